This design comes from an exercise in tuning for small area on the open sky130 flow, not from production work. Function was checked by simulation only, so behaviour that the tests miss may differ from the original. Runs are listed by start time; runs that overlapped did not see each other's results, and the first one shown may already differ from the original design. Not every run is shown, and edits may drop behaviour that the tests do not exercise. No activity file was given, so power comes from the tool's default toggle rates.

## flow/constraint.sdc

```tcl
create_clock -name core_clock -period 8.0 [get_ports {clk}]
set_input_delay 1.6000 -clock core_clock [delete_from_list [all_inputs] [get_ports {clk}]]
set_output_delay 1.6000 -clock core_clock [all_outputs]
set_load 0.01 [all_outputs]
```

## flow/run.sh

```bash
#!/bin/bash
# synth_recipe.tcl (not shown) runs the flow's synth.tcl, then flattens the netlist and writes it again
# the make line also repeats each setting of config.mk as NAME=value (left out here)
make -C /OpenROAD-flow-scripts/flow DESIGN_CONFIG=/design/flow/config.mk WORK_HOME=/design/flow/orfs CLKGATE_MAP_FILE= SYNTH_SCRIPT=/design/flow/synth_recipe.tcl finish
```

## flow/design.v

```verilog
`default_nettype none
package fpPrepPkg;
    typedef enum logic [1:0] {
        MODE_FP16 = 2'b00,
        MODE_FP32 = 2'b01,
        MODE_RSVD = 2'b10,
        MODE_OFF  = 2'b11
    } precMode_t;
    typedef enum logic {
        TILE_HHLL = 1'b0,   
        TILE_HLHL = 1'b1    
    } tileOrder_t;
    localparam int LANES       = 16;   
    localparam int GROUP_LANES = 4;    
    localparam int OPERAND_W   = 256;
    localparam int FP16_W      = 16;
    localparam int FP16_EXP_W  = 5;
    localparam int FP16_FRAC_W = 10;
    localparam int FP32_W      = 32;
    localparam int FP32_EXP_W  = 8;
    localparam int FP32_FRAC_W = 23;
    localparam int TILE_W    = 13;
    localparam int TILE_LO_W = 13;   
    typedef logic [7:0]        expField_t;   
    typedef logic [9:0]        expSum_t;     
    typedef logic [TILE_W-1:0] manTile_t;
    localparam logic [GROUP_LANES*10-1:0] FP32_LANE_OFFSET = {
        10'd0,
        10'd13,
        10'd13,
        10'd26
    };
endpackage
`default_nettype wire
`default_nettype none
module operandUnpack #(
    parameter logic TileOrder = fpPrepPkg::TILE_HHLL
) (
    input  wire logic [fpPrepPkg::OPERAND_W-1:0] i_word,
    input  wire fpPrepPkg::precMode_t            i_mode,
    output logic [fpPrepPkg::LANES-1:0]          o_sign,   
    output fpPrepPkg::expField_t [fpPrepPkg::LANES-1:0] o_exp,   
    output logic [fpPrepPkg::LANES-1:0]          o_zero,   
    output fpPrepPkg::manTile_t [fpPrepPkg::LANES-1:0] o_tile   
);
    localparam int HiFracW = fpPrepPkg::FP32_FRAC_W - fpPrepPkg::TILE_LO_W;        
    localparam int HiPadW  = fpPrepPkg::TILE_W - 1 - HiFracW;           
    localparam int HalfPadW = fpPrepPkg::TILE_W - 1 - fpPrepPkg::FP16_FRAC_W;      
    for (genvar lane = 0; lane < fpPrepPkg::LANES; lane++) begin : gLane
        localparam int Grp = lane / fpPrepPkg::GROUP_LANES;             
        localparam int Pos = lane % fpPrepPkg::GROUP_LANES;             
        localparam bit UseHi = (TileOrder == fpPrepPkg::TILE_HHLL) ? (Pos < 2) : ((Pos % 2) == 0);
        logic [fpPrepPkg::FP16_W-1:0]    halfWord;
        logic [fpPrepPkg::FP32_W-1:0]    singleWord;
        logic                 hid16;
        logic                 hid32;
        logic                 zero16;
        logic                 zero32;
        fpPrepPkg::manTile_t             tile16;
        fpPrepPkg::manTile_t             tileHi;
        fpPrepPkg::manTile_t             tileLo;
        logic                 laneSign;
        fpPrepPkg::expField_t            laneExp;
        logic                 laneZero;
        fpPrepPkg::manTile_t             laneTile;
        assign halfWord   = i_word[lane*fpPrepPkg::FP16_W +: fpPrepPkg::FP16_W];
        assign singleWord = i_word[Grp*fpPrepPkg::FP32_W +: fpPrepPkg::FP32_W];   
        assign hid16 = |halfWord[fpPrepPkg::FP16_W-2 -: fpPrepPkg::FP16_EXP_W];
        assign hid32 = |singleWord[fpPrepPkg::FP32_W-2 -: fpPrepPkg::FP32_EXP_W];
        assign zero16 = ~hid16 && (halfWord[fpPrepPkg::FP16_FRAC_W-1:0] == '0);
        assign zero32 = ~hid32 && (singleWord[fpPrepPkg::FP32_FRAC_W-1:0] == '0);
        assign tile16 = {{HalfPadW{1'b0}}, hid16, halfWord[fpPrepPkg::FP16_FRAC_W-1:0]};
        assign tileHi = {{HiPadW{1'b0}}, hid32, singleWord[fpPrepPkg::FP32_FRAC_W-1:fpPrepPkg::TILE_LO_W]};
        assign tileLo = singleWord[fpPrepPkg::TILE_LO_W-1:0];
        always_comb begin
            case (i_mode)
                fpPrepPkg::MODE_FP16: begin
                    laneSign = halfWord[fpPrepPkg::FP16_W-1];
                    laneExp  = fpPrepPkg::expField_t'(halfWord[fpPrepPkg::FP16_W-2 -: fpPrepPkg::FP16_EXP_W]);
                    laneZero = zero16;
                    laneTile = tile16;
                end
                fpPrepPkg::MODE_FP32: begin
                    laneSign = singleWord[fpPrepPkg::FP32_W-1];
                    laneExp  = fpPrepPkg::expField_t'(singleWord[fpPrepPkg::FP32_W-2 -: fpPrepPkg::FP32_EXP_W]);
                    laneZero = zero32;
                    laneTile = UseHi ? tileHi : tileLo;
                end
                default: begin   
                    laneSign = 1'b0;
                    laneExp  = '0;
                    laneZero = 1'b1;
                    laneTile = '0;
                end
            endcase
        end
        assign o_sign[lane] = laneSign;
        assign o_exp[lane]  = laneExp;
        assign o_zero[lane] = laneZero;
        assign o_tile[lane] = laneTile;
    end
endmodule
`default_nettype wire
`default_nettype none
module productPrepStage (
    input  wire logic                                   clk,
    input  wire logic                                   rstn,
    input  wire fpPrepPkg::precMode_t                   i_mode,
    input  wire logic [fpPrepPkg::LANES-1:0]            i_signA,
    input  wire fpPrepPkg::expField_t [fpPrepPkg::LANES-1:0] i_expA,
    input  wire logic [fpPrepPkg::LANES-1:0]            i_zeroA,
    input  wire fpPrepPkg::manTile_t [fpPrepPkg::LANES-1:0] i_tileA,
    input  wire logic [fpPrepPkg::LANES-1:0]            i_signB,
    input  wire fpPrepPkg::expField_t [fpPrepPkg::LANES-1:0] i_expB,
    input  wire logic [fpPrepPkg::LANES-1:0]            i_zeroB,
    input  wire fpPrepPkg::manTile_t [fpPrepPkg::LANES-1:0] i_tileB,
    output logic [fpPrepPkg::LANES-1:0]                 o_sign,
    output fpPrepPkg::expSum_t  [fpPrepPkg::LANES-1:0]  o_exp,
    output fpPrepPkg::manTile_t [fpPrepPkg::LANES-1:0]  o_manA,
    output fpPrepPkg::manTile_t [fpPrepPkg::LANES-1:0]  o_manB,
    output fpPrepPkg::precMode_t                        o_mode
);
    logic    [fpPrepPkg::LANES-1:0] anyZero;    
    logic    [fpPrepPkg::LANES-1:0] signNext;
    fpPrepPkg::expSum_t [fpPrepPkg::LANES-1:0] expNext;
    logic                addOffset;   
    assign anyZero   = i_zeroA | i_zeroB;
    assign signNext  = ~anyZero & (i_signA ^ i_signB);
    assign addOffset = (i_mode == fpPrepPkg::MODE_FP32);
    always_comb begin
        for (int lane = 0; lane < fpPrepPkg::LANES; lane++) begin
            if (anyZero[lane]) begin
                expNext[lane] = '0;
            end else if (addOffset) begin
                expNext[lane] = fpPrepPkg::expSum_t'(i_expA[lane]) + fpPrepPkg::expSum_t'(i_expB[lane])
                              + fpPrepPkg::FP32_LANE_OFFSET[(lane % fpPrepPkg::GROUP_LANES)*10 +: 10];
            end else begin
                expNext[lane] = fpPrepPkg::expSum_t'(i_expA[lane]) + fpPrepPkg::expSum_t'(i_expB[lane]);
            end
        end
    end
    always_ff @(posedge clk or negedge rstn) begin
        if (!rstn) begin
            o_sign <= '0;
            o_exp  <= '0;
        end else begin
            o_sign <= signNext;
            o_exp  <= expNext;
        end
    end
    always_ff @(posedge clk or negedge rstn) begin
        if (!rstn) begin
            o_manA <= '0;
            o_manB <= '0;
        end else begin
            o_manA <= i_tileA;
            o_manB <= i_tileB;
        end
    end
    always_ff @(posedge clk or negedge rstn) begin
        if (!rstn) begin
            o_mode <= fpPrepPkg::MODE_OFF;
        end else begin
            o_mode <= i_mode;
        end
    end
endmodule
`default_nettype wire
`default_nettype none
module fpMulPrepTop (
    input  wire logic                                   clk,
    input  wire logic                                   rstn,
    input  wire logic [fpPrepPkg::OPERAND_W-1:0]        i_a,
    input  wire logic [fpPrepPkg::OPERAND_W-1:0]        i_b,
    input  wire fpPrepPkg::precMode_t                   i_mode,
    output logic [fpPrepPkg::LANES-1:0]                 o_sign,
    output fpPrepPkg::expSum_t  [fpPrepPkg::LANES-1:0]  o_exp,
    output fpPrepPkg::manTile_t [fpPrepPkg::LANES-1:0]  o_manA,
    output fpPrepPkg::manTile_t [fpPrepPkg::LANES-1:0]  o_manB,
    output fpPrepPkg::precMode_t                        o_mode
);
    logic      [fpPrepPkg::LANES-1:0] signA, signB;
    fpPrepPkg::expField_t [fpPrepPkg::LANES-1:0] expA,  expB;
    logic      [fpPrepPkg::LANES-1:0] zeroA, zeroB;
    fpPrepPkg::manTile_t  [fpPrepPkg::LANES-1:0] tileA, tileB;
    operandUnpack #(
        .TileOrder (fpPrepPkg::TILE_HHLL)
    ) unpackA (
        .i_word (i_a),
        .i_mode (i_mode),
        .o_sign (signA),
        .o_exp  (expA),
        .o_zero (zeroA),
        .o_tile (tileA)
    );
    operandUnpack #(
        .TileOrder (fpPrepPkg::TILE_HLHL)
    ) unpackB (
        .i_word (i_b),
        .i_mode (i_mode),
        .o_sign (signB),
        .o_exp  (expB),
        .o_zero (zeroB),
        .o_tile (tileB)
    );
    productPrepStage prepStage (
        .clk    (clk),
        .rstn   (rstn),
        .i_mode (i_mode),
        .i_signA (signA),
        .i_expA  (expA),
        .i_zeroA (zeroA),
        .i_tileA (tileA),
        .i_signB (signB),
        .i_expB  (expB),
        .i_zeroB (zeroB),
        .i_tileB (tileB),
        .o_sign (o_sign),
        .o_exp  (o_exp),
        .o_manA (o_manA),
        .o_manB (o_manB),
        .o_mode (o_mode)
    );
endmodule
`default_nettype wire
```

## flow/config.mk

```make
export PLATFORM = sky130hd
export DESIGN_NAME = fpMulPrepTop
export DESIGN_NICKNAME = fpMulPrepTop
export VERILOG_FILES = /design/flow/design.v
export SDC_FILE = /design/flow/constraint.sdc
export NUM_CORES = 4
export LEC_CHECK = 0
export CAP_MARGIN = 20
export CORE_AREA = 5 5 435 435
export DIE_AREA = 0 0 440 440
export SLEW_MARGIN = 20
```

==> flow_summary.ini, run 1 <==
[run_status]
outcome = no timing/DRC/antenna violations

[run]
cap_violations = 0

[synthesis]
async_flop_share_pct = 100
avgSynthCellArea_sq_um = 8.60
netlist_top_cells_count = nand2_1 (774), a21oi_1 (552), dfrtp_1 (540), nor2_1 (249), clkbuf_1 (162)
syn-instance-count = 3404
synthTopCellsByArea = dfrtp_1 (46%), nand2_1 (9.9%), a21oi_1 (9.4%)
yosysTopAreaCell = dfrtp_1
ys_warn_count = 3
ys_seq_area_share_pct = 46.3
synth_cell_type_count = 81
synth_edf_count = 0
ys_seq_elements = 542
synth_most_common_cell = nand2_1
synth_ff_type = dfrtp_1
synth_top_area_share_pct = 46.1
synth.cell_area_sq_um = 29300

[routing]
dr.pass1.iters = 6
num_vias = 32000
drt-total-wl_microns = 253000
drt_drc_violations_left = 0
initialDrtViolationCount = 3376
viasPerCell = 4.60
ant_nets = 0
routedWlPerCell_microns = 36.4

[critical_path]
required_ns = 8.58
arrival_ns = 5.43
endpoint_kind = flop
cp-start-kind = input pin
worstSetupPathType = input pin to flop
cp_max_fo = 85

[global_route]
grt_pass1_wl_microns = 321000
grt_overflow = 0
grt_pass1_vias = 31800
grt_usage_pct = 25.0
grt_max_degree = 177
grt_antenna_before_repair = 61

[place]
place_hpwl_microns = 213000
port_buffers = 1073
routabilityCongestion = 0.993

[pwr]
total_power_mw = 8.79
max-vdd-ir-drop_uv = 148
p_leak_nw = 18.9
power_density_nw_per_um2 = 193

[sta]
relSlewSlack_pct = 21.5
tightest_slew_ns = 1.17
timing.final.crit_share_pct = 60.7
finalSetupTns_ns = 0
fin_crit_ns = 4.85
rsz0062_at_grt = no
fmax_mhz = 206
maxSlewViolCount = 0
hold_violations = 0
setup_viol = 0

[cts]
cts_tree = built
cts-root-buf = clkbuf_16
htreeDepth = 3
clock_sinks = 542
cts_resized = 0
hold_buffers = 0
cts_made_buffers = 72
cts_buffer_depth = 3
cts_setup_buffers = 0
clk_pin_slew_ns = 0.06

[finish]
area_growth_syn_to_layout_pct = 55.2
layout-drive-gt1-share_pct = 5.44
nets = 5045
multi_input_area_sq_um = 14800
fillCellCount = 20100
regArea_sq_um = 13600

[floorplan]
ios = 1110
die_h_microns = 440
die-width_microns = 440
dieArea_sq_um = 194000
coreArea_sq_um = 183000
num_rows = 157
start_util_pct = 16.0

[min_path]
min_path_type = input pin to asynchronous set/reset pin
[kinds of logic after synthesis]
logic type	after synthesis	synth area share [%]
other	1	0.0128
muxes	4	0.141
adders and majority gates	120	5.54
and+or+nand+nor	1433	21.9
DFF	542	46.3
xor gates and xnor gates	148	4.43
buffers and inverters	283	4.37
AOI/OAI and AO/OA	873	17.3
[where the power goes]
part / total (mW) / internal (mW) / switching [mW]
Sequential: 3.04 / 2.93 / 0.108
Combinational: 2.26 / 0.873 / 1.39
Clock: 3.49 / 1.98 / 1.52
Total: 8.79 / 5.78 / 3.01
[metrics by stage]
step | hold slack [ns] | cell area, sq um | util (%) | instances | setup slack, ns
detailed placement | 1.75 | 42900 | 23.4 | 6799 | 2.50
global placement | 1.74 | 42800 | 23.3 | 6794 | 1.92
floorplan | 1.30 | 29400 | - | 3439 | 3.10
finish | 0.927 | 45500 | 24.8 | 6961 | 3.15
global route | 0.972 | 45400 | 24.8 | 6943 | 2.92
CTS | 0.929 | 45400 | 24.7 | 6929 | 3.24
[cell usage in the layout, fill, tap and decap left out, drive strengths merged, types with 31 or more instances in the layout]
cell           Yosys  final
diode              0     32
inv               45     48
a211oi            33     33
ha               104    104
nor3              83     83
nor4              83     83
clkbuf           163     92
nand2            777    777
o21ai             93     93
nand3             31     31
a21o              34     34
buf               75     64
dfrtp            540    540
nor2             249    249
xnor2             78     78
clkdlybuf4s50      0   1070
xor2              70     70
conb               1     36
a21oi            552    552
and2              51     51
[registers in the layout (all words and copies together), names as in the netlist]
register / cells
prepStage.o_manB: 184
prepStage.o_mode: 2
prepStage.o_exp: 156
prepStage.o_manA: 184
prepStage.o_sign: 16
[area by class of cell]
type                    instances  area share [%]
multi-input cells            2614            32.5
flip-flops and latches        542            29.8
repair buffers               1134            24.8
well taps                    2464            6.78
clock buffers                  92            4.33
clock inverters                38            1.21
inverters                      45           0.388
diodes                         32           0.176
[routing by layer]
metal  global-route usage, %  up-vias  wire length (microns)
met3                    4.22      416                  14700
met2                    43.6     1606                 125000
li1                        -    13700                      -
met5                       0        -                     45
met4                    14.7        6                  17600
met1                    28.9    16300                  95700
[worst max-delay path, cell delays in order]
cell and delay, ns:
buf_8 0.38, buf_4 0.78, a21oi_1 0.11, ha_1 0.26
fa_1 0.41, a211o_1 0.32, and2_1 0.18, o311ai_0 0.58
and4bb_2 0.35, mux2_2 0.35
[final timing paths]
check                          start                              end
setup / recovery           i_mode[1]    prepStage.o_exp[58]$_DFF_PN0_
min in group core_clock    i_mode[1]    prepStage.o_mode[1]$_DFF_PN1_
hold / removal                  rstn  prepStage.o_manA[109]$_DFF_PN0_
max in group asynchronous       rstn   prepStage.o_manB[10]$_DFF_PN0_
==> run 2: changes to the inputs <==
==> flow/design.v (replaced) <==
`default_nettype none
package fpPrepPkg;
    typedef enum logic [1:0] {
        MODE_FP16 = 2'b00,
        MODE_FP32 = 2'b01,
        MODE_RSVD = 2'b10,
        MODE_OFF  = 2'b11
    } precMode_t;
    typedef enum logic {
        TILE_HHLL = 1'b0,   
        TILE_HLHL = 1'b1    
    } tileOrder_t;
    localparam int LANES       = 16;   
    localparam int GROUP_LANES = 4;    
    localparam int OPERAND_W   = 256;
    localparam int FP16_W      = 16;
    localparam int FP16_EXP_W  = 5;
    localparam int FP16_FRAC_W = 10;
    localparam int FP32_W      = 32;
    localparam int FP32_EXP_W  = 8;
    localparam int FP32_FRAC_W = 23;
    localparam int TILE_W    = 13;
    localparam int TILE_LO_W = 13;   
    typedef logic [7:0]        expField_t;   
    typedef logic [9:0]        expSum_t;     
    typedef logic [TILE_W-1:0] manTile_t;
    localparam logic [GROUP_LANES*10-1:0] FP32_LANE_OFFSET = {
        10'd0,
        10'd13,
        10'd13,
        10'd26
    };
endpackage
`default_nettype wire
`default_nettype none
module fpMulPrepTop (
    input  wire logic                                   clk,
    input  wire logic                                   rstn,
    input  wire logic [fpPrepPkg::OPERAND_W-1:0]        i_a,
    input  wire logic [fpPrepPkg::OPERAND_W-1:0]        i_b,
    input  wire fpPrepPkg::precMode_t                   i_mode,
    output logic [fpPrepPkg::LANES-1:0]                 o_sign,
    output fpPrepPkg::expSum_t  [fpPrepPkg::LANES-1:0]  o_exp,
    output fpPrepPkg::manTile_t [fpPrepPkg::LANES-1:0]  o_manA,
    output fpPrepPkg::manTile_t [fpPrepPkg::LANES-1:0]  o_manB,
    output fpPrepPkg::precMode_t                        o_mode
);
    fpPrepPkg::precMode_t modeQ;
    always_ff @(posedge clk or negedge rstn) begin
        if (!rstn) modeQ <= fpPrepPkg::MODE_OFF;
        else       modeQ <= i_mode;
    end
    logic m16, m32;
    assign m16 = (modeQ == fpPrepPkg::MODE_FP16);
    assign m32 = (modeQ == fpPrepPkg::MODE_FP32);
    logic [15:0]      sx16;      
    logic [15:0]      hidA16, hidB16;
    logic [15:0]      zA16, zB16;
    logic [9:0]       fracA16 [16];
    logic [9:0]       fracB16 [16];
    logic [5:0]       sum16   [16];
    logic [3:0]       sx32;
    logic [30:0]      wA32 [4];   
    logic [30:0]      wB32 [4];
    logic [8:0]       sum32 [4];
    for (genvar l = 0; l < 8; l++) begin : gLo
        logic [14:0] aQ, bQ;
        logic        lcin;
        always_ff @(posedge clk) begin
            aQ <= i_a[16*l +: 15];
            bQ <= i_b[16*l +: 15];
        end
        if (l % 2 == 0) begin : gEven
            logic aS, bS;
            always_ff @(posedge clk) begin
                aS <= i_a[16*l+15];
                bS <= i_b[16*l+15];
            end
            assign sx16[l] = aS ^ bS;
            assign lcin    = 1'b0;
        end else begin : gOdd
            logic sx;
            logic [3:0] lo3;   
            always_ff @(posedge clk) begin
                sx <= i_a[16*l+15] ^ i_b[16*l+15];
            end
            assign sx16[l] = sx;
            assign lo3     = {1'b0, aQ[9:7]} + {1'b0, bQ[9:7]};
            assign lcin    = lo3[3] & modeQ[0];
            assign sum32[l/2] = {sum16[l], lo3[2:0]};
        end
        assign hidA16[l]  = |aQ[14:10];
        assign hidB16[l]  = |bQ[14:10];
        assign fracA16[l] = aQ[9:0];
        assign fracB16[l] = bQ[9:0];
        assign sum16[l]   = {1'b0, aQ[14:10]} + {1'b0, bQ[14:10]} + {5'd0, lcin};
    end
    for (genvar g = 0; g < 4; g++) begin : gW32
        assign sx32[g] = sx16[2*g+1];
        assign wA32[g] = {gLo[2*g+1].aQ, gLo[2*g].gEven.aS, gLo[2*g].aQ};
        assign wB32[g] = {gLo[2*g+1].bQ, gLo[2*g].gEven.bS, gLo[2*g].bQ};
    end
    for (genvar l = 8; l < 16; l++) begin : gHi
        logic       sx, hA, hB;
        logic [5:0] es;
        logic [9:0] fA, fB;
        always_ff @(posedge clk) begin
            sx <= i_a[16*l+15] ^ i_b[16*l+15];
            hA <= |i_a[16*l+10 +: 5];
            hB <= |i_b[16*l+10 +: 5];
            es <= {1'b0, i_a[16*l+10 +: 5]} + {1'b0, i_b[16*l+10 +: 5]};
            fA <= i_a[16*l +: 10];
            fB <= i_b[16*l +: 10];
        end
        assign sx16[l]    = sx;
        assign hidA16[l]  = hA;
        assign hidB16[l]  = hB;
        assign fracA16[l] = fA;
        assign fracB16[l] = fB;
        assign sum16[l]   = es;
    end
    for (genvar l = 0; l < 16; l++) begin : gZ
        assign zA16[l] = ~hidA16[l] & ~|fracA16[l];
        assign zB16[l] = ~hidB16[l] & ~|fracB16[l];
    end
    for (genvar l = 0; l < 16; l++) begin : gOut
        localparam int G = l / 4;
        localparam int P = l % 4;
        logic        v16, v32;
        logic        hidA32, hidB32;
        logic [12:0] tA16, tB16, tA32, tB32;
        logic [9:0]  e32;
        assign v16 = m16 & ~zA16[l] & ~zB16[l];
        assign v32 = m32 & (|wA32[G]) & (|wB32[G]);
        assign hidA32 = |wA32[G][30:23];
        assign hidB32 = |wB32[G][30:23];
        assign tA16 = {2'b00, hidA16[l], fracA16[l]};
        assign tB16 = {2'b00, hidB16[l], fracB16[l]};
        assign tA32 = (P < 2)      ? {2'b00, hidA32, wA32[G][22:13]} : wA32[G][12:0];
        assign tB32 = (P % 2 == 0) ? {2'b00, hidB32, wB32[G][22:13]} : wB32[G][12:0];
        assign e32 = {1'b0, sum32[G]} + fpPrepPkg::FP32_LANE_OFFSET[P*10 +: 10];
        assign o_sign[l] = (v16 & sx16[l]) | (v32 & sx32[G]);
        assign o_exp[l]  = ({10{v16}} & {4'd0, sum16[l]}) | ({10{v32}} & e32);
        assign o_manA[l] = ({13{m16}} & tA16) | ({13{m32}} & tA32);
        assign o_manB[l] = ({13{m16}} & tB16) | ({13{m32}} & tB32);
    end
    assign o_mode = modeQ;
endmodule
`default_nettype wire
==> flow_summary.ini, run 2 <==
[run_status]
outcome = no timing/DRC/antenna violations

[global_route]
grt_max_degree = 125
grt_pass1_vias = 24000
grt_pass1_wl_microns = 250000
grt_usage_pct = 19.9
grt_overflow = 0
grt_antenna_before_repair = 83

[finish]
final_cell_area_sq_um = 38000
area_growth_syn_to_layout_pct = 70.5
final_cell_mix = clkdlybuf4s50_1 (1073), dfxtp_1 (484), a21oi_1 (397), nand2b_1 (342), nand2_1 (250)
fin_util_pct = 20.7
final_common_cell = clkdlybuf4s50_1
fillCellCount = 20300
top_regs = gLo.aQ: 120 flops, gLo.bQ: 120 flops
finalNonFillerCells = 6105
nets = 4211
layout-drive-gt1-share_pct = 5.00

[floorplan]
num_rows = 157
die-width_microns = 440
dieArea_sq_um = 194000
coreArea_sq_um = 183000
ios = 1110
start_util_pct = 12.1
die_h_microns = 440

[routing]
drt-total-wl_microns = 202000
viasPerCell = 3.96
drt_drc_violations_left = 0
ant_nets = 0
initialDrtViolationCount = 2077
routedWlPerCell_microns = 33.2
dr.pass1.iters = 6
num_vias = 24200

[cts]
htreeDepth = 3
cts_resized = 0
cts_buffer_depth = 3
cts-root-buf = clkbuf_16
cts_setup_buffers = 0
cts_tree = built
clock_sinks = 486
cts_made_buffers = 67
clk_pin_slew_ns = 0.07
hold_buffers = 0

[synthesis]
yosysTopAreaCell = dfxtp_1
syn-instance-count = 2546
avgSynthCellArea_sq_um = 8.75
synth_ff_type = dfxtp_1
synth.cell_area_sq_um = 22300
ys_warn_count = 7
synthTopCellsByArea = dfxtp_1 (43%), nand2b_1 (9.6%), a21oi_1 (8.9%)
netlist_top_cells_count = dfxtp_1 (484), a21oi_1 (397), nand2b_1 (342), nand2_1 (250), clkbuf_1 (101)
ys_seq_elements = 486
synth_edf_count = 0
synth_top_area_share_pct = 43.5
async_flop_share_pct = 0.412
synth_most_common_cell = dfxtp_1
ys_seq_area_share_pct = 43.7
synth_cell_type_count = 61

[critical_path]
path_depth = 10
path_delay_family = simple AND/OR/NAND/NOR gates
arrival_ns = 5.13
path_common_cell = fa_1
required_ns = 6.40
cp-start-kind = flop
crit_end = o_exp[69]
crit_buf_inv = 2
path_cells = nor2b_1 > fa_1 > inv_1 > fa_1 > nand2b_1 > a21oi_1 > xor2_1 > nand2_1 > nor4_1 > clkdlybuf4s50_1
cp_max_fo = 19
worstSetupPathType = flop to primary output
slowest_delay_ns = 0.85
endpoint_kind = primary output
crit_start = modeQ[0]$_DFF_PN1_
timing.critical_path.slowest_stage_cell = dfstp_4

[pwr]
p_leak_nw = 14.3
power_density_nw_per_um2 = 211
total_power_mw = 8.02
max-vdd-ir-drop_uv = 136

[place]
place_hpwl_microns = 177000
port_buffers = 1073
dpl.cell_count = 5965
dpl-instance-area_sq_um = 35600
dp_slack_ns = 2.10
routabilityCongestion = 0.948

[sta]
timing.final.crit_share_pct = 84.1
fin_crit_ns = 6.73
finalSetupTns_ns = 0
finalWorstSetupSlack_ns = 1.27
setup_viol = 0
tightest_slew_ns = 0.981
hold_violations = 0
maxSlewViolCount = 0
hold_ws_ns = 1.31
relSlewSlack_pct = 33.7
fmax_mhz = 149
rsz0062_at_grt = no

[run]
cap_violations = 0

[min_path]
min_path_type = input pin to asynchronous set/reset pin
-- run 2: changes by cell type in the layout (fill, tap and decap cells not counted), sizes merged, moves of 63 or more --
cell / before / now
dfxtp: 0 / 484
nand2b: 11 / 342
dfrtp: 540 / 0
nor2: 249 / 92
inv: 48 / 111
a21oi: 552 / 397
nand2: 777 / 250
-- run 2: layer usage --
layer	global-route usage [%]	up-vias	share of wire, %
met2	35.2	1283	50
met5	0	-	0.044
met1	22.6	11800	38
met4	7.93	14	4.4
li1	-	10700	-
met3	5.28	313	7.5
-- run 2: power by group --
| group | internal, mW | switching (mW) | leakage (nW) |
|---|---|---|---|
| Sequential | 2.58 | 0.185 | 4.10 |
| Clock | 1.87 | 1.35 | 1.12 |
| Combinational | 0.922 | 1.12 | 9.07 |
-- run 2: cells by family after synthesis --
family | count (synthesis) | share of synthesized area (%)
AOI/OAI and AO/OA | 615 | 16.1
xor gates and xnor gates | 107 | 4.21
adders and majority gates | 124 | 7.77
buffers and inverters | 293 | 6.18
DFF | 486 | 43.7
other | 1 | 0.0168
and+or+nand+nor | 920 | 22.0
-- run 2: layout make-up --
class | count | area, sq um | share of cell area [%]
Clock inverter | 32 | 410 | 1.08
Timing Repair Buffer | 1112 | 11000 | 29.1
Multi-Input combinational cell | 1802 | 11400 | 30.0
Sequential cell | 486 | 9750 | 25.7
Tap cell | 2464 | 3080 | 8.11
Antenna cell | 18 | 45.0 | 0.119
Inverter | 102 | 383 | 1.01
Clock buffer | 89 | 1900 | 5.00
-- run 2: worst min-delay path by stage --
stage	from	to	slack, ns	depth (start not counted)
6_report	rstn	modeQ[1]$_DFF_PN1_	1.31	1
3_3_place_gp	rstn	modeQ[1]$_DFF_PN1_	1.98	1
3_5_place_dp	rstn	modeQ[1]$_DFF_PN1_	2.00	1
5_1_grt	rstn	modeQ[0]$_DFF_PN1_	1.28	1
4_1_cts	rstn	modeQ[1]$_DFF_PN1_	1.23	1
2_1_floorplan	rstn	modeQ[0]$_DFF_PN1_	1.45	0
==> run 3: changes to the inputs <==
==> flow/flow/run.sh (new file) <==
#!/bin/bash
# Standard layout, but port buffers are the smallest buffer and CTS adds no dummy loads.
export BUFFER_PORTS_ARGS="-buffer_cell sky130_fd_sc_hd__buf_1"
export CTS_ARGS="-sink_clustering_enable -repair_clock_nets -dont_use_dummy_load"
bash standard.sh > standard.log 2>&1
==> flow/standard.sh (new file) <==
#!/bin/bash
# synth_recipe.tcl (not shown) runs the flow's synth.tcl, then flattens the netlist and writes it again
# the make line also repeats each setting of config.mk as NAME=value (left out here)
make -C /OpenROAD-flow-scripts/flow DESIGN_CONFIG=/design/flow/config.mk WORK_HOME=/design/flow/orfs CLKGATE_MAP_FILE= SYNTH_SCRIPT=/design/flow/synth_recipe.tcl "${@:-finish}"
removed: flow/run.sh
==> flow_summary.ini, run 3 <==
[sta]
relSlewSlack_pct = 22.5
finalWorstSetupSlack_ns = 1.59
fin_crit_ns = 6.41
tightest_slew_ns = 1.16
maxSlewViolCount = 0
rsz0062_at_grt = no
finalSetupTns_ns = 0
fmax_mhz = 156
timing.final.crit_share_pct = 80.1
hold_ws_ns = 0.942
hold_violations = 0
setup_viol = 0

[finish]
nets = 4211
final_cell_mix = buf_1 (1073), dfxtp_1 (484), a21oi_1 (397), nand2b_1 (342), nand2_1 (250)
multi_input_area_sq_um = 11400
fin_util_pct = 16.7
fillCellCount = 21100
final_common_cell = buf_1
finalNonFillerCells = 6064
regArea_sq_um = 9750
final_cell_area_sq_um = 30700
area_growth_syn_to_layout_pct = 37.9
top_regs = gLo.aQ: 120 flops, gLo.bQ: 120 flops
layout-drive-gt1-share_pct = 3.89

[routing]
dr_wl_met3_microns = 16300
wl_met2_microns = 100000
drt_drc_violations_left = 0
dr.pass1.iters = 5
top_layer = met5
initialDrtViolationCount = 1981
routedWlPerCell_microns = 32.9
num_vias = 24200
drt-total-wl_microns = 200000
viasPerCell = 4.00
met1_length_microns = 75100
ant_nets = 0

[critical_path]
worstSetupPathType = flop to primary output
slowest_delay_ns = 1.04
crit_start = modeQ[0]$_DFF_PN1_
arrival_ns = 4.81
cp-start-kind = flop
crit_end = o_exp[69]
crit_buf_inv = 2
path_cells = nor2b_1 > fa_1 > inv_1 > fa_1 > nand2b_1 > a21oi_1 > xor2_1 > nand2_1 > nor4_1 > buf_1
endpoint_kind = primary output
required_ns = 6.40
cp_max_fo = 55
path_delay_family = simple AND/OR/NAND/NOR gates
path_depth = 10
timing.critical_path.slowest_stage_cell = dfstp_4
path_common_cell = fa_1

[place]
place_hpwl_microns = 175000
routabilityCongestion = 0.991
dpl-instance-area_sq_um = 28900
port_buffers = 1073
dpl.cell_count = 5965
dp_slack_ns = 2.32

[cts]
cts_tree = built
cts_resized = 0
cts_made_buffers = 68
cts-root-buf = clkbuf_16
clk_pin_slew_ns = 0.05
clock_sinks = 486
cts_setup_buffers = 0
cts_buffer_depth = 3
hold_buffers = 0
htreeDepth = 3

[pwr]
total_power_mw = 7.00
max-vdd-ir-drop_uv = 151
p_int_mw = 4.56
clkPwrFrac_pct = 37.5
power_switching_mw = 2.44
p_comb_share_pct = 22.8
switching_share_pct = 34.9
power_density_nw_per_um2 = 228
power_frac_seq_pct = 39.7
p_leak_nw = 11.2

[synthesis]
synthTopCellsByArea = dfxtp_1 (43%), nand2b_1 (9.6%), a21oi_1 (8.9%)
ys_warn_count = 7
ys_seq_area_share_pct = 43.7
syn-instance-count = 2546
netlist_top_cells_count = dfxtp_1 (484), a21oi_1 (397), nand2b_1 (342), nand2_1 (250), clkbuf_1 (101)
synth_edf_count = 0
async_flop_share_pct = 0.412
synth_top_area_share_pct = 43.5
synth_cell_type_count = 61
synth_most_common_cell = dfxtp_1
yosysTopAreaCell = dfxtp_1
synth.cell_area_sq_um = 22300
avgSynthCellArea_sq_um = 8.75
ys_seq_elements = 486
synth_ff_type = dfxtp_1

[floorplan]
die_h_microns = 440
die-width_microns = 440
dieArea_sq_um = 194000
coreArea_sq_um = 183000
num_rows = 157
ios = 1110
start_util_pct = 12.1

[run_status]
outcome = no timing/DRC/antenna violations

[run]
cap_violations = 0

[min_path]
min_path_type = input pin to asynchronous set/reset pin

[global_route]
grt_overflow = 0
grt_max_degree = 188
grt_usage_pct = 19.6
grt_pass1_vias = 23900
grt_pass1_wl_microns = 247000
grt_antenna_before_repair = 88
run 3: cell count changes in the layout (fill, tap and decap cells not counted), sizes merged:
cell	change
clkbuf	-21
clkdlybuf4s50	-1073
buf	+1072
diode	+13
clkinv	-12
clkinvlp	-4
inv	-11
bufinv	-5
run 3: layout make-up:
cell class / instances / area share, %
Multi-Input combinational cell: 1802 / 37.1
Timing Repair Buffer: 1111 / 14.1
Tap cell: 2464 / 10.0
Antenna cell: 31 / 0.252
Inverter: 102 / 1.25
Clock buffer: 68 / 5.54
Sequential cell: 486 / 31.7
run 3: worst min path at each step:
stage | depth (start not counted) | from | to
detailed placement | 1 | rstn | modeQ[1]$_DFF_PN1_
global route | 1 | rstn | modeQ[1]$_DFF_PN1_
CTS | 1 | rstn | modeQ[1]$_DFF_PN1_
floorplan | 0 | rstn | modeQ[0]$_DFF_PN1_
finish | 1 | rstn | modeQ[1]$_DFF_PN1_
global placement | 1 | rstn | modeQ[1]$_DFF_PN1_
run 3: logic make-up (layout without fill, tap and decap cells):
group	after synthesis	in the layout	synth area share (%)
AND/OR/NAND/NOR	920	920	22.0
flip-flops	486	486	43.7
buffers and inverters	293	1281	6.18
AO/OA/AOI/OAI	615	615	16.1
XOR/XNOR	107	107	4.21
adder cells (fa/ha/maj)	124	124	7.77
other	1	67	0.0168
run 3: metal layers:
metal / GRT usage (%) / vias to the layer above
li1: - / 10700
met1: 22.2 / 12000
met2: 34.6 / 1295
met3: 5.80 / 295
met4: 7.36 / 12
met5: 0 / -
run 3: power groups by stage:
stage               Sequential (mW)  Clock [mW]  Combinational [mW]
detailed placement             2.83           0                1.60
global placement               2.84           0                1.60
floorplan                      2.70           0               0.830
finish                         2.78        2.63                1.59
global route                   2.79        2.78                1.71
CTS                            2.78        2.73                1.61
==> run 4: changes to the inputs <==
==> flow/flow/run.sh (replaced) <==
#!/bin/bash
# Standard layout, but port buffers are the smallest buffer and the clock tree
# uses small clock buffers without dummy loads.
export BUFFER_PORTS_ARGS="-buffer_cell sky130_fd_sc_hd__buf_1"
export CTS_ARGS="-sink_clustering_enable -repair_clock_nets -dont_use_dummy_load -buf_list sky130_fd_sc_hd__clkbuf_4"
bash standard.sh > standard.log 2>&1
--- a/flow/config.mk
+++ b/flow/config.mk
@@ -5,7 +5,8 @@
 export SDC_FILE = /design/flow/constraint.sdc
 export NUM_CORES = 4
 export LEC_CHECK = 0
+export ABC_AREA = 1
 export CAP_MARGIN = 20
-export CORE_AREA = 5 5 435 435
-export DIE_AREA = 0 0 440 440
+export CORE_AREA = 5 5 215 215
+export DIE_AREA = 0 0 220 220
 export SLEW_MARGIN = 20
==> flow_summary.ini, run 4 <==
[synthesis]
syn-instance-count = 2885
avgSynthCellArea_sq_um = 7.78
ys_seq_elements = 486
synth_cell_type_count = 37
synth_edf_count = 0
synth_most_common_cell = nand2_1
async_flop_share_pct = 0.412
synth.cell_area_sq_um = 22400
ys_warn_count = 7
synthTopCellsByArea = dfxtp_1 (43%), nand2_1 (8.8%), inv_1 (7.2%)
yosysTopAreaCell = dfxtp_1
synth_ff_type = dfxtp_1
ys_seq_area_share_pct = 43.4
synth_top_area_share_pct = 43.2
netlist_top_cells_count = nand2_1 (525), dfxtp_1 (484), inv_1 (430), o22ai_1 (223), nor2_1 (214)

[floorplan]
start_util_pct = 51.1
die-width_microns = 220
die_h_microns = 220
num_rows = 77

[run_status]
stop_error = [ERROR PPL-0024] Number of IO pins (1110) exceeds maximum number of available positions (790). Increase the die perimeter from 880.00um to 1509.60um.
haltStage = I/O pin placement
outcome = stopped before the end
## run 4: cell types whose count changed after synthesis, moves of 53 or more
cell / change
a21oi_1: -343
nand2b_1: -342
inv_1: +330
nand2_1: +275
o22ai_1: +181
nand3_1: +165
nand4_1: +123
nor2_1: +122
nor4_1: -76
clkbuf_1: -74
o21ai_0: +73
buf_2: +64
xnor2_1: -53
## run 4: kinds of logic after synthesis
| kind of cell | after synthesis | share of synthesized area, % |
|---|---|---|
| AND/OR/NAND/NOR | 1162 | 23.2 |
| buffers and inverters | 607 | 11.8 |
| flip-flops | 486 | 43.4 |
| AO/OA/AOI/OAI | 436 | 11.2 |
| adder cells (fa/ha/maj) | 124 | 7.72 |
| XOR/XNOR | 69 | 2.69 |
| other | 1 | 0.0167 |
==> run 5: changes to the inputs <==
==> flow/flow/run.sh (replaced) <==
#!/bin/bash
# The standard layout with these changes:
#  - synthesis maps logic with abc's area-oriented default script and without
#    ORFS's adder extraction (abc_override.tcl); registers are untouched;
#  - port buffers use the smallest buffer cell;
#  - IO pins may sit one track apart, so a smaller die fits all 1110 pins;
#  - the clock tree uses clkbuf_4 cells and no dummy loads.
set -euo pipefail
W=$PWD
{ head -n 1 synth_recipe.tcl; cat flow/abc_override.tcl; tail -n +2 synth_recipe.tcl; } > synth_area.tcl
sed -e "s#SYNTH_SCRIPT=[^ ]*#SYNTH_SCRIPT=$W/synth_area.tcl ADDER_MAP_FILE=#" standard.sh > standard_area.sh
grep -q "SYNTH_SCRIPT=$W/synth_area.tcl" standard_area.sh
export BUFFER_PORTS_ARGS="-buffer_cell sky130_fd_sc_hd__buf_1"
export PLACE_PINS_ARGS="-min_distance 1 -min_distance_in_tracks"
export CTS_ARGS="-sink_clustering_enable -repair_clock_nets -dont_use_dummy_load -buf_list sky130_fd_sc_hd__clkbuf_4"
bash standard_area.sh > standard.log 2>&1
==> flow/flow/abc_override.tcl (new file) <==
# Map with abc's default area-oriented liberty script instead of ORFS's
# delay-driven one (the clock period leaves ample slack). Only the
# combinational mapping changes: registers are mapped before this by dfflibmap.
proc abc {args} {
  foreach opt {-script -D} {
    set i [lsearch -exact $args $opt]
    if {$i >= 0} { set args [lreplace $args $i [expr {$i + 1}]] }
  }
  yosys abc {*}$args
}
==> flow/config.mk (replaced) <==
export PLATFORM = sky130hd
export DESIGN_NAME = fpMulPrepTop
export DESIGN_NICKNAME = fpMulPrepTop
export VERILOG_FILES = /design/flow/design.v
export SDC_FILE = /design/flow/constraint.sdc
export NUM_CORES = 4
export LEC_CHECK = 0
export CAP_MARGIN = 20
export CORE_AREA = 5 5 235 235
export DIE_AREA = 0 0 240 240
export SLEW_MARGIN = 20
==> flow_summary.ini, run 5 <==
[run_status]
outcome = no timing/DRC/antenna violations

[sta]
rsz0062_at_grt = no
setup_viol = 0
fmax_mhz = 156
hold_violations = 0
maxSlewViolCount = 0
fin_crit_ns = 6.40
relSlewSlack_pct = 24.3
finalWorstSetupSlack_ns = 1.60
timing.final.crit_share_pct = 80.0
tightest_slew_ns = 1.14
finalSetupTns_ns = 0

[global_route]
grt_max_degree = 143
grt_pass1_wl_microns = 161000
grt_usage_pct = 39.6
grt_overflow = 0
grt_antenna_before_repair = 65
grt_pass1_vias = 21300

[synthesis]
synthAdderAreaFrac_pct = 2.07
syn-instance-count = 1984
yosysTopAreaCell = dfxtp_1
ys_warn_count = 7
netlist_top_cells_count = dfxtp_1 (484), a22o_1 (344), nand2_1 (219), xnor2_1 (112), clkbuf_1 (93)
ys_seq_elements = 486
synth_comb_area_leader = compound AO/OA/AOI/OAI gates
synthTopCellsByArea = dfxtp_1 (50%), a22o_1 (15%), xnor2_1 (5.0%)
ys_seq_area_share_pct = 49.8
yosys.area_share.simple_pct = 13.1
async_flop_share_pct = 0.412
synth_cell_type_count = 43
synthXorXnorAreaFrac_pct = 8.15
synth_top_area_share_pct = 49.6
muxShareOfSynthArea_pct = 0.410
synth_ff_type = dfxtp_1
synth_most_common_cell = dfxtp_1
synth_edf_count = 0
synth.cell_area_sq_um = 19500
synth_compound_area_share_pct = 21.6
avgSynthCellArea_sq_um = 9.85

[pwr]
max-vdd-ir-drop_uv = 119
p_leak_nw = 9.74
power_density_nw_per_um2 = 227

[critical_path]
required_ns = 6.40
endpoint_kind = primary output
cp-start-kind = flop
arrival_ns = 4.80
cp_max_fo = 14
worstSetupPathType = flop to primary output

[floorplan]
coreArea_sq_um = 52400
start_util_pct = 37.3
num_rows = 84
ios = 1110
die-width_microns = 240
dieArea_sq_um = 57600
die_h_microns = 240

[finish]
layout-drive-gt1-share_pct = 5.83
final_common_cell = buf_1
final_cell_area_sq_um = 25100
finalNonFillerCells = 3837
top_regs = gLo.aQ: 120 flops, gLo.bQ: 120 flops
nets = 3603
area_growth_syn_to_layout_pct = 28.2
final_cell_mix = buf_1 (1073), dfxtp_1 (484), a22o_1 (344), nand2_1 (219), clkbuf_4 (135)

[routing]
dr.pass1.iters = 5
num_vias = 22000
drt-total-wl_microns = 122000
routedWlPerCell_microns = 31.9
ant_nets = 0
initialDrtViolationCount = 2006
viasPerCell = 5.74
drt_drc_violations_left = 0

[place]
dpl.cell_count = 3638
dpl-instance-area_sq_um = 23900
place_hpwl_microns = 99800
dp_slack_ns = 2.65
routabilityCongestion = 1.05
port_buffers = 1073

[cts]
clock_sinks = 486
cts_buffer_depth = 3
clk_pin_slew_ns = 0.06
cts_resized = 0
cts_tree = built
hold_buffers = 0
cts_made_buffers = 135
cts_setup_buffers = 0
cts-root-buf = clkbuf_4
htreeDepth = 4

[run]
cap_violations = 0

[min_path]
min_path_type = input pin to asynchronous set/reset pin
run 5: changes by cell type after synthesis, sizes merged, moves of 66 or more:
cell and delta:
inv -412, a22o +344, nand2 -310, o22ai -208, nand3 -170, nor2 -135, nand4 -124, ha -100
xnor2 +95, buf -79, clkbuf +66, nor4 +66
run 5: final cells by class:
cell class	instances	area (sq um)
inverter	21	78.8
tap	688	861
fill	5395	27400
antenna	64	160
clock buffer	135	1010
timing repair buffer	1092	4190
multi-input combinational	1351	9020
sequential	486	9740
run 5: logic make-up (layout without fill, tap and decap cells):
kind of cell | Yosys count | after routing
AND/OR/NAND/NOR | 545 | 545
XOR/XNOR | 181 | 181
buffers and inverters | 182 | 1248
AO/OA/AOI/OAI | 541 | 541
other | 1 | 100
flip-flops | 486 | 486
multiplexers | 8 | 8
adder cells (fa/ha/maj) | 40 | 40
run 5: report_power, final:
| group | switching (mW) | internal [mW] | leakage (nW) |
|---|---|---|---|
| Combinational | 0.788 | 0.421 | 5.02 |
| Clock | 0.967 | 0.764 | 0.622 |
| Sequential | 0.176 | 2.58 | 4.10 |
| Total | 1.93 | 3.77 | 9.74 |
run 5: stage by stage:
step	total power [mW]	util, %	hold WS (ns)
global route	5.91	47.7	0.585
finish	5.70	47.8	0.639
global placement	3.96	45.5	1.67
detailed placement	3.96	45.5	1.64
CTS	5.68	47.5	0.548
floorplan	3.38	-	1.45
run 5: worst max-delay path, stage by stage, from the launching register on:
cell and delay [ns]:
dfxtp_1 0.45, or3_1 0.40, nor3_1 0.65, nand3_1 0.15, nor3_1 0.66, nand3b_1 0.26, o211a_1 0.38, and2_1 0.24
o21ai_0 0.38, nand2_1 0.11, buf_1 0.16
run 5: routing by layer:
layer  part of all wire [%]  track usage (%)  vias to the layer above
li1                       -                -                     9401
met1                     36             44.8                    10400
met2                     41             56.5                     1770
met3                     15             20.8                      436
met4                    8.2             28.9                       20
met5                   0.18             1.18                        -
run 5: path summary, 6_finish.rpt:
| kind | startpoint | endpoint |
|---|---|---|
| max in group asynchronous | rstn | modeQ[0]$_DFF_PN1_ |
| hold / removal | rstn | modeQ[1]$_DFF_PN1_ |
| setup / recovery | gLo[6].bQ[10]$_DFF_P_ | o_exp[131] |
| min in group core_clock | i_mode[1] | modeQ[1]$_DFF_PN1_ |
==> run 6: changes to the inputs <==
==> flow/flow/run.sh (replaced) <==
#!/bin/bash
# The standard layout with these changes:
#  - synthesis maps logic with abc's area-oriented default script and without
#    ORFS's adder extraction (abc_override.tcl); registers are untouched;
#  - port buffers use the smallest buffer cell;
#  - IO pins may sit one track apart, so a smaller die fits all 1110 pins;
#  - the clock tree uses clkbuf_8 cells, up to 12 registers per leaf buffer, and no dummy loads.
set -euo pipefail
W=$PWD
{ head -n 1 synth_recipe.tcl; cat flow/abc_override.tcl; tail -n +2 synth_recipe.tcl; } > synth_area.tcl
sed -e "s#SYNTH_SCRIPT=[^ ]*#SYNTH_SCRIPT=$W/synth_area.tcl ADDER_MAP_FILE=#" standard.sh > standard_area.sh
grep -q "SYNTH_SCRIPT=$W/synth_area.tcl" standard_area.sh
export BUFFER_PORTS_ARGS="-buffer_cell sky130_fd_sc_hd__buf_1"
export PLACE_PINS_ARGS="-min_distance 1 -min_distance_in_tracks"
export CTS_ARGS="-sink_clustering_enable -repair_clock_nets -dont_use_dummy_load -buf_list sky130_fd_sc_hd__clkbuf_8 -sink_clustering_size 12 -sink_clustering_max_diameter 50"
bash standard_area.sh > standard.log 2>&1
==> flow_summary.ini, run 6 <==
[run_status]
outcome = no timing/DRC/antenna violations

[cts]
cts-root-buf = clkbuf_8
cts_made_buffers = 57
cts_buffer_depth = 3
clk_pin_slew_ns = 0.07
cts_tree = built
cts_setup_buffers = 0
hold_buffers = 0
cts_resized = 0
clock_sinks = 486
htreeDepth = 2

[global_route]
grt_max_degree = 143
grt_pass1_wl_microns = 159000
grt_overflow = 0
grt_antenna_before_repair = 71
grt_usage_pct = 38.8
grt_pass1_vias = 20600

[synthesis]
ys_seq_area_share_pct = 49.8
ys_warn_count = 7
synth_most_common_cell = dfxtp_1
avgSynthCellArea_sq_um = 9.85
netlist_top_cells_count = dfxtp_1 (484), a22o_1 (344), nand2_1 (219), xnor2_1 (112), clkbuf_1 (93)
synth.cell_area_sq_um = 19500
async_flop_share_pct = 0.412
synth_ff_type = dfxtp_1
syn-instance-count = 1984
synthTopCellsByArea = dfxtp_1 (50%), a22o_1 (15%), xnor2_1 (5.0%)
synth_top_area_share_pct = 49.6
synth_edf_count = 0
ys_seq_elements = 486
synth_cell_type_count = 43
yosysTopAreaCell = dfxtp_1

[critical_path]
required_ns = 6.40
cp_max_fo = 14
arrival_ns = 4.49
timing.critical_path.slowest_stage_cell = nor3_1
path_delay_family = simple AND/OR/NAND/NOR gates
worstSetupPathType = flop to primary output
path_cells = or3_1 > nor3_1 > nand3_1 > nor3_1 > nand3b_1 > o211a_1 > and2_1 > o21ai_0 > nand2_1 > buf_1
slowest_delay_ns = 0.66
path_common_cell = nor3_1
crit_buf_inv = 1
cp-start-kind = flop
endpoint_kind = primary output

[floorplan]
num_rows = 84
start_util_pct = 37.3
coreArea_sq_um = 52400
ios = 1110
die-width_microns = 240
dieArea_sq_um = 57600
die_h_microns = 240

[pwr]
p_int_mw = 3.63
power_switching_mw = 1.84
power_density_nw_per_um2 = 220
clkPwrFrac_pct = 27.6
power_frac_seq_pct = 50.4
total_power_mw = 5.47
switching_share_pct = 33.6
max-vdd-ir-drop_uv = 129
p_comb_share_pct = 22.1
p_leak_nw = 9.53

[place]
place_hpwl_microns = 99800
routabilityCongestion = 1.05
dp_slack_ns = 2.65
port_buffers = 1073

[finish]
area_growth_syn_to_layout_pct = 27.0
final_common_cell = buf_1
fillCellCount = 5368
final_cell_mix = buf_1 (1073), dfxtp_1 (484), a22o_1 (344), nand2_1 (219), xnor2_1 (112)
top_regs = gLo.aQ: 120 flops, gLo.bQ: 120 flops
layout-drive-gt1-share_pct = 3.39
nets = 3525

[run]
cap_violations = 0

[sta]
tightest_slew_ns = 1.12
relSlewSlack_pct = 25.1
setup_viol = 0
finalSetupTns_ns = 0
hold_violations = 0
finalWorstSetupSlack_ns = 1.91
fmax_mhz = 164
timing.final.crit_share_pct = 76.1
fin_crit_ns = 6.09
rsz0062_at_grt = no
maxSlewViolCount = 0

[routing]
num_vias = 21600
top_layer = met5
dr_wl_met3_microns = 16800
initialDrtViolationCount = 1951
ant_nets = 0
drt-total-wl_microns = 121000
wl_met2_microns = 49700
met1_length_microns = 43900
drt_drc_violations_left = 0
viasPerCell = 5.74
dr.pass1.iters = 6
routedWlPerCell_microns = 32.2

[min_path]
min_path_type = input pin to asynchronous set/reset pin
## run 6: metal layers
| layer | global-route usage (%) | up-vias |
|---|---|---|
| li1 | - | 9196 |
| met1 | 44.6 | 10200 |
| met2 | 55.6 | 1679 |
| met3 | 19.0 | 425 |
| met4 | 28.5 | 28 |
| met5 | 1.18 | - |
## run 6: power by group through the flow
stage                     clock [mW]  sequential (mW)  combinational (mW)
after global placement             0             2.80                1.16
after floorplan                    0             2.71               0.668
after CTS                       1.52             2.75                1.17
after global routing            1.62             2.76                1.26
final                           1.51             2.75                1.21
after detailed placement           0             2.80                1.16
## run 6: area by class of cell
type	instances	area [sq um]	share of cell area (%)
multi-input cells	1351	9020	36.3
well taps	688	861	3.47
diodes	63	158	0.635
inverters	21	78.8	0.317
repair buffers	1092	4190	16.9
flip-flops and latches	486	9740	39.2
clock buffers	57	785	3.16
## run 6: kinds of logic (layout without fill, tap and decap cells)
family / Yosys count / count (layout) / synth area share (%)
AO/OA/AOI/OAI: 541 / 541 / 21.6
buffers and inverters: 182 / 1170 / 4.80
multiplexers: 8 / 8 / 0.410
XOR/XNOR: 181 / 181 / 8.15
other: 1 / 99 / 0.0192
flip-flops: 486 / 486 / 49.8
AND/OR/NAND/NOR: 545 / 545 / 13.1
adder cells (fa/ha/maj): 40 / 40 / 2.07
## run 6: per-stage QoR
| stage | utilization, % | instances | hold slack [ns] | cell area, sq um |
|---|---|---|---|---|
| detailed placement | 45.5 | 3638 | 1.64 | 23900 |
| CTS | 47.0 | 3695 | 0.870 | 24700 |
| global placement | 45.5 | 3638 | 1.67 | 23900 |
| global route | 47.3 | 3745 | 0.901 | 24800 |
| finish | 47.3 | 3758 | 0.935 | 24800 |
| floorplan | - | 2019 | 1.45 | 19700 |
## run 6: final timing paths
check	startpoint	slack, ns	depth (start not counted)	endpoint
setup / recovery	gLo[6].bQ[10]$_DFF_P_	1.91	10	o_exp[131]
hold / removal	rstn	0.94	1	modeQ[1]$_DFF_PN1_
min in group core_clock	i_mode[1]	0.96	1	modeQ[1]$_DFF_PN1_
max in group asynchronous	rstn	7.02	1	modeQ[0]$_DFF_PN1_
==> run 7: changes to the inputs <==
==> flow/flow/run.sh (replaced) <==
#!/bin/bash
# The standard layout with these changes:
#  - synthesis maps logic with abc's area-oriented default script and without
#    ORFS's adder extraction (abc_override.tcl); registers are untouched;
#  - port buffers use the smallest buffer cell;
#  - IO pins may sit one track apart, so a smaller die fits all 1110 pins;
#  - the clock tree uses clkbuf_16 cells, up to 24 registers per leaf buffer, and no dummy loads.
set -euo pipefail
W=$PWD
{ head -n 1 synth_recipe.tcl; cat flow/abc_override.tcl; tail -n +2 synth_recipe.tcl; } > synth_area.tcl
sed -e "s#SYNTH_SCRIPT=[^ ]*#SYNTH_SCRIPT=$W/synth_area.tcl ADDER_MAP_FILE=#" standard.sh > standard_area.sh
grep -q "SYNTH_SCRIPT=$W/synth_area.tcl" standard_area.sh
export BUFFER_PORTS_ARGS="-buffer_cell sky130_fd_sc_hd__buf_1"
export PLACE_PINS_ARGS="-min_distance 1 -min_distance_in_tracks"
export CTS_ARGS="-sink_clustering_enable -repair_clock_nets -dont_use_dummy_load -buf_list sky130_fd_sc_hd__clkbuf_16 -sink_clustering_size 24 -sink_clustering_max_diameter 60"
bash standard_area.sh > standard.log 2>&1
==> flow_summary.ini, run 7 <==
[sta]
relSlewSlack_pct = 24.1
setup_viol = 0
fin_crit_ns = 6.02
maxSlewViolCount = 0
fmax_mhz = 166
tightest_slew_ns = 1.13
hold_violations = 0
rsz0062_at_grt = no
finalSetupTns_ns = 0
timing.final.crit_share_pct = 75.2

[place]
port_buffers = 1073
routabilityCongestion = 1.05
place_hpwl_microns = 99800

[pwr]
p_leak_nw = 9.66
power_density_nw_per_um2 = 232
total_power_mw = 5.83
max-vdd-ir-drop_uv = 151

[cts]
cts_made_buffers = 44
cts_buffer_depth = 3
clk_pin_slew_ns = 0.07
cts_tree = built
htreeDepth = 2
cts_resized = 0
clock_sinks = 486
hold_buffers = 0
cts-root-buf = clkbuf_16
cts_setup_buffers = 0

[synthesis]
synth_edf_count = 0
synthAdderAreaFrac_pct = 2.07
synth_ff_type = dfxtp_1
ys_seq_elements = 486
synth_compound_area_share_pct = 21.6
avgSynthCellArea_sq_um = 9.85
muxShareOfSynthArea_pct = 0.410
yosysTopAreaCell = dfxtp_1
synthTopCellsByArea = dfxtp_1 (50%), a22o_1 (15%), xnor2_1 (5.0%)
async_flop_share_pct = 0.412
synth_top_area_share_pct = 49.6
yosys.area_share.simple_pct = 13.1
synth_cell_type_count = 43
syn-instance-count = 1984
synth_most_common_cell = dfxtp_1
ys_warn_count = 7
synth_comb_area_leader = compound AO/OA/AOI/OAI gates
ys_seq_area_share_pct = 49.8
synthXorXnorAreaFrac_pct = 8.15
netlist_top_cells_count = dfxtp_1 (484), a22o_1 (344), nand2_1 (219), xnor2_1 (112), clkbuf_1 (93)
synth.cell_area_sq_um = 19500

[global_route]
grt_pass1_wl_microns = 159000
grt_pass1_vias = 20600
grt_max_degree = 143
grt_antenna_before_repair = 64
grt_overflow = 0
grt_usage_pct = 38.8

[floorplan]
die_h_microns = 240
num_rows = 84
die-width_microns = 240
ios = 1110
coreArea_sq_um = 52400
dieArea_sq_um = 57600
start_util_pct = 37.3

[routing]
viasPerCell = 5.74
dr.pass1.iters = 8
initialDrtViolationCount = 2102
num_vias = 21500
routedWlPerCell_microns = 32.3
drt-total-wl_microns = 121000
drt_drc_violations_left = 0
ant_nets = 0

[run_status]
outcome = no timing/DRC/antenna violations

[finish]
fin_util_pct = 47.9
fillCellCount = 5325
layout-drive-gt1-share_pct = 2.97
top_regs = gLo.aQ: 120 flops, gLo.bQ: 120 flops
final_cell_mix = buf_1 (1073), dfxtp_1 (484), a22o_1 (344), nand2_1 (219), xnor2_1 (112)
multi_input_area_sq_um = 9020
final_common_cell = buf_1
regArea_sq_um = 9740
area_growth_syn_to_layout_pct = 28.6
nets = 3512

[critical_path]
required_ns = 6.40
arrival_ns = 4.42
cp_max_fo = 14
endpoint_kind = primary output
cp-start-kind = flop
worstSetupPathType = flop to primary output

[min_path]
min_path_type = input pin to asynchronous set/reset pin

[run]
cap_violations = 0
## run 7: cell counts after synthesis
Identical to the previous run, type by type.
## run 7: area by class of cell
class / instances / share of cell area, %
antenna: 60 / 0.597
timing repair buffer: 1092 / 16.7
inverter: 21 / 0.314
tap: 688 / 3.42
sequential: 486 / 38.8
multi-input combinational: 1351 / 35.9
clock buffer: 44 / 4.38
## run 7: power by group
part           leakage [nW]  switching [mW]  internal, mW
Clock                 0.543           0.899         0.966
Combinational          5.02           0.786         0.421
Sequential             4.10           0.175          2.58
## run 7: cells by family (layout without fill, tap and decap cells)
family | count (synthesis) | count (layout)
buffers and inverters | 182 | 1157
adders and majority gates | 40 | 40
other | 1 | 96
and+or+nand+nor | 545 | 545
xor gates and xnor gates | 181 | 181
DFF | 486 | 486
AOI/OAI and AO/OA | 541 | 541
muxes | 8 | 8
## run 7: layer usage
layer	GRT usage, %	wire, microns
met2	56.6	50300
met4	26.4	9720
met1	44.4	43400
met5	2.02	237
met3	19.4	17100
## run 7: through the flow
stage                     setup WS [ns]  instances  hold slack, ns  cell area (sq um)
after floorplan                    3.61       2019            1.45              19700
after global placement             2.65       3638            1.67              23900
after detailed placement           2.65       3638            1.64              23900
after CTS                          2.01       3682            1.01              25000
after global routing               1.88       3728            1.04              25100
final                              1.98       3742            1.07              25100
## run 7: critical path, cell delays in order, from the launching register on
cell and delay (ns):
dfxtp_1 0.47, or3_1 0.41, nor3_1 0.65, nand3_1 0.14
nor3_1 0.61, nand3b_1 0.24, o211a_1 0.37, and2_1 0.24
o21ai_0 0.40, nand2_1 0.12, buf_1 0.16
## run 7: final timing paths
kind | startpoint | endpoint | slack, ns | depth (start not counted)
setup / recovery | gLo[6].bQ[10]$_DFF_P_ | o_exp[131] | 1.98 | 10
hold / removal | rstn | modeQ[0]$_DFF_PN1_ | 1.07 | 1
max in group asynchronous | rstn | modeQ[1]$_DFF_PN1_ | 6.89 | 1
min in group core_clock | i_b[115] | gLo[7].bQ[3]$_DFF_P_ | 1.07 | 1
==> run 8: changes to the inputs <==
==> flow/flow/run.sh (replaced) <==
#!/bin/bash
# The standard layout with these changes:
#  - synthesis maps logic with abc's area-oriented default script and without
#    ORFS's adder extraction (abc_override.tcl); registers are untouched;
#  - port buffers use the smallest buffer cell;
#  - IO pins may sit one track apart, so a smaller die fits all 1110 pins;
#  - the clock tree uses clkbuf_8 cells, up to 12 registers per leaf buffer, and no dummy loads.
set -euo pipefail
W=$PWD
{ head -n 1 synth_recipe.tcl; cat flow/abc_override.tcl; tail -n +2 synth_recipe.tcl; } > synth_area.tcl
sed -e "s#SYNTH_SCRIPT=[^ ]*#SYNTH_SCRIPT=$W/synth_area.tcl ADDER_MAP_FILE=#" standard.sh > standard_area.sh
grep -q "SYNTH_SCRIPT=$W/synth_area.tcl" standard_area.sh
export BUFFER_PORTS_ARGS="-buffer_cell sky130_fd_sc_hd__buf_1"
export PLACE_PINS_ARGS="-min_distance 1 -min_distance_in_tracks"
export CTS_ARGS="-sink_clustering_enable -repair_clock_nets -dont_use_dummy_load -buf_list sky130_fd_sc_hd__clkbuf_8 -sink_clustering_size 12 -sink_clustering_max_diameter 50"
bash standard_area.sh > standard.log 2>&1
--- a/flow/config.mk
+++ b/flow/config.mk
@@ -6,6 +6,6 @@
 export NUM_CORES = 4
 export LEC_CHECK = 0
 export CAP_MARGIN = 20
-export CORE_AREA = 5 5 235 235
-export DIE_AREA = 0 0 240 240
+export CORE_AREA = 5 5 200 200
+export DIE_AREA = 0 0 205 205
 export SLEW_MARGIN = 20
==> flow_summary.ini, run 8 <==
[routing]
drt-total-wl_microns = 105000
dr.pass1.iters = 9
routedWlPerCell_microns = 29.7
num_vias = 22000
dr_wl_met3_microns = 16000
viasPerCell = 6.19
met1_length_microns = 35200
top_layer = met5
ant_nets = 0
drt_drc_violations_left = 0
initialDrtViolationCount = 2391
wl_met2_microns = 43900

[synthesis]
syn-instance-count = 1984
netlist_top_cells_count = dfxtp_1 (484), a22o_1 (344), nand2_1 (219), xnor2_1 (112), clkbuf_1 (93)
synth.cell_area_sq_um = 19500
async_flop_share_pct = 0.412
synth_top_area_share_pct = 49.6
avgSynthCellArea_sq_um = 9.85
synth_ff_type = dfxtp_1
yosysTopAreaCell = dfxtp_1
ys_warn_count = 7
synth_edf_count = 0
synthTopCellsByArea = dfxtp_1 (50%), a22o_1 (15%), xnor2_1 (5.0%)
ys_seq_elements = 486
synth_cell_type_count = 43
synth_most_common_cell = dfxtp_1
ys_seq_area_share_pct = 49.8

[sta]
finalWorstSetupSlack_ns = 2.18
hold_violations = 0
timing.final.crit_share_pct = 72.8
fin_crit_ns = 5.82
fmax_mhz = 172
setup_viol = 0
maxSlewViolCount = 0
finalSetupTns_ns = 0
tightest_slew_ns = 1.10
rsz0062_at_grt = no
relSlewSlack_pct = 26.7

[critical_path]
timing.critical_path.slowest_stage_cell = xnor2_1
cp-start-kind = flop
path_common_cell = o21ai_0
endpoint_kind = primary output
slowest_delay_ns = 0.81
worstSetupPathType = flop to primary output
cp_max_fo = 8
arrival_ns = 4.22
required_ns = 6.40
path_cells = nand2_1 > o21ai_0 > maj3_1 > nand2_1 > xnor2_1 > o21ai_0 > o21ai_0 > o21ai_0 > buf_1

[finish]
final_cell_mix = buf_1 (1073), dfxtp_1 (484), a22o_1 (344), nand2_1 (219), xnor2_1 (112)
area_growth_syn_to_layout_pct = 25.0
layout-drive-gt1-share_pct = 3.07
nets = 3514
final_common_cell = buf_1
fillCellCount = 3367
top_regs = gLo.aQ: 120 flops, gLo.bQ: 120 flops

[cts]
clock_sinks = 486
cts_setup_buffers = 0
cts_tree = built
cts_resized = 0
clk_pin_slew_ns = 0.08
htreeDepth = 2
cts-root-buf = clkbuf_8
cts_buffer_depth = 3
cts_made_buffers = 51
hold_buffers = 0

[floorplan]
die-width_microns = 205
ios = 1110
start_util_pct = 52.0
die_h_microns = 205
num_rows = 71
coreArea_sq_um = 37600
dieArea_sq_um = 42000

[global_route]
grt_usage_pct = 46.4
grt_overflow = 0
grt_max_degree = 111
grt_antenna_before_repair = 47
grt_pass1_vias = 20700
grt_pass1_wl_microns = 141000

[place]
place_hpwl_microns = 84700
dp_slack_ns = 3.06
routabilityCongestion = 1.06
port_buffers = 1073

[run]
cap_violations = 0

[pwr]
power_frac_seq_pct = 51.6
switching_share_pct = 33.1
clkPwrFrac_pct = 26.4
p_comb_share_pct = 22.1
p_leak_nw = 9.46
p_int_mw = 3.56
power_switching_mw = 1.76
power_density_nw_per_um2 = 218
max-vdd-ir-drop_uv = 162

[min_path]
min_path_type = input pin to asynchronous set/reset pin

[run_status]
outcome = no timing/DRC/antenna violations
==> run 8: layout make-up <==
cell class	instances	area [sq um]	share of cell area (%)
Clock buffer	51	702	2.87
Sequential cell	486	9740	39.9
Antenna cell	42	105	0.430
Multi-Input combinational cell	1351	9030	36.9
Timing Repair Buffer	1087	4140	16.9
Inverter	21	78.8	0.323
Tap cell	511	639	2.62
==> run 8: worst max-delay path: cells and delay by family (launching register included) <==
family	cells	cell delay [ns]
adder cells (fa/ha/maj)	1	0.27
flip-flops	1	0.43
AO/OA/AOI/OAI	4	1.59
buffers and inverters	1	0.27
AND/OR/NAND/NOR	2	0.21
XOR/XNOR	1	0.81
==> run 8: power groups by stage <==
stage	sequential, mW	combinational (mW)	clock (mW)
after floorplan	2.71	0.668	0
after global placement	2.78	1.11	0
after detailed placement	2.79	1.11	0
after CTS	2.73	1.12	1.40
after global routing	2.75	1.22	1.50
final	2.74	1.17	1.40
==> run 8: through the flow <==
| stage | hold slack, ns | cell area (sq um) | power (mW) | cells | util [%] |
|---|---|---|---|---|---|
| after floorplan | 1.45 | 19700 | 3.38 | 2019 | - |
| after global placement | 1.63 | 23600 | 3.89 | 3456 | 62.8 |
| after detailed placement | 1.63 | 23600 | 3.90 | 3456 | 62.8 |
| after CTS | 0.938 | 24300 | 5.25 | 3507 | 64.7 |
| after global routing | 0.977 | 24400 | 5.47 | 3537 | 64.9 |
| final | 0.996 | 24400 | 5.32 | 3549 | 65.0 |
==> run 8: cell families after synthesis <==
kind of cell    Yosys count  share of synthesized area, %
simple gates            545                          13.1
fa+ha+maj                40                          2.07
flops                   486                          49.8
buf+inv                 182                          4.80
other cells               1                        0.0192
compound gates          541                          21.6
mux                       8                         0.410
xor+xnor                181                          8.15
==> run 8: worst max-delay path by stage <==
stage                                from          to  cells past startpoint
finish               gLo[3].aQ[7]$_DFF_P_   o_exp[65]                      9
global route         gLo[3].aQ[7]$_DFF_P_   o_exp[68]                     10
CTS                  gLo[3].aQ[7]$_DFF_P_   o_exp[68]                     10
detailed placement   gLo[3].aQ[7]$_DFF_P_   o_exp[68]                     10
global placement    gLo[2].aQ[10]$_DFF_P_   o_exp[61]                      9
floorplan            gLo[5].bQ[8]$_DFF_P_  o_exp[108]                     10
==> run 8: routing by layer <==
layer	up-vias	track usage, %
li1	9162	-
met5	-	3.69
met4	30	37.0
met2	1950	66.9
met1	10300	51.7
met3	572	22.6
==> run 9: changes to the inputs <==
==> flow/flow/run.sh (replaced) <==
#!/bin/bash
# The standard layout with these changes:
#  - synthesis maps logic with abc's area-oriented default script and without
#    ORFS's adder extraction (abc_override.tcl); registers are untouched;
#  - port buffers use the smallest buffer cell;
#  - IO pins may sit one track apart, so a smaller die fits all 1110 pins;
#  - the clock tree uses clkbuf_8 cells, up to 16 registers per leaf buffer, and no dummy loads.
set -euo pipefail
W=$PWD
{ head -n 1 synth_recipe.tcl; cat flow/abc_override.tcl; tail -n +2 synth_recipe.tcl; } > synth_area.tcl
sed -e "s#SYNTH_SCRIPT=[^ ]*#SYNTH_SCRIPT=$W/synth_area.tcl ADDER_MAP_FILE=#" standard.sh > standard_area.sh
grep -q "SYNTH_SCRIPT=$W/synth_area.tcl" standard_area.sh
export BUFFER_PORTS_ARGS="-buffer_cell sky130_fd_sc_hd__buf_1"
export PLACE_PINS_ARGS="-min_distance 1 -min_distance_in_tracks"
export CTS_ARGS="-sink_clustering_enable -repair_clock_nets -dont_use_dummy_load -buf_list sky130_fd_sc_hd__clkbuf_8 -sink_clustering_size 16 -sink_clustering_max_diameter 60"
bash standard_area.sh > standard.log 2>&1
--- a/flow/config.mk
+++ b/flow/config.mk
@@ -6,6 +6,6 @@
 export NUM_CORES = 4
 export LEC_CHECK = 0
 export CAP_MARGIN = 20
-export CORE_AREA = 5 5 200 200
-export DIE_AREA = 0 0 205 205
+export CORE_AREA = 5 5 235 235
+export DIE_AREA = 0 0 240 240
 export SLEW_MARGIN = 20
==> flow_summary.ini, run 9 <==
[cts]
cts_setup_buffers = 0
cts_buffer_depth = 3
cts_resized = 0
cts_tree = built
clock_sinks = 486
htreeDepth = 2
hold_buffers = 0
cts-root-buf = clkbuf_8
clk_pin_slew_ns = 0.10
cts_made_buffers = 46

[synthesis]
synth_top_area_share_pct = 49.6
synth_cell_type_count = 43
ys_seq_elements = 486
ys_seq_area_share_pct = 49.8
synth_most_common_cell = dfxtp_1
yosysTopAreaCell = dfxtp_1
avgSynthCellArea_sq_um = 9.85
netlist_top_cells_count = dfxtp_1 (484), a22o_1 (344), nand2_1 (219), xnor2_1 (112), clkbuf_1 (93)
synthTopCellsByArea = dfxtp_1 (50%), a22o_1 (15%), xnor2_1 (5.0%)
synth_ff_type = dfxtp_1
ys_warn_count = 7
async_flop_share_pct = 0.412
synth_edf_count = 0
syn-instance-count = 1984
synth.cell_area_sq_um = 19500

[sta]
hold_ws_ns = 0.965
setup_viol = 0
fin_crit_ns = 6.09
rsz0062_at_grt = no
fmax_mhz = 164
tightest_slew_ns = 1.14
finalSetupTns_ns = 0
relSlewSlack_pct = 24.1
maxSlewViolCount = 0
timing.final.crit_share_pct = 76.2
hold_violations = 0

[floorplan]
die_h_microns = 240
ios = 1110
num_rows = 84
coreArea_sq_um = 52400
start_util_pct = 37.3
die-width_microns = 240
dieArea_sq_um = 57600

[min_path]
min_path_type = input pin to asynchronous set/reset pin

[finish]
final_common_cell = buf_1
final_cell_area_sq_um = 24700
finalNonFillerCells = 3754
top_regs = gLo.aQ: 120 flops, gLo.bQ: 120 flops
final_cell_mix = buf_1 (1073), dfxtp_1 (484), a22o_1 (344), nand2_1 (219), xnor2_1 (112)
layout-drive-gt1-share_pct = 3.04
area_growth_syn_to_layout_pct = 26.4
nets = 3514

[critical_path]
cp-start-kind = flop
timing.critical_path.slowest_stage_cell = nor3_1
slowest_delay_ns = 0.65
arrival_ns = 4.49
endpoint_kind = primary output
path_common_cell = nor3_1
cp_max_fo = 14
worstSetupPathType = flop to primary output
path_cells = or3_1 > nor3_1 > nand3_1 > nor3_1 > nand3b_1 > o211a_1 > and2_1 > o21ai_0 > nand2_1 > buf_1
required_ns = 6.40

[place]
dpl.cell_count = 3638
dpl-instance-area_sq_um = 23900
port_buffers = 1073
place_hpwl_microns = 99800
routabilityCongestion = 1.05

[routing]
viasPerCell = 5.74
routedWlPerCell_microns = 32.2
drt_drc_violations_left = 0
initialDrtViolationCount = 1965
num_vias = 21500
dr.pass1.iters = 7
ant_nets = 0
drt-total-wl_microns = 121000

[global_route]
grt_pass1_wl_microns = 160000
grt_usage_pct = 38.9
grt_pass1_vias = 20600
grt_antenna_before_repair = 73
grt_overflow = 0
grt_max_degree = 143

[pwr]
max-vdd-ir-drop_uv = 135
p_leak_nw = 9.45
power_density_nw_per_um2 = 215

[run]
cap_violations = 0

[run_status]
outcome = no timing/DRC/antenna violations
## run 9: cell families after synthesis
| group | share of synthesized area, % |
|---|---|
| simple gates | 13.1 |
| fa+ha+maj | 2.07 |
| xor+xnor | 8.15 |
| mux | 0.410 |
| other cells | 0.0192 |
| flops | 49.8 |
| compound gates | 21.6 |
| buf+inv | 4.80 |
## run 9: worst paths after layout
check / from / endpoint / slack, ns
worst max-delay path: gLo[6].bQ[10]$_DFF_P_ / o_exp[131] / 1.91
worst min-delay path: rstn / modeQ[0]$_DFF_PN1_ / 0.96
max in group asynchronous: rstn / modeQ[1]$_DFF_PN1_ / 6.98
min in group core_clock: i_mode[0] / modeQ[0]$_DFF_PN1_ / 1.00
## run 9: cell type report
type / instances / area (sq um)
Antenna cell: 70 / 175
Fill cell: 5368 / 27700
Inverter: 21 / 78.8
Tap cell: 688 / 861
Multi-Input combinational cell: 1351 / 9020
Sequential cell: 486 / 9740
Clock buffer: 46 / 633
Timing Repair Buffer: 1092 / 4190
## run 9: layer usage
layer  wire length [microns]  track usage [%]  vias to the layer above
li1                        -                -                     9175
met1                   43600             44.7                    10200
met2                   49500             55.7                     1700
met3                   17100             19.2                      446
met4                   10400             28.3                       30
met5                     312             2.02                        -
## run 9: report_power, final
part	leakage (nW)	switching (mW)	internal (mW)
combinational	5.02	0.785	0.421
sequential	4.10	0.175	2.58
clock	0.331	0.830	0.513
total	9.45	1.79	3.51
## run 9: through the flow
step | utilization, % | total power [mW] | setup slack [ns]
2_1_floorplan | - | 3.38 | 3.61
3_3_place_gp | 45.5 | 3.96 | 2.65
3_5_place_dp | 45.5 | 3.96 | 2.65
4_1_cts | 46.7 | 5.29 | 1.92
5_1_grt | 47.0 | 5.49 | 1.80
6_report | 47.1 | 5.30 | 1.91
## run 9: critical path, delay by kind of cell, from the launching register on
kind | cells | cell delay (ns)
AOI/OAI and AO/OA | 2 | 0.75
and+or+nand+nor | 7 | 2.46
buffers and inverters | 1 | 0.16
DFF | 1 | 0.48
==> run 10: changes to the inputs <==
--- a/flow/config.mk
+++ b/flow/config.mk
@@ -6,6 +6,6 @@
 export NUM_CORES = 4
 export LEC_CHECK = 0
 export CAP_MARGIN = 20
-export CORE_AREA = 5 5 235 235
-export DIE_AREA = 0 0 240 240
+export CORE_AREA = 5 5 185 185
+export DIE_AREA = 0 0 190 190
 export SLEW_MARGIN = 20
==> flow_summary.ini, run 10 <==
[finish]
multi_input_area_sq_um = 9020
layout-drive-gt1-share_pct = 2.61
area_growth_syn_to_layout_pct = 23.8
final_common_cell = buf_1
top_regs = gLo.aQ: 120 flops, gLo.bQ: 120 flops
nets = 3502
fin_util_pct = 74.9
fillCellCount = 2461
final_cell_mix = buf_1 (1073), dfxtp_1 (484), a22o_1 (344), nand2_1 (219), xnor2_1 (112)
regArea_sq_um = 9740

[place]
dp_slack_ns = 2.79
port_buffers = 1073
place_hpwl_microns = 82200
routabilityCongestion = 1.13

[critical_path]
required_ns = 6.40
arrival_ns = 4.39
crit_start = gLo[6].aQ[1]$_DFF_P_
cp-start-kind = flop
cp_max_fo = 13
worstSetupPathType = flop to primary output
crit_end = o_exp[131]
endpoint_kind = primary output

[routing]
viasPerCell = 6.56
routedWlPerCell_microns = 30.2
drt-total-wl_microns = 105000
ant_nets = 0
initialDrtViolationCount = 2998
dr.pass1.iters = 6
drt_drc_violations_left = 0
num_vias = 22800

[sta]
fin_crit_ns = 5.99
rsz0062_at_grt = no
timing.final.crit_share_pct = 74.8
setup_viol = 0
relSlewSlack_pct = 13.8
tightest_slew_ns = 1.28
hold_ws_ns = 1.05
fmax_mhz = 167
hold_violations = 0
maxSlewViolCount = 0
finalSetupTns_ns = 0
finalWorstSetupSlack_ns = 2.01

[cts]
htreeDepth = 2
cts_tree = built
clk_pin_slew_ns = 0.10
cts-root-buf = clkbuf_8
clock_sinks = 486
hold_buffers = 0
cts_buffer_depth = 3
cts_resized = 0
cts_made_buffers = 39
cts_setup_buffers = 0

[floorplan]
die_h_microns = 190
dieArea_sq_um = 36100
num_rows = 66
ios = 1110
coreArea_sq_um = 32300
start_util_pct = 60.5
die-width_microns = 190

[synthesis]
synth_most_common_cell = dfxtp_1
synthTopCellsByArea = dfxtp_1 (50%), a22o_1 (15%), xnor2_1 (5.0%)
syn-instance-count = 1984
synth_edf_count = 0
ys_warn_count = 7
yosysTopAreaCell = dfxtp_1
async_flop_share_pct = 0.412
ys_seq_area_share_pct = 49.8
avgSynthCellArea_sq_um = 9.85
synth_top_area_share_pct = 49.6
ys_seq_elements = 486
synth_cell_type_count = 43
synth_ff_type = dfxtp_1
synth.cell_area_sq_um = 19500
netlist_top_cells_count = dfxtp_1 (484), a22o_1 (344), nand2_1 (219), xnor2_1 (112), clkbuf_1 (93)

[global_route]
grt_overflow = 0
grt_antenna_before_repair = 51
grt_pass1_wl_microns = 143000
grt_usage_pct = 53.9
grt_pass1_vias = 21100
grt_max_degree = 217

[run]
cap_violations = 0

[pwr]
power_density_nw_per_um2 = 212
p_leak_nw = 9.38
max-vdd-ir-drop_uv = 160

[run_status]
outcome = no timing/DRC/antenna violations

[min_path]
min_path_type = input pin to asynchronous set/reset pin
## run 10: through the flow
step           std cells  area [sq um]  power [mW]
5_1_grt             3462         24200        5.26
2_1_floorplan       2019         19700        3.38
6_report            3471         24200        5.13
3_3_place_gp        3386         23500        3.87
3_5_place_dp        3386         23500        3.89
4_1_cts             3425         24100        5.04
## run 10: final cells by class
class,instances,share of cell area (%)
antenna,45,0.465
timing repair buffer,1087,17.2
clock buffer,39,2.22
inverter,21,0.326
tap,442,2.29
multi-input combinational,1351,37.3
sequential,486,40.3
## run 10: worst max-delay path, stage by stage (launching register included)
cell and delay (ns):
dfxtp_1 0.37, nor4_1 0.69, nand4_1 0.18, nor3_1 0.52
nand2_1 0.16, o211ai_1 0.95, nor2_1 0.24, o21ai_0 0.43
nand2_1 0.11, buf_1 0.15
## run 10: per-layer routing
layer	vias up	global-route usage (%)	wire length, microns
met5	-	4.26	288
met4	20	45.4	11400
met3	817	30.2	18300
met2	2447	75.1	42100
met1	10400	58.8	32500
li1	9135	-	-
## run 10: logic make-up (layout without fill, tap and decap cells)
logic type / Yosys count / after routing / share of synthesized area (%)
other cells: 1 / 81 / 0.0192
xor+xnor: 181 / 181 / 8.15
flops: 486 / 486 / 49.8
buf+inv: 182 / 1147 / 4.80
mux: 8 / 8 / 0.410
simple gates: 545 / 545 / 13.1
fa+ha+maj: 40 / 40 / 2.07
compound gates: 541 / 541 / 21.6
## run 10: worst min-delay path by stage
stage                     start            endpoint  slack [ns]
final                      rstn  modeQ[0]$_DFF_PN1_        1.05
after global routing       rstn  modeQ[0]$_DFF_PN1_        1.03
after detailed placement   rstn  modeQ[1]$_DFF_PN1_        1.64
after global placement     rstn  modeQ[1]$_DFF_PN1_        1.62
after CTS                  rstn  modeQ[0]$_DFF_PN1_        1.02
after floorplan            rstn  modeQ[0]$_DFF_PN1_        1.45
## run 10: power by group
group          switching, mW  leakage (nW)  total [mW]  internal [mW]
clock network          0.770         0.281        1.21          0.439
registers              0.172          4.10        2.75           2.58
logic                  0.758          5.00        1.18          0.417
==> run 11: changes to the inputs <==
--- a/flow/config.mk
+++ b/flow/config.mk
@@ -6,6 +6,6 @@
 export NUM_CORES = 4
 export LEC_CHECK = 0
 export CAP_MARGIN = 20
-export CORE_AREA = 5 5 185 185
-export DIE_AREA = 0 0 190 190
+export CORE_AREA = 5 5 200 200
+export DIE_AREA = 0 0 205 205
 export SLEW_MARGIN = 20
==> flow_summary.ini, run 11 <==
[finish]
nets = 3504
layout-drive-gt1-share_pct = 2.75
area_growth_syn_to_layout_pct = 24.3
final_cell_mix = buf_1 (1073), dfxtp_1 (484), a22o_1 (344), nand2_1 (219), xnor2_1 (112)
top_regs = gLo.aQ: 120 flops, gLo.bQ: 120 flops
final_common_cell = buf_1

[floorplan]
start_util_pct = 52.0
ios = 1110
dieArea_sq_um = 42000
die_h_microns = 205
die-width_microns = 205
num_rows = 71
coreArea_sq_um = 37600

[critical_path]
crit_start = gLo[3].aQ[7]$_DFF_P_
cp-start-kind = flop
cp_max_fo = 8
arrival_ns = 4.25
worstSetupPathType = flop to primary output
required_ns = 6.40
endpoint_kind = primary output

[synthesis]
synthXorXnorAreaFrac_pct = 8.15
syn-instance-count = 1984
synth_ff_type = dfxtp_1
netlist_top_cells_count = dfxtp_1 (484), a22o_1 (344), nand2_1 (219), xnor2_1 (112), clkbuf_1 (93)
synthAdderAreaFrac_pct = 2.07
synthTopCellsByArea = dfxtp_1 (50%), a22o_1 (15%), xnor2_1 (5.0%)
async_flop_share_pct = 0.412
yosysTopAreaCell = dfxtp_1
muxShareOfSynthArea_pct = 0.410
ys_seq_area_share_pct = 49.8
avgSynthCellArea_sq_um = 9.85
synth_compound_area_share_pct = 21.6
synth_top_area_share_pct = 49.6
yosys.area_share.simple_pct = 13.1
synth.cell_area_sq_um = 19500
synth_comb_area_leader = compound AO/OA/AOI/OAI gates
synth_edf_count = 0
synth_cell_type_count = 43
ys_warn_count = 7
ys_seq_elements = 486
synth_most_common_cell = dfxtp_1

[cts]
cts_resized = 0
cts-root-buf = clkbuf_8
hold_buffers = 0
cts_tree = built
cts_made_buffers = 41
clk_pin_slew_ns = 0.10
htreeDepth = 2
cts_setup_buffers = 0
cts_buffer_depth = 3
clock_sinks = 486

[min_path]
min_path_type = input pin to asynchronous set/reset pin

[sta]
rsz0062_at_grt = no
timing.final.crit_share_pct = 73.2
fmax_mhz = 171
tightest_slew_ns = 1.11
finalSetupTns_ns = 0
hold_violations = 0
fin_crit_ns = 5.85
maxSlewViolCount = 0
hold_ws_ns = 1.00
relSlewSlack_pct = 25.9
setup_viol = 0
finalWorstSetupSlack_ns = 2.15

[global_route]
grt_pass1_wl_microns = 141000
grt_overflow = 0
grt_max_degree = 111
grt_pass1_vias = 20500
grt_usage_pct = 46.4
grt_antenna_before_repair = 50

[routing]
initialDrtViolationCount = 2498
dr.pass1.iters = 6
drt-total-wl_microns = 105000
ant_nets = 0
num_vias = 21900
viasPerCell = 6.19
routedWlPerCell_microns = 29.7
drt_drc_violations_left = 0

[pwr]
total_power_mw = 5.18
power_density_nw_per_um2 = 213
max-vdd-ir-drop_uv = 153
p_leak_nw = 9.39

[run]
cap_violations = 0

[place]
place_hpwl_microns = 84700
dp_slack_ns = 3.06
port_buffers = 1073
routabilityCongestion = 1.06

[run_status]
outcome = no timing/DRC/antenna violations
==> run 11: how the worst max path moves through the flow <==
stage                             to  cells after the start
after floorplan           o_exp[108]                     10
after global placement     o_exp[61]                      9
after detailed placement   o_exp[68]                     10
after CTS                  o_exp[68]                     10
after global routing       o_exp[68]                     10
final                      o_exp[65]                      9
==> run 11: final cells by class <==
type,instances,area (sq um)
repair buffers,1087,4140
fillers,3373,13300
flip-flops and latches,486,9740
multi-input cells,1351,9030
diodes,41,103
clock buffers,41,564
inverters,21,78.8
well taps,511,639
==> run 11: layer usage <==
layer / wire length (microns) / vias to the layer above / GRT usage [%]
met3: 16100 / 574 / 23.6
met1: 34900 / 10300 / 51.5
met2: 43800 / 1910 / 67.0
met5: 183 / - / 0.952
li1: - / 9114 / -
met4: 9950 / 28 / 36.4
==> run 11: power by group <==
part	internal [mW]	total [mW]	switching, mW
Sequential	2.58	2.74	0.163
Clock	0.460	1.27	0.807
Combinational	0.414	1.17	0.757
==> run 11: worst max-delay path, stage by stage, from the launching register on <==
cell and delay [ns]:
dfxtp_1 0.44, nand2_1 0.13, o21ai_0 0.30, maj3_1 0.27
nand2_1 0.07, xnor2_1 0.81, o21ai_0 0.36, o21ai_0 0.71
o21ai_0 0.25, buf_1 0.29
==> run 11: through the flow <==
stage	util, %	cells	area, sq um
after floorplan	-	2019	19700
after global placement	62.8	3456	23600
after detailed placement	62.8	3456	23600
after CTS	64.3	3497	24200
after global routing	64.6	3528	24300
final	64.6	3538	24300
==> run 11: logic make-up after synthesis <==
| family | Yosys count |
|---|---|
| AO/OA/AOI/OAI | 541 |
| XOR/XNOR | 181 |
| adder cells (fa/ha/maj) | 40 |
| buffers and inverters | 182 |
| flip-flops | 486 |
| multiplexers | 8 |
| other | 1 |
| AND/OR/NAND/NOR | 545 |
==> run 12: changes to the inputs <==
==> flow/flow/run.sh (replaced) <==
#!/bin/bash
# The standard layout with these changes:
#  - synthesis maps logic with abc's area-oriented default script and maps
#    ripple-carry full adders to fa cells (abc_override.tcl); registers are
#    untouched;
#  - port buffers use the smallest buffer cell;
#  - IO pins may sit one track apart, so a smaller die fits all 1110 pins;
#  - the clock tree uses clkbuf_8 cells, up to 16 registers per leaf buffer, and no dummy loads.
set -euo pipefail
W=$PWD
{ head -n 1 synth_recipe.tcl; cat flow/abc_override.tcl; tail -n +2 synth_recipe.tcl; } > synth_area.tcl
sed -e "s#SYNTH_SCRIPT=[^ ]*#SYNTH_SCRIPT=$W/synth_area.tcl#" standard.sh > standard_area.sh
grep -q "SYNTH_SCRIPT=$W/synth_area.tcl" standard_area.sh
export BUFFER_PORTS_ARGS="-buffer_cell sky130_fd_sc_hd__buf_1"
export PLACE_PINS_ARGS="-min_distance 1 -min_distance_in_tracks"
export CTS_ARGS="-sink_clustering_enable -repair_clock_nets -dont_use_dummy_load -buf_list sky130_fd_sc_hd__clkbuf_8 -sink_clustering_size 16 -sink_clustering_max_diameter 60"
bash standard_area.sh > standard.log 2>&1
--- a/flow/flow/abc_override.tcl
+++ b/flow/flow/abc_override.tcl
@@ -8,3 +8,12 @@
   }
   yosys abc {*}$args
 }
+# Keep ripple-carry adders (no Kogge-Stone carry map) and skip the generic abc
+# pass inside synth, so that the full-adder extraction below finds the adders.
+proc synth {args} {
+  set i [lsearch -exact $args -extra-map]
+  if {$i >= 0} { set args [lreplace $args $i [expr {$i + 1}]] }
+  yosys synth -nofsm -noshare -noabc {*}$args
+}
+# Map full adders to fa cells; half adders are left to abc.
+proc extract_fa {args} { yosys extract_fa -fa {*}$args }
--- a/flow/config.mk
+++ b/flow/config.mk
@@ -6,6 +6,6 @@
 export NUM_CORES = 4
 export LEC_CHECK = 0
 export CAP_MARGIN = 20
-export CORE_AREA = 5 5 200 200
-export DIE_AREA = 0 0 205 205
+export CORE_AREA = 5 5 185 185
+export DIE_AREA = 0 0 190 190
 export SLEW_MARGIN = 20
==> flow_summary.ini, run 12 <==
[run_status]
outcome = no timing/DRC/antenna violations

[finish]
area_growth_syn_to_layout_pct = 23.0
final_common_cell = buf_1
multi_input_area_sq_um = 8970
layout-drive-gt1-share_pct = 2.70
top_regs = gLo.aQ: 120 flops, gLo.bQ: 120 flops
regArea_sq_um = 9740
fin_util_pct = 74.4
fillCellCount = 2525
final_cell_area_sq_um = 24000
final_cell_mix = buf_1 (1073), dfxtp_1 (484), a22o_1 (381), nand2_1 (128), nor2_1 (86)
nets = 3394

[synthesis]
async_flop_share_pct = 0.412
synth_edf_count = 0
netlist_top_cells_count = dfxtp_1 (484), a22o_1 (381), nand2_1 (128), nor2_1 (87), nor3_1 (76)
synth_cell_type_count = 54
synthTopCellsByArea = dfxtp_1 (50%), a22o_1 (17%), fa_1 (6.1%)
ys_seq_area_share_pct = 49.8
synth_most_common_cell = dfxtp_1
avgSynthCellArea_sq_um = 10.7
syn-instance-count = 1830
synth_top_area_share_pct = 49.6
ys_warn_count = 7
synth.cell_area_sq_um = 19500
yosysTopAreaCell = dfxtp_1
synth_ff_type = dfxtp_1
ys_seq_elements = 486

[run]
cap_violations = 0

[floorplan]
dieArea_sq_um = 36100
num_rows = 66
die_h_microns = 190
die-width_microns = 190
ios = 1110
coreArea_sq_um = 32300
start_util_pct = 60.5

[sta]
relSlewSlack_pct = 28.8
fin_crit_ns = 6.30
maxSlewViolCount = 0
tightest_slew_ns = 1.06
hold_violations = 0
fmax_mhz = 159
hold_ws_ns = 0.970
timing.final.crit_share_pct = 78.8
rsz0062_at_grt = no
finalSetupTns_ns = 0
setup_viol = 0

[critical_path]
endpoint_kind = primary output
worstSetupPathType = flop to primary output
path_cells = and2_1 > fa_1 > fa_1 > and2_1 > fa_1 > fa_1 > fa_1 > xnor2_1 > and4b_1 > and2_2 > xnor2_1 > nor2_1 > buf_1
slowest_delay_ns = 0.55
cp_max_fo = 4
path_delay_family = adder cells
crit_buf_inv = 1
crit_start = gLo[3].aQ[7]$_DFF_P_
timing.critical_path.slowest_stage_cell = xnor2_1
required_ns = 6.40
cp-start-kind = flop
path_depth = 13
path_common_cell = fa_1
crit_end = o_exp[68]
arrival_ns = 4.70

[pwr]
p_leak_nw = 9.09
max-vdd-ir-drop_uv = 129
power_density_nw_per_um2 = 213

[global_route]
grt_max_degree = 213
grt_usage_pct = 50.2
grt_antenna_before_repair = 57
grt_overflow = 0
grt_pass1_vias = 19900
grt_pass1_wl_microns = 133000

[place]
dpl-instance-area_sq_um = 23400
routabilityCongestion = 1.07
place_hpwl_microns = 76500
port_buffers = 1073

[cts]
clock_sinks = 486
htreeDepth = 2
cts_tree = built
cts-root-buf = clkbuf_8
clk_pin_slew_ns = 0.10
cts_setup_buffers = 0
cts_buffer_depth = 3
cts_resized = 0
hold_buffers = 0
cts_made_buffers = 39

[routing]
dr_wl_met3_microns = 16600
wl_met2_microns = 40500
drt-total-wl_microns = 97400
ant_nets = 0
num_vias = 21000
routedWlPerCell_microns = 29.5
dr.pass1.iters = 5
viasPerCell = 6.38
initialDrtViolationCount = 2155
top_layer = met5
drt_drc_violations_left = 0
met1_length_microns = 30300

[min_path]
min_path_type = input pin to asynchronous set/reset pin
## run 12: cell count changes after synthesis, moves of 19 or more
cell      change
xor2_1       -40
o21ai_0      -38
buf_2        +40
fa_1         +60
nor4_1       -23
a22o_1       +37
nand2_1      -91
and2_1       +26
clkbuf_1     -37
inv_1        -19
maj3_1       -36
xnor2_1      -60
## run 12: routing by layer
layer	vias up	track usage, %
li1	8662	-
met1	9734	53.1
met2	1960	71.3
met3	642	29.7
met4	42	41.0
met5	-	5.49
## run 12: cell families (layout without fill, tap and decap cells)
kind of cell	Yosys count	after routing	synth area share [%]
XOR/XNOR	80	80	3.58
AND/OR/NAND/NOR	468	468	12.1
buffers and inverters	173	1124	5.04
adder cells (fa/ha/maj)	60	60	6.15
flip-flops	486	486	49.8
other	1	77	0.0192
AO/OA/AOI/OAI	562	562	23.3
## run 12: layout make-up
cell class	count	area share [%]
diodes	41	0.427
clock buffers	39	2.23
inverters	2	0.0312
multi-input cells	1206	37.3
flip-flops and latches	486	40.5
well taps	442	2.30
repair buffers	1083	17.2
## run 12: how the worst min path moves through the flow
stage / start / endpoint / slack, ns / cells past startpoint
floorplan: rstn / modeQ[0]$_DFF_PN1_ / 1.45 / 0
global placement: rstn / modeQ[1]$_DFF_PN1_ / 1.57 / 1
detailed placement: rstn / modeQ[1]$_DFF_PN1_ / 1.58 / 1
CTS: rstn / modeQ[1]$_DFF_PN1_ / 0.96 / 1
global route: rstn / modeQ[1]$_DFF_PN1_ / 0.99 / 1
finish: rstn / modeQ[1]$_DFF_PN1_ / 0.97 / 1
## run 12: power breakdown
part           switching [mW]  internal (mW)  total [mW]
Combinational           0.747          0.432        1.18
Sequential              0.152           2.58        2.73
Clock                   0.771          0.439        1.21
## run 12: metrics by stage
| stage | instances | setup slack (ns) | total power, mW |
|---|---|---|---|
| 2_1_floorplan | 1865 | 2.58 | 3.39 |
| 3_3_place_gp | 3219 | 2.45 | 3.87 |
| 3_5_place_dp | 3219 | 2.34 | 3.89 |
| 4_1_cts | 3258 | 1.75 | 5.04 |
| 5_1_grt | 3291 | 1.57 | 5.26 |
| 6_report | 3299 | 1.70 | 5.12 |
==> run 13: changes to the inputs <==
--- a/flow/flow/run.sh
+++ b/flow/flow/run.sh
@@ -5,6 +5,8 @@
 #    untouched;
 #  - port buffers use the smallest buffer cell;
 #  - IO pins may sit one track apart, so a smaller die fits all 1110 pins;
+#  - each input port's buffer is moved next to its pin before detailed
+#    placement (input_buffers_at_pins.tcl), so port nets need no antenna diodes;
 #  - the clock tree uses clkbuf_8 cells, up to 16 registers per leaf buffer, and no dummy loads.
 set -euo pipefail
 W=$PWD
@@ -14,4 +16,5 @@
 export BUFFER_PORTS_ARGS="-buffer_cell sky130_fd_sc_hd__buf_1"
 export PLACE_PINS_ARGS="-min_distance 1 -min_distance_in_tracks"
 export CTS_ARGS="-sink_clustering_enable -repair_clock_nets -dont_use_dummy_load -buf_list sky130_fd_sc_hd__clkbuf_8 -sink_clustering_size 16 -sink_clustering_max_diameter 60"
+export PRE_DETAIL_PLACE_TCL="$W/flow/input_buffers_at_pins.tcl"
 bash standard_area.sh > standard.log 2>&1
==> flow/flow/input_buffers_at_pins.tcl (new file) <==
# Before detailed placement: move the buffer of each input port next to its
# pin, so the port's own (undriven) net stays short and needs no antenna diode.
# Detailed placement then legalizes the moved buffers.
set block [ord::get_db_block]
set core [$block getCoreArea]
set site_w 460
set row_h 2720
set moved 0
foreach bterm [$block getBTerms] {
  if {[$bterm getIoType] ne "INPUT"} { continue }
  set net [$bterm getNet]
  if {$net eq "NULL"} { continue }
  set iterms [$net getITerms]
  if {[llength $iterms] != 1} { continue }
  set inst [[lindex $iterms 0] getInst]
  if {[$inst isFixed]} { continue }
  set bbox [$bterm getBBox]
  set x [expr {([$bbox xMin] + [$bbox xMax]) / 2}]
  set y [expr {([$bbox yMin] + [$bbox yMax]) / 2}]
  set w [[$inst getMaster] getWidth]
  set x [expr {max([$core xMin], min($x, [$core xMax] - $w))}]
  set y [expr {max([$core yMin], min($y, [$core yMax] - $row_h))}]
  $inst setLocation $x $y
  incr moved
}
puts "Moved $moved input buffers next to their pins."
==> flow_summary.ini, run 13 <==
[sta]
relSlewSlack_pct = 24.0
maxSlewViolCount = 0
finalSetupTns_ns = 0
rsz0062_at_grt = no
hold_violations = 0
timing.final.crit_share_pct = 78.9
hold_ws_ns = 0.956
fin_crit_ns = 6.31
tightest_slew_ns = 1.13
fmax_mhz = 158
setup_viol = 0

[synthesis]
synth_edf_count = 0
synthTopCellsByArea = dfxtp_1 (50%), a22o_1 (17%), fa_1 (6.1%)
synth.cell_area_sq_um = 19500
yosysTopAreaCell = dfxtp_1
synth_cell_type_count = 54
async_flop_share_pct = 0.412
ys_seq_area_share_pct = 49.8
avgSynthCellArea_sq_um = 10.7
ys_seq_elements = 486
synth_most_common_cell = dfxtp_1
ys_warn_count = 7
netlist_top_cells_count = dfxtp_1 (484), a22o_1 (381), nand2_1 (128), nor2_1 (87), nor3_1 (76)
synth_ff_type = dfxtp_1
synth_top_area_share_pct = 49.6
syn-instance-count = 1830

[routing]
drt-total-wl_microns = 97400
drt_drc_violations_left = 0
ant_nets = 0
dr.pass1.iters = 6
num_vias = 21400
initialDrtViolationCount = 2245
routedWlPerCell_microns = 29.8
viasPerCell = 6.53

[min_path]
min_path_type = input pin to asynchronous set/reset pin

[place]
port_buffers = 1073
dpl-instance-area_sq_um = 23400
routabilityCongestion = 1.07
place_hpwl_microns = 76700

[cts]
hold_buffers = 0
cts_resized = 0
clk_pin_slew_ns = 0.10
cts_buffer_depth = 3
htreeDepth = 2
cts_tree = built
cts_made_buffers = 37
clock_sinks = 486
cts_setup_buffers = 0
cts-root-buf = clkbuf_8

[pwr]
power_switching_mw = 1.70
clkPwrFrac_pct = 22.8
power_density_nw_per_um2 = 214
p_comb_share_pct = 23.9
p_int_mw = 3.43
switching_share_pct = 33.1
power_frac_seq_pct = 53.3
max-vdd-ir-drop_uv = 157
p_leak_nw = 9.08

[floorplan]
dieArea_sq_um = 36100
start_util_pct = 60.5
coreArea_sq_um = 32300
ios = 1110
die_h_microns = 190
die-width_microns = 190
num_rows = 66

[finish]
area_growth_syn_to_layout_pct = 22.5
top_regs = gLo.aQ: 120 flops, gLo.bQ: 120 flops
final_cell_mix = buf_1 (1073), dfxtp_1 (484), a22o_1 (381), nand2_1 (128), nor2_1 (86)
final_common_cell = buf_1
fillCellCount = 2398
nets = 3392
layout-drive-gt1-share_pct = 2.63
final_cell_area_sq_um = 24000

[global_route]
grt_antenna_before_repair = 29
grt_overflow = 0
grt_pass1_wl_microns = 133000
grt_max_degree = 213
grt_usage_pct = 50.5
grt_pass1_vias = 20200

[critical_path]
crit_start = gLo[3].aQ[7]$_DFF_P_
path_common_cell = fa_1
worstSetupPathType = flop to primary output
slowest_delay_ns = 0.53
cp_max_fo = 4
required_ns = 6.40
crit_buf_inv = 1
path_delay_family = adder cells
path_cells = and2_1 > fa_1 > fa_1 > and2_1 > fa_1 > fa_1 > fa_1 > xnor2_1 > and4b_1 > and2_2 > xnor2_1 > nor2_1 > buf_1
endpoint_kind = primary output
cp-start-kind = flop
arrival_ns = 4.71
timing.critical_path.slowest_stage_cell = xnor2_1

[run_status]
outcome = no timing/DRC/antenna violations

[run]
cap_violations = 0
-- run 13: cell counts after synthesis --
No cell type changed its count.
-- run 13: area by class of cell --
cell class	instances	area [sq um]	area share, %
flip-flops and latches	486	9740	40.7
multi-input cells	1206	8970	37.4
repair buffers	1083	4130	17.2
well taps	442	553	2.31
clock buffers	37	509	2.13
diodes	18	45.0	0.188
inverters	2	7.51	0.0313
-- run 13: through the flow --
step | utilization, % | power [mW] | std cells | worst slack (ns)
2_1_floorplan | - | 3.39 | 1865 | 2.58
3_3_place_gp | 72.5 | 3.87 | 3219 | 2.45
3_5_place_dp | 72.5 | 3.93 | 3219 | 2.37
4_1_cts | 74.0 | 5.04 | 3256 | 1.73
5_1_grt | 74.0 | 5.27 | 3256 | 1.49
6_report | 74.2 | 5.12 | 3274 | 1.69
-- run 13: final timing paths --
| path | endpoint | slack (ns) | cells after the start |
|---|---|---|---|
| setup / recovery | o_exp[58] | 1.69 | 13 |
| max in group asynchronous | modeQ[0]$_DFF_PN1_ | 7.02 | 1 |
| min in group core_clock | modeQ[1]$_DFF_PN1_ | 1.09 | 1 |
| hold / removal | modeQ[1]$_DFF_PN1_ | 0.96 | 1 |
-- run 13: power by group through the flow --
stage	Clock [mW]	Sequential, mW	Combinational [mW]
floorplan	0	2.72	0.675
global placement	0	2.77	1.10
detailed placement	0	2.78	1.15
CTS	1.16	2.72	1.16
global route	1.26	2.74	1.27
finish	1.17	2.73	1.23
-- run 13: layer usage --
| layer | vias up | share of wire, % | wire, microns | global-route usage [%] |
|---|---|---|---|---|
| met1 | 9919 | 32 | 31300 | 54.3 |
| met2 | 2104 | 41 | 39600 | 71.6 |
| li1 | 8624 | - | - | - |
| met3 | 713 | 16 | 15800 | 28.8 |
| met5 | - | 0.33 | 318 | 2.88 |
| met4 | 32 | 11 | 10300 | 41.5 |
-- run 13: logic make-up (layout without fill, tap and decap cells) --
logic type / count (synthesis) / count (layout) / synth area share (%)
buf+inv: 173 / 1122 / 5.04
flops: 486 / 486 / 49.8
compound gates: 562 / 562 / 23.3
simple gates: 468 / 468 / 12.1
xor+xnor: 80 / 80 / 3.58
fa+ha+maj: 60 / 60 / 6.15
other cells: 1 / 54 / 0.0192
==> run 14: changes to the inputs <==
--- a/flow/flow/run.sh
+++ b/flow/flow/run.sh
@@ -1,6 +1,6 @@
 #!/bin/bash
 # The standard layout with these changes:
-#  - synthesis maps logic with abc's area-oriented default script and maps
+#  - synthesis maps logic with an area-oriented abc script (area.abc) and maps
 #    ripple-carry full adders to fa cells (abc_override.tcl); registers are
 #    untouched;
 #  - port buffers use the smallest buffer cell;
@@ -13,6 +13,7 @@
 { head -n 1 synth_recipe.tcl; cat flow/abc_override.tcl; tail -n +2 synth_recipe.tcl; } > synth_area.tcl
 sed -e "s#SYNTH_SCRIPT=[^ ]*#SYNTH_SCRIPT=$W/synth_area.tcl#" standard.sh > standard_area.sh
 grep -q "SYNTH_SCRIPT=$W/synth_area.tcl" standard_area.sh
+export ABC_AREA_SCRIPT="$W/flow/area.abc"
 export BUFFER_PORTS_ARGS="-buffer_cell sky130_fd_sc_hd__buf_1"
 export PLACE_PINS_ARGS="-min_distance 1 -min_distance_in_tracks"
 export CTS_ARGS="-sink_clustering_enable -repair_clock_nets -dont_use_dummy_load -buf_list sky130_fd_sc_hd__clkbuf_8 -sink_clustering_size 16 -sink_clustering_max_diameter 60"
--- a/flow/flow/abc_override.tcl
+++ b/flow/flow/abc_override.tcl
@@ -1,12 +1,13 @@
-# Map with abc's default area-oriented liberty script instead of ORFS's
-# delay-driven one (the clock period leaves ample slack). Only the
+# Map with an area-oriented abc script (flow/area.abc: yosys's default liberty
+# script with the mapper's delay constraint relaxed) instead of ORFS's
+# delay-driven one; the clock period leaves ample slack. Only the
 # combinational mapping changes: registers are mapped before this by dfflibmap.
 proc abc {args} {
   foreach opt {-script -D} {
     set i [lsearch -exact $args $opt]
     if {$i >= 0} { set args [lreplace $args $i [expr {$i + 1}]] }
   }
-  yosys abc {*}$args
+  yosys abc {*}$args -script $::env(ABC_AREA_SCRIPT)
 }
 # Keep ripple-carry adders (no Kogge-Stone carry map) and skip the generic abc
 # pass inside synth, so that the full-adder extraction below finds the adders.
==> flow/flow/area.abc (new file) <==
strash
&get -n
&fraig -x
&put
dc2
strash
&get -n
&dch -f
&nf -R 1000
&put
==> flow_summary.ini, run 14 <==
[run_status]
outcome = no timing/DRC/antenna violations

[finish]
nets = 3419
finalNonFillerCells = 3286
top_regs = gLo.aQ: 120 flops, gLo.bQ: 120 flops
area_growth_syn_to_layout_pct = 25.9
layout-drive-gt1-share_pct = 2.18
final_cell_mix = buf_1 (1073), dfxtp_1 (484), a22o_1 (360), nand2_1 (155), nor2_1 (109)
fin_util_pct = 73.5
final_common_cell = buf_1

[sta]
timing.final.crit_share_pct = 81.9
hold_violations = 0
fmax_mhz = 153
setup_viol = 0
fin_crit_ns = 6.55
relSlewSlack_pct = 25.2
finalWorstSetupSlack_ns = 1.45
rsz0062_at_grt = no
maxSlewViolCount = 0
tightest_slew_ns = 1.11

[place]
dpl.cell_count = 3244
routabilityCongestion = 1.08
port_buffers = 1073
dp_slack_ns = 2.20
place_hpwl_microns = 77400

[critical_path]
cp-start-kind = flop
endpoint_kind = primary output
cp_max_fo = 7
timing.critical_path.slowest_stage_cell = fa_1
slowest_delay_ns = 0.73
path_common_cell = fa_1
worstSetupPathType = flop to primary output
required_ns = 6.40
path_cells = and2_0 > fa_1 > fa_1 > and2_0 > fa_1 > fa_1 > a21oi_1 > o21ai_0 > fa_1 > and2_0 > o21ai_0 > a21oi_1 > buf_1
arrival_ns = 4.95

[synthesis]
synth_edf_count = 0
synth.cell_area_sq_um = 18900
netlist_top_cells_count = dfxtp_1 (484), a22o_1 (360), nand2_1 (163), nor2_1 (110), nor4_1 (76)
synth_most_common_cell = dfxtp_1
synth_cell_type_count = 34
ys_warn_count = 7
synth_ff_type = dfxtp_1
ys_seq_elements = 486
syn-instance-count = 1752
async_flop_share_pct = 0.412
synth_top_area_share_pct = 51.4
yosysTopAreaCell = dfxtp_1
avgSynthCellArea_sq_um = 10.8
synthTopCellsByArea = dfxtp_1 (51%), a22o_1 (17%), fa_1 (6.4%)
ys_seq_area_share_pct = 51.6

[global_route]
grt_pass1_vias = 19700
grt_antenna_before_repair = 16
grt_max_degree = 178
grt_pass1_wl_microns = 132000
gr-usage-met3_pct = 25.9
grt_overflow = 0
met2_usage_pct = 71.6
top_usage_layer = met2
grt_usage_pct = 50.2
met1_usage_pct = 55.3

[cts]
cts-root-buf = clkbuf_8
clock_sinks = 486
htreeDepth = 2
cts_setup_buffers = 0
cts_tree = built
hold_buffers = 0
cts_made_buffers = 38
cts_resized = 0
clk_pin_slew_ns = 0.10
cts_buffer_depth = 3

[pwr]
max-vdd-ir-drop_uv = 150
power_density_nw_per_um2 = 214
total_power_mw = 5.09
p_leak_nw = 9.31

[min_path]
min_path_type = input pin to asynchronous set/reset pin

[routing]
drt-total-wl_microns = 97100
viasPerCell = 6.44
dr.pass1.iters = 7
drt_drc_violations_left = 0
num_vias = 21100
ant_nets = 0
initialDrtViolationCount = 2176
routedWlPerCell_microns = 29.6

[floorplan]
coreArea_sq_um = 32300
dieArea_sq_um = 36100
die-width_microns = 190
start_util_pct = 58.4
ios = 1110
die_h_microns = 190
num_rows = 66

[run]
cap_violations = 0
run 14: worst max path at each step:
stage                     slack (ns)                 start   endpoint
after floorplan                -0.36    modeQ[0]$_DFF_PN1_  o_exp[66]
after global placement          2.29  gLo[3].aQ[7]$_DFF_P_  o_exp[68]
after detailed placement        2.20  gLo[3].aQ[7]$_DFF_P_  o_exp[68]
after CTS                       1.57  gLo[3].aQ[7]$_DFF_P_  o_exp[68]
after global routing            1.21  gLo[3].aQ[7]$_DFF_P_  o_exp[68]
final                           1.45  gLo[3].aQ[7]$_DFF_P_  o_exp[68]
run 14: metal layers:
layer | vias to the layer above | part of all wire (%)
met2 | 2067 | 41
li1 | 8626 | -
met1 | 9727 | 31
met4 | 24 | 11
met3 | 703 | 17
met5 | - | 0.21
run 14: kinds of logic after synthesis:
family	share of synthesized area [%]
other	0.0199
adders and majority gates	6.37
AOI/OAI and AO/OA	22.8
buffers and inverters	2.79
and+or+nand+nor	13.4
DFF	51.6
xor gates and xnor gates	3.02
run 14: per-stage QoR:
| stage | hold slack (ns) | TNS [ns] | cell area [sq um] |
|---|---|---|---|
| after detailed placement | 1.66 | 0 | 23200 |
| after global placement | 1.60 | 0 | 23200 |
| after CTS | 1.04 | 0 | 23700 |
| final | 1.06 | 0 | 23700 |
| after global routing | 1.06 | 0 | 23700 |
| after floorplan | 1.45 | -8.29 | 19000 |
run 14: cell type report:
class / count / area, sq um
Sequential cell: 486 / 9740
Multi-Input combinational cell: 1229 / 8770
Fill cell: 2464 / 8540
Timing Repair Buffer: 1084 / 4140
Tap cell: 442 / 553
Clock buffer: 38 / 523
Inverter: 4 / 15.0
Antenna cell: 3 / 7.51
run 14: critical path, delay by kind of cell, from the launching register on:
kind / cells / cell delay (ns)
AO/OA/AOI/OAI: 4 / 0.85
adder cells (fa/ha/maj): 5 / 2.29
buffers and inverters: 1 / 0.24
flip-flops: 1 / 0.34
AND/OR/NAND/NOR: 3 / 0.65
run 14: power breakdown:
group	switching, mW	internal (mW)	total, mW
clock network	0.756	0.428	1.18
logic	0.778	0.409	1.19
registers	0.143	2.58	2.72
total	1.68	3.41	5.09
==> run 15: changes to the inputs <==
--- a/flow/flow/run.sh
+++ b/flow/flow/run.sh
@@ -7,6 +7,8 @@
 #  - IO pins may sit one track apart, so a smaller die fits all 1110 pins;
 #  - each input port's buffer is moved next to its pin before detailed
 #    placement (input_buffers_at_pins.tcl), so port nets need no antenna diodes;
+#  - the one tie-low cell that synthesis makes drives all the constant-zero
+#    outputs (no per-port tie cells);
 #  - the clock tree uses clkbuf_8 cells, up to 16 registers per leaf buffer, and no dummy loads.
 set -euo pipefail
 W=$PWD
@@ -17,5 +19,6 @@
 export BUFFER_PORTS_ARGS="-buffer_cell sky130_fd_sc_hd__buf_1"
 export PLACE_PINS_ARGS="-min_distance 1 -min_distance_in_tracks"
 export CTS_ARGS="-sink_clustering_enable -repair_clock_nets -dont_use_dummy_load -buf_list sky130_fd_sc_hd__clkbuf_8 -sink_clustering_size 16 -sink_clustering_max_diameter 60"
+export SKIP_REPAIR_TIE_FANOUT=1
 export PRE_DETAIL_PLACE_TCL="$W/flow/input_buffers_at_pins.tcl"
 bash standard_area.sh > standard.log 2>&1
==> flow_summary.ini, run 15 <==
[critical_path]
crit_start = gLo[3].aQ[7]$_DFF_P_
path_cells = and2_0 > fa_1 > fa_1 > and2_0 > fa_1 > fa_1 > a21oi_1 > o21ai_0 > fa_1 > and2_0 > nor3_1 > buf_1
path_common_cell = fa_1
crit_buf_inv = 1
cp_max_fo = 7
cp-start-kind = flop
slowest_delay_ns = 0.69
path_depth = 12
path_delay_family = adder cells
crit_end = o_exp[67]
worstSetupPathType = flop to primary output
arrival_ns = 5.02
required_ns = 6.40
endpoint_kind = primary output
timing.critical_path.slowest_stage_cell = fa_1

[cts]
hold_buffers = 0
cts-root-buf = clkbuf_8
cts_buffer_depth = 3
cts_made_buffers = 38
htreeDepth = 2
clock_sinks = 486
cts_tree = built
cts_resized = 0
cts_setup_buffers = 0
clk_pin_slew_ns = 0.09

[routing]
viasPerCell = 6.50
drt_drc_violations_left = 0
ant_nets = 0
dr.pass1.iters = 7
routedWlPerCell_microns = 30.0
initialDrtViolationCount = 2449
drt-total-wl_microns = 97500
num_vias = 21200

[pwr]
power_switching_mw = 1.69
p_int_mw = 3.42
clkPwrFrac_pct = 23.2
p_leak_nw = 9.21
power_frac_seq_pct = 53.5
power_density_nw_per_um2 = 216
total_power_mw = 5.10
switching_share_pct = 33.1
max-vdd-ir-drop_uv = 143
p_comb_share_pct = 23.3

[finish]
nets = 3386
final_cell_area_sq_um = 23700
final_common_cell = buf_1
layout-drive-gt1-share_pct = 2.28
top_regs = gLo.aQ: 120 flops, gLo.bQ: 120 flops
area_growth_syn_to_layout_pct = 25.4
final_cell_mix = buf_1 (1073), dfxtp_1 (484), a22o_1 (360), nand2_1 (155), nor2_1 (109)
finalNonFillerCells = 3255

[synthesis]
synth_edf_count = 0
syn-instance-count = 1752
synth_ff_type = dfxtp_1
avgSynthCellArea_sq_um = 10.8
yosysTopAreaCell = dfxtp_1
synth_top_area_share_pct = 51.4
synthTopCellsByArea = dfxtp_1 (51%), a22o_1 (17%), fa_1 (6.4%)
ys_seq_area_share_pct = 51.6
ys_seq_elements = 486
netlist_top_cells_count = dfxtp_1 (484), a22o_1 (360), nand2_1 (163), nor2_1 (110), nor4_1 (76)
ys_warn_count = 7
synth.cell_area_sq_um = 18900
synth_cell_type_count = 34
async_flop_share_pct = 0.412
synth_most_common_cell = dfxtp_1

[floorplan]
die_h_microns = 190
dieArea_sq_um = 36100
start_util_pct = 58.4
ios = 1110
coreArea_sq_um = 32300
die-width_microns = 190
num_rows = 66

[global_route]
grt_antenna_before_repair = 15
grt_pass1_vias = 19800
grt_overflow = 0
grt_max_degree = 125
grt_usage_pct = 50.1
grt_pass1_wl_microns = 132000

[min_path]
min_path_type = input pin to asynchronous set/reset pin

[place]
routabilityCongestion = 1.12
port_buffers = 1073
place_hpwl_microns = 77200
dp_slack_ns = 2.09
dpl-instance-area_sq_um = 23100
dpl.cell_count = 3211

[sta]
fin_crit_ns = 6.62
setup_viol = 0
fmax_mhz = 151
finalWorstSetupSlack_ns = 1.38
maxSlewViolCount = 0
relSlewSlack_pct = 23.9
tightest_slew_ns = 1.14
timing.final.crit_share_pct = 82.8
hold_violations = 0
rsz0062_at_grt = no

[run]
cap_violations = 0

[run_status]
outcome = no timing/DRC/antenna violations
==> run 15: cell count changes in the layout (fill, tap and decap cells not counted), sizes merged <==
cell	previous run	this run
conb	36	1
diode	3	5
buf	1084	1086
==> run 15: area by class of cell <==
| cell class | count | area [sq um] |
|---|---|---|
| inverters | 4 | 15.0 |
| multi-input cells | 1194 | 8640 |
| clock buffers | 38 | 523 |
| flip-flops and latches | 486 | 9740 |
| diodes | 5 | 12.5 |
| fillers | 2437 | 8640 |
| well taps | 442 | 553 |
| repair buffers | 1086 | 4170 |
==> run 15: kinds of logic after synthesis <==
| logic type | synth area share [%] |
|---|---|
| AOI/OAI and AO/OA | 22.8 |
| adders and majority gates | 6.37 |
| other | 0.0199 |
| xor gates and xnor gates | 3.02 |
| buffers and inverters | 2.79 |
| and+or+nand+nor | 13.4 |
| DFF | 51.6 |
==> run 15: how the worst min path moves through the flow <==
stage	startpoint	end	cells after the start
final	rstn	modeQ[1]$_DFF_PN1_	1
after global routing	rstn	modeQ[1]$_DFF_PN1_	1
after CTS	rstn	modeQ[1]$_DFF_PN1_	1
after detailed placement	rstn	modeQ[1]$_DFF_PN1_	1
after global placement	rstn	modeQ[1]$_DFF_PN1_	1
after floorplan	rstn	modeQ[0]$_DFF_PN1_	0
==> run 15: power groups by stage <==
stage	clock network [mW]	logic, mW	registers [mW]
after CTS	1.17	1.12	2.72
after global routing	1.27	1.23	2.74
after detailed placement	0	1.11	2.78
after global placement	0	1.06	2.77
after floorplan	0	0.646	2.71
final	1.19	1.19	2.73
==> run 15: routing by layer <==
metal	track usage, %	share of wire [%]
met1	55.3	32
met2	72.4	41
met3	24.8	16
met4	40.8	11
met5	1.51	0.17
==> run 15: metrics by stage <==
step / hold slack [ns] / setup TNS [ns] / utilization [%]
final: 0.965 / 0 / 73.3
after global routing: 0.946 / 0 / 73.2
after CTS: 0.963 / 0 / 73.1
after detailed placement: 1.58 / 0 / 71.5
after global placement: 1.57 / 0 / 71.5
after floorplan: 1.45 / -8.29 / -
==> run 16: changes to the inputs <==
--- a/flow/config.mk
+++ b/flow/config.mk
@@ -5,7 +5,7 @@
 export SDC_FILE = /design/flow/constraint.sdc
 export NUM_CORES = 4
 export LEC_CHECK = 0
-export CAP_MARGIN = 20
+export CAP_MARGIN = 5
 export CORE_AREA = 5 5 185 185
 export DIE_AREA = 0 0 190 190
-export SLEW_MARGIN = 20
+export SLEW_MARGIN = 5
==> flow_summary.ini, run 16 <==
[run_status]
outcome = no timing/DRC/antenna violations

[synthesis]
ys_seq_area_share_pct = 51.6
synth_cell_type_count = 34
avgSynthCellArea_sq_um = 10.8
synthTopCellsByArea = dfxtp_1 (51%), a22o_1 (17%), fa_1 (6.4%)
ys_warn_count = 7
async_flop_share_pct = 0.412
synth_most_common_cell = dfxtp_1
muxShareOfSynthArea_pct = 0
syn-instance-count = 1752
yosysTopAreaCell = dfxtp_1
synth_top_area_share_pct = 51.4
synth_edf_count = 0
synthXorXnorAreaFrac_pct = 3.02
ys_seq_elements = 486
yosys.area_share.simple_pct = 13.4
netlist_top_cells_count = dfxtp_1 (484), a22o_1 (360), nand2_1 (163), nor2_1 (110), nor4_1 (76)
synthAdderAreaFrac_pct = 6.37
synth_comb_area_leader = compound AO/OA/AOI/OAI gates
synth.cell_area_sq_um = 18900
synth_ff_type = dfxtp_1
synth_compound_area_share_pct = 22.8

[sta]
relSlewSlack_pct = 21.3
maxSlewViolCount = 0
tightest_slew_ns = 1.18
timing.final.crit_share_pct = 83.0
finalWorstSetupSlack_ns = 1.36
rsz0062_at_grt = no
setup_viol = 0
fmax_mhz = 151
fin_crit_ns = 6.64
hold_violations = 0

[finish]
final_cell_mix = buf_1 (1073), dfxtp_1 (484), a22o_1 (360), nand2_1 (155), nor2_1 (109)
area_growth_syn_to_layout_pct = 25.3
layout-drive-gt1-share_pct = 2.24
nets = 3385
finalNonFillerCells = 3255
final_common_cell = buf_1
top_regs = gLo.aQ: 120 flops, gLo.bQ: 120 flops

[critical_path]
cp-start-kind = flop
path_cells = and2_0 > fa_1 > fa_1 > and2_0 > fa_1 > fa_1 > o22ai_1 > o21ai_0 > fa_1 > and2_0 > nor3_1 > buf_1
worstSetupPathType = flop to primary output
path_common_cell = fa_1
arrival_ns = 5.04
cp_max_fo = 7
slowest_delay_ns = 0.70
endpoint_kind = primary output
timing.critical_path.slowest_stage_cell = fa_1
required_ns = 6.40

[place]
dp_slack_ns = 2.09
place_hpwl_microns = 77200
dpl.cell_count = 3211
routabilityCongestion = 1.12
port_buffers = 1073

[cts]
cts_resized = 0
clk_pin_slew_ns = 0.09
clock_sinks = 486
cts-root-buf = clkbuf_8
cts_setup_buffers = 0
cts_made_buffers = 38
htreeDepth = 2
cts_tree = built
cts_buffer_depth = 3
hold_buffers = 0

[floorplan]
num_rows = 66
start_util_pct = 58.4
die_h_microns = 190
dieArea_sq_um = 36100
ios = 1110
coreArea_sq_um = 32300
die-width_microns = 190

[run]
cap_violations = 0

[global_route]
grt_pass1_wl_microns = 132000
grt_pass1_vias = 19800
grt_antenna_before_repair = 15
grt_usage_pct = 50.1
grt_overflow = 0
grt_max_degree = 125

[routing]
viasPerCell = 6.51
drt_drc_violations_left = 0
num_vias = 21200
dr.pass1.iters = 8
routedWlPerCell_microns = 30.1
ant_nets = 0
drt-total-wl_microns = 97900
initialDrtViolationCount = 2550

[pwr]
p_leak_nw = 9.20
max-vdd-ir-drop_uv = 142
power_density_nw_per_um2 = 216
total_power_mw = 5.10

[min_path]
min_path_type = input pin to asynchronous set/reset pin
## run 16: changes by cell type in the layout (fill, tap and decap cells not counted), sizes merged
cell	previous run	this run
diode	5	6
buf	1086	1085
## run 16: logic make-up (layout without fill, tap and decap cells)
group,count (synthesis),after routing
AND/OR/NAND/NOR,527,527
adder cells (fa/ha/maj),60,60
AO/OA/AOI/OAI,541,541
XOR/XNOR,65,65
other,1,7
buffers and inverters,72,1127
flip-flops,486,486
## run 16: area by class of cell
cell class	count	area [sq um]
fill	2441	8660
sequential	486	9740
inverter	4	15.0
multi-input combinational	1194	8640
clock buffer	38	523
timing repair buffer	1085	4140
tap	442	553
antenna	6	15.0
## run 16: critical path: cells and delay by family, from the launching register on
family / cells / cell delay [ns]
compound gates: 2 / 0.33
fa+ha+maj: 5 / 2.29
buf+inv: 1 / 0.22
flops: 1 / 0.34
simple gates: 4 / 1.28
## run 16: how the worst max path moves through the flow
stage / from / to / cells past startpoint
6_report: gLo[3].aQ[7]$_DFF_P_ / o_exp[57] / 12
5_1_grt: gLo[3].aQ[7]$_DFF_P_ / o_exp[58] / 13
4_1_cts: gLo[3].aQ[7]$_DFF_P_ / o_exp[48] / 13
3_5_place_dp: gLo[3].aQ[7]$_DFF_P_ / o_exp[48] / 13
3_3_place_gp: gLo[3].aQ[7]$_DFF_P_ / o_exp[57] / 12
2_1_floorplan: modeQ[0]$_DFF_PN1_ / o_exp[66] / 4
## run 16: metrics by stage
| step | area, sq um | TNS (ns) | hold WS [ns] | utilization (%) |
|---|---|---|---|---|
| 2_1_floorplan | 18900 | -8.29 | 1.45 | - |
| 3_3_place_gp | 23100 | 0 | 1.57 | 71.5 |
| 3_5_place_dp | 23100 | 0 | 1.58 | 71.5 |
| 4_1_cts | 23600 | 0 | 0.963 | 73.1 |
| 5_1_grt | 23600 | 0 | 0.946 | 73.1 |
| 6_report | 23600 | 0 | 0.964 | 73.2 |
## run 16: routing by layer
metal / vias to the layer above / share of wire, % / global-route usage (%)
met5: - / 0.19 / 1.51
met4: 16 / 11 / 40.8
met3: 699 / 16 / 24.8
met2: 2058 / 41 / 72.4
met1: 9838 / 32 / 55.3
li1: 8589 / - / -
## run 16: power breakdown
part	total [mW]	switching (mW)	internal, mW
combinational	1.19	0.781	0.410
clock	1.19	0.758	0.428
sequential	2.73	0.151	2.58

separate check: timing with driven ports:
No port has a modelled driver above. Below, the same layouts with a new extraction and two added sets of constraints.
Step 1 sets driving cells, clkbuf_16 on the clock port and buf_2 on the other inputs (assumed; they add their load-dependent delay and slew).
Step 2 also shifts input and output timing later by t, the mid clock arrival at the registers, as if the neighbouring blocks saw the same clock.
Three values: ideal, step 1, step 2; two values: the first two.
| run | shift t [ns] | setup WS [ns] | worst setup path after step 2 | pins driven straight from the clock port |
|---|---|---|---|---|
| run 1 | 0.793 | 3.147 / 3.181 / 2.388 | input to register | 1 |
| run 2 | 0.759 | 1.271 / 1.181 / 1.940 | register to output | 1 |
| run 3 | 0.721 | 1.590 / 1.503 / 2.224 | register to output | 1 |
| run 5 | 1.019 | 1.597 / 1.541 / 2.560 | register to output | 1 |
| run 6 | 0.740 | 1.910 / 1.852 / 2.592 | register to output | 1 |
| run 7 | 0.639 | 1.984 / 1.928 / 2.567 | register to output | 1 |
| run 8 | 0.690 | 2.178 / 2.124 / 2.813 | register to output | 1 |
| run 9 | 0.701 | 1.908 / 1.849 / 2.550 | register to output | 1 |
| run 10 | 0.603 | 2.014 / 1.963 / 2.566 | register to output | 1 |
| run 11 | 0.676 | 2.146 / 2.090 / 2.767 | register to output | 1 |
| run 12 | 0.622 | 1.698 / 1.643 / 2.265 | register to output | 1 |
| run 13 | 0.618 | 1.687 / 1.633 / 2.251 | register to output | 1 |
| run 14 | 0.615 | 1.445 / 1.392 / 2.006 | register to output | 1 |
| run 15 | 0.618 | 1.375 / 1.322 / 1.940 | register to output | 1 |
| run 16 | 0.618 | 1.363 / 1.311 / 1.929 | register to output | 1 |
After both steps every run listed still meets setup and hold. The setup slack of run 1, which loses most, moves by +0.034 ns with the drivers and by -0.759 ns with both steps.
